Background: an optimization exercise with open tools, aiming at small area, a short achievable clock period and few clock cycles per item. Do not read the settings as production practice. Function was checked by simulation only, so behaviour that the tests miss may differ from the original. Order is by start time. A run may have started before the one above it ended, and the first run may already hold edits. The series may have gaps, and a smaller design here may also do less where the tests do not look. Power is estimated from default activity; no workload was simulated.

--- config.mk ---
export PLATFORM = sky130hd
export DESIGN_NAME = layer_fade_ramp_engine
export DESIGN_NICKNAME = layer_fade_ramp_engine
export VERILOG_FILES = /design/flow/design.v
export SDC_FILE = /design/flow/constraint.sdc
export NUM_CORES = 4
export LEC_CHECK = 0
export CAP_MARGIN = 20
export CORE_MARGIN = 2
export CORE_UTILIZATION = 40
export SLEW_MARGIN = 20
--- constraint.sdc ---
create_clock -name core_clock -period 11.0 [get_ports {clk}]
set_input_delay 2.2000 -clock core_clock [delete_from_list [all_inputs] [get_ports {clk}]]
set_output_delay 2.2000 -clock core_clock [all_outputs]
set_load 0.01 [all_outputs]
--- design.v ---
`timescale 1ns / 1ps
package lfre_pkg;
  typedef enum logic [4:0] {
    ST_IDLE,
    ST_TICK_MUL,
    ST_TICK_DIV,
    ST_TICK_FIN,
    ST_PRE,
    ST_SB_MUL,
    ST_SB_FIN,
    ST_SS_MUL,
    ST_SS_FIN,
    ST_GOAL,
    ST_BRANCH,
    ST_SLEW,
    ST_IP_MUL,
    ST_IP_DIV,
    ST_IP_FIN,
    ST_APPLY,
    ST_PUBLISH
  } state_t;
  typedef enum logic [1:0] {
    MUL_TICK,
    MUL_SCALE_B,
    MUL_SCALE_S,
    MUL_INTERP
  } mul_sel_t;
  localparam int CFG_IDX_W = 3;
  localparam int CFG_DATA_W = 16;
  localparam logic [CFG_IDX_W-1:0] CFG_RAMP_STYLE  = 3'd0;
  localparam logic [CFG_IDX_W-1:0] CFG_PERIOD      = 3'd1;
  localparam logic [CFG_IDX_W-1:0] CFG_DURATION    = 3'd2;
  localparam logic [CFG_IDX_W-1:0] CFG_DIM_UNRESP  = 3'd3;
  localparam logic [CFG_IDX_W-1:0] CFG_UNRESP_BPCT = 3'd4;
  localparam logic [CFG_IDX_W-1:0] CFG_UNRESP_SPCT = 3'd5;
  localparam logic [CFG_IDX_W-1:0] CFG_PSAT_OK     = 3'd6;
  localparam logic [1:0] CH_OPA = 2'd0;
  localparam logic [1:0] CH_BRI = 2'd1;
  localparam logic [1:0] CH_SAT = 2'd2;
  localparam logic [15:0] MODAL_BRIGHT = 16'hA8A8;
  localparam logic [15:0] STEP_MIN     = 16'd12;
  localparam logic [23:0] PCT_RECIP    = 24'd10737419;
  localparam logic [6:0]  PCT_FULL     = 7'd100;
  localparam logic [16:0] RECIP_12     = 17'd87382;
  typedef struct packed {
    logic     load_in;
    logic     div_start;
    mul_sel_t mul_sel;
    logic     tick_fin;
    logic     pre;
    logic     scale_b_fin;
    logic     scale_s_fin;
    logic     goal;
    logic     slew;
    logic     ip_fin;
    logic     apply;
    logic     publish;
    logic [1:0] ch;
  } cmd_t;
  typedef struct packed {
    logic req_paint;
    logic mode;
    logic period_zero;
    logic dur_zero;
    logic idle_paint;
    logic need_sb;
    logic need_ss;
    logic step_nz;
    logic div_done;
    logic out_free;
  } status_t;
endpackage
`timescale 1ns / 1ps
module lfre_div (
  input  logic        clk,
  input  logic        rst,
  input  logic        start,
  input  logic [31:0] dividend,
  input  logic [15:0] divisor,
  output logic        done,
  output logic [31:0] quotient
);
  logic        busy;
  logic [4:0]  cnt;
  logic [15:0] rem;
  logic [15:0] dvs;
  logic [31:0] quo;
  logic [16:0] trial;
  logic        ge;
  assign trial    = {rem, quo[31]};
  assign ge       = trial >= {1'b0, dvs};
  assign quotient = quo;
  always_ff @(posedge clk) begin
    if (rst) begin
      busy <= 1'b0;
      done <= 1'b0;
      cnt  <= '0;
    end else begin
      done <= 1'b0;
      if (start) begin
        busy <= 1'b1;
        cnt  <= '0;
      end else if (busy) begin
        cnt <= cnt + 5'd1;
        if (cnt == 5'd31) begin
          busy <= 1'b0;
          done <= 1'b1;
        end
      end
    end
  end
  always_ff @(posedge clk) begin
    if (start) begin
      quo <= dividend;
      rem <= '0;
      dvs <= divisor;
    end else if (busy) begin
      rem <= ge ? 16'(trial - {1'b0, dvs}) : trial[15:0];
      quo <= {quo[30:0], ge};
    end
  end
endmodule
`timescale 1ns / 1ps
module lfre_dp (
  input  logic                          clk,
  input  logic                          rst,
  input  lfre_pkg::cmd_t                cmd,
  output lfre_pkg::status_t             sts,
  input  logic                          cfg_we,
  input  logic [lfre_pkg::CFG_IDX_W-1:0]  cfg_index,
  input  logic [lfre_pkg::CFG_DATA_W-1:0] cfg_data,
  input  logic                          req_type,
  input  logic [15:0]                   elapsed_ms,
  input  logic [15:0]                   req_opacity,
  input  logic [15:0]                   req_brightness,
  input  logic [15:0]                   req_saturation,
  input  logic                          owner_alive,
  input  logic                          modal_active,
  input  logic                          layer_is_modal,
  input  logic                          closing,
  output logic                          out_valid,
  input  logic                          out_ready,
  output logic [15:0]                   out_opacity,
  output logic [15:0]                   out_brightness,
  output logic [15:0]                   out_saturation,
  output logic                          needs_repaint,
  output logic                          stopped
);
  logic        ramp_style;
  logic [15:0] period_ms;
  logic [15:0] duration_ms;
  logic        dim_unresp;
  logic [6:0]  pct_b;
  logic [6:0]  pct_s;
  logic        psat_ok;
  logic        in_paint;
  logic [15:0] in_elapsed, in_o, in_b, in_s;
  logic        in_alive, in_modal, in_self_modal, in_closing;
  logic [15:0] cur_o, cur_b, cur_s;
  logic [15:0] goal_o, goal_b, goal_s;
  logic signed [16:0] delta_o, delta_b, delta_s;
  logic [15:0] step_size;
  logic [15:0] time_left;
  logic [15:0] tgt_o, tgt_b, tgt_s;
  logic [15:0] res_o, res_b, res_s;
  logic        res_o_pos;
  logic        rp, stp;
  logic [12:0] st12;
  logic [13:0] st6;
  logic [22:0] sc_prod;
  logic [15:0] mul_a, mul_b, divisor;
  logic [31:0] product, quotient;
  logic        div_done;
  logic        dim_path;
  logic [15:0] eff_s;
  logic [32:0] recip_p;
  logic [15:0] q_sat;
  logic [46:0] sc_p;
  logic [15:0] sc_sat;
  logic signed [16:0] ip_delta;
  logic [15:0] ip_tgt, ip_mag, ip_val;
  logic [31:0] ip_q;
  logic signed [33:0] ip_v;
  logic [15:0] tick_st;
  logic [15:0] sl_o, sl_b, sl_s;
  logic [15:0] def_b, def_s;
  function automatic logic [15:0] slew(input logic [15:0] cur, input logic [15:0] tgt,
                                       input logic [15:0] st);
    logic [16:0] up;
    logic [15:0] dn;
    up = {1'b0, cur} + {1'b0, st};
    dn = (st >= cur) ? 16'd0 : cur - st;
    if (tgt > cur) slew = (up > {1'b0, tgt}) ? tgt : up[15:0];
    else if (tgt < cur) slew = (dn < tgt) ? tgt : dn;
    else slew = cur;
  endfunction
  assign dim_path = !in_alive && dim_unresp;
  assign eff_s    = psat_ok ? cur_s : in_s;
  always_comb begin
    case (cmd.ch)
      lfre_pkg::CH_OPA: begin ip_delta = delta_o; ip_tgt = tgt_o; end
      lfre_pkg::CH_BRI: begin ip_delta = delta_b; ip_tgt = tgt_b; end
      default:          begin ip_delta = delta_s; ip_tgt = tgt_s; end
    endcase
  end
  assign ip_mag = ip_delta[16] ? 16'(-ip_delta) : ip_delta[15:0];
  always_comb begin
    case (cmd.mul_sel)
      lfre_pkg::MUL_TICK: begin
        mul_a = in_elapsed; mul_b = 16'hFFFF; divisor = period_ms;
      end
      lfre_pkg::MUL_SCALE_B: begin
        mul_a = tgt_b; mul_b = {9'd0, pct_b}; divisor = period_ms;
      end
      lfre_pkg::MUL_SCALE_S: begin
        mul_a = tgt_s; mul_b = {9'd0, pct_s}; divisor = period_ms;
      end
      default: begin
        mul_a = ip_mag; mul_b = time_left; divisor = duration_ms;
      end
    endcase
  end
  assign product = mul_a * mul_b;
  lfre_div u_div (
    .clk      (clk),
    .rst      (rst),
    .start    (cmd.div_start),
    .dividend (product),
    .divisor  (divisor),
    .done     (div_done),
    .quotient (quotient)
  );
  assign q_sat   = (|quotient[31:16]) ? 16'hFFFF : quotient[15:0];
  assign tick_st = (period_ms == 16'd0) ? 16'hFFFF : q_sat;
  assign sc_p   = 47'(sc_prod) * 47'(lfre_pkg::PCT_RECIP);
  assign sc_sat = sc_p[46] ? 16'hFFFF : sc_p[45:30];
  assign ip_q = (duration_ms == 16'd0) ? 32'd0 : quotient;
  assign ip_v = ip_delta[16] ? $signed({18'd0, ip_tgt}) + $signed({2'b00, ip_q})
                             : $signed({18'd0, ip_tgt}) - $signed({2'b00, ip_q});
  assign ip_val = ip_v[33] ? 16'd0 : ((|ip_v[32:16]) ? 16'hFFFF : ip_v[15:0]);
  assign recip_p = 33'(step_size) * 33'(lfre_pkg::RECIP_12);
  assign sl_o = slew(cur_o, tgt_o, step_size);
  assign sl_b = slew(cur_b, tgt_b, {3'd0, st12});
  assign sl_s = slew(cur_s, tgt_s, {2'd0, st6});
  always_comb begin
    def_b = in_b;
    def_s = in_s;
    if (!dim_path && in_modal && !in_self_modal) begin
      def_b = lfre_pkg::MODAL_BRIGHT;
      def_s = 16'd0;
    end
  end
  always_ff @(posedge clk) begin
    if (rst) begin
      ramp_style  <= 1'b0;
      period_ms   <= 16'd100;
      duration_ms <= 16'd100;
      dim_unresp  <= 1'b0;
      pct_b       <= 7'd65;
      pct_s       <= 7'd0;
      psat_ok     <= 1'b1;
    end else if (cfg_we) begin
      case (cfg_index)
        lfre_pkg::CFG_RAMP_STYLE:  ramp_style  <= cfg_data[0];
        lfre_pkg::CFG_PERIOD:      period_ms   <= cfg_data[15:0];
        lfre_pkg::CFG_DURATION:    duration_ms <= cfg_data[15:0];
        lfre_pkg::CFG_DIM_UNRESP:  dim_unresp  <= cfg_data[0];
        lfre_pkg::CFG_UNRESP_BPCT: pct_b       <= cfg_data[6:0];
        lfre_pkg::CFG_UNRESP_SPCT: pct_s       <= cfg_data[6:0];
        lfre_pkg::CFG_PSAT_OK:     psat_ok     <= cfg_data[0];
        default: ;
      endcase
    end
  end
  always_ff @(posedge clk) begin
    if (cmd.load_in) begin
      in_paint      <= req_type;
      in_elapsed    <= elapsed_ms;
      in_o          <= req_opacity;
      in_b          <= req_brightness;
      in_s          <= req_saturation;
      in_alive      <= owner_alive;
      in_modal      <= modal_active;
      in_self_modal <= layer_is_modal;
      in_closing    <= closing;
    end
    st12    <= recip_p[32:20];
    st6     <= recip_p[32:19];
    sc_prod <= product[22:0];
  end
  always_ff @(posedge clk) begin
    if (rst) begin
      cur_o <= 16'hFFFF; cur_b <= 16'hFFFF; cur_s <= 16'hFFFF;
      goal_o <= 16'hFFFF; goal_b <= 16'hFFFF; goal_s <= 16'hFFFF;
      delta_o <= '0; delta_b <= '0; delta_s <= '0;
      step_size <= '0;
      time_left <= '0;
    end else begin
      if (cmd.tick_fin) begin
        if (!ramp_style) begin
          step_size <= (tick_st < lfre_pkg::STEP_MIN) ? lfre_pkg::STEP_MIN : tick_st;
          time_left <= '0;
        end else if (time_left != 16'd0) begin
          step_size <= 16'd1;
          time_left <= (in_elapsed >= time_left) ? 16'd0 : time_left - in_elapsed;
        end else begin
          step_size <= '0;
        end
      end
      if (cmd.pre && !psat_ok) cur_s <= in_s;
      if (cmd.goal && ramp_style &&
          (tgt_o != goal_o || tgt_b != goal_b || tgt_s != goal_s)) begin
        time_left <= duration_ms;
        step_size <= 16'd1;
        delta_o   <= $signed({1'b0, tgt_o}) - $signed({1'b0, cur_o});
        delta_b   <= $signed({1'b0, tgt_b}) - $signed({1'b0, cur_b});
        delta_s   <= $signed({1'b0, tgt_s}) - $signed({1'b0, cur_s});
        goal_o    <= tgt_o;
        goal_b    <= tgt_b;
        goal_s    <= tgt_s;
      end
      if (cmd.apply) begin
        step_size <= '0;
        if (res_o_pos) begin
          cur_o <= res_o;
          cur_b <= res_b;
          cur_s <= res_s;
        end else begin
          cur_o <= 16'd0;
        end
      end
    end
  end
  always_ff @(posedge clk) begin
    if (cmd.pre) begin
      tgt_o <= in_closing ? 16'd0 : in_o;
      tgt_b <= def_b;
      tgt_s <= def_s;
      rp    <= 1'b0;
      stp   <= 1'b0;
    end
    if (cmd.scale_b_fin) tgt_b <= sc_sat;
    if (cmd.scale_s_fin) tgt_s <= sc_sat;
    if (cmd.slew) begin
      res_o     <= sl_o;
      res_o_pos <= sl_o != 16'd0;
      res_b     <= sl_b;
      res_s     <= sl_s;
    end
    if (cmd.ip_fin) begin
      case (cmd.ch)
        lfre_pkg::CH_OPA: begin
          res_o     <= ip_val;
          res_o_pos <= !ip_v[33] && (ip_v != 34'sd0);
        end
        lfre_pkg::CH_BRI: res_b <= ip_val;
        default:          res_s <= ip_val;
      endcase
    end
    if (cmd.apply) begin
      if (res_o_pos) rp <= (res_o != tgt_o) || (res_b != tgt_b) || (res_s != tgt_s);
      else stp <= 1'b1;
    end
  end
  always_ff @(posedge clk) begin
    if (rst) begin
      out_valid <= 1'b0;
    end else if (cmd.publish) begin
      out_valid <= 1'b1;
    end else if (out_ready) begin
      out_valid <= 1'b0;
    end
  end
  always_ff @(posedge clk) begin
    if (cmd.publish) begin
      out_opacity    <= cur_o;
      out_brightness <= cur_b;
      out_saturation <= cur_s;
      needs_repaint  <= rp;
      stopped        <= stp;
    end
  end
  always_comb begin
    sts.req_paint   = in_paint;
    sts.mode        = ramp_style;
    sts.period_zero = period_ms == 16'd0;
    sts.dur_zero    = duration_ms == 16'd0;
    sts.idle_paint  = in_alive && !in_closing && !in_modal &&
                      cur_o == in_o && cur_b == in_b && eff_s == in_s;
    sts.need_sb     = dim_path && pct_b != lfre_pkg::PCT_FULL;
    sts.need_ss     = dim_path && pct_s != lfre_pkg::PCT_FULL && psat_ok;
    sts.step_nz     = step_size != 16'd0;
    sts.div_done    = div_done;
    sts.out_free    = !out_valid || out_ready;
  end
endmodule
`timescale 1ns / 1ps
module lfre_ctrl (
  input  logic              clk,
  input  logic              rst,
  input  logic              in_valid,
  output logic              in_ready,
  input  lfre_pkg::status_t sts,
  output lfre_pkg::cmd_t    cmd
);
  lfre_pkg::state_t state, state_next;
  logic [1:0] ch, ch_next;
  always_ff @(posedge clk) begin
    if (rst) begin
      state <= lfre_pkg::ST_IDLE;
      ch    <= lfre_pkg::CH_OPA;
    end else begin
      state <= state_next;
      ch    <= ch_next;
    end
  end
  always_comb begin
    state_next = state;
    ch_next    = ch;
    cmd        = '0;
    cmd.ch     = ch;
    cmd.mul_sel = lfre_pkg::MUL_TICK;
    in_ready   = 1'b0;
    case (state)
      lfre_pkg::ST_IDLE: begin
        in_ready = 1'b1;
        if (in_valid) begin
          cmd.load_in = 1'b1;
          state_next  = lfre_pkg::ST_PRE;
        end
      end
      lfre_pkg::ST_PRE: begin
        if (!sts.req_paint) begin
          state_next = lfre_pkg::ST_TICK_MUL;
        end else begin
          cmd.pre = 1'b1;
          if (sts.idle_paint)   state_next = lfre_pkg::ST_PUBLISH;
          else if (sts.need_sb) state_next = lfre_pkg::ST_SB_MUL;
          else if (sts.need_ss) state_next = lfre_pkg::ST_SS_MUL;
          else                  state_next = lfre_pkg::ST_GOAL;
        end
      end
      lfre_pkg::ST_TICK_MUL: begin
        if (!sts.mode && !sts.period_zero) begin
          cmd.div_start = 1'b1;
          state_next    = lfre_pkg::ST_TICK_DIV;
        end else begin
          state_next = lfre_pkg::ST_TICK_FIN;
        end
      end
      lfre_pkg::ST_TICK_DIV: begin
        if (sts.div_done) state_next = lfre_pkg::ST_TICK_FIN;
      end
      lfre_pkg::ST_TICK_FIN: begin
        cmd.tick_fin = 1'b1;
        state_next   = lfre_pkg::ST_IDLE;
      end
      lfre_pkg::ST_SB_MUL: begin
        cmd.mul_sel = lfre_pkg::MUL_SCALE_B;
        state_next  = lfre_pkg::ST_SB_FIN;
      end
      lfre_pkg::ST_SB_FIN: begin
        cmd.scale_b_fin = 1'b1;
        state_next = sts.need_ss ? lfre_pkg::ST_SS_MUL : lfre_pkg::ST_GOAL;
      end
      lfre_pkg::ST_SS_MUL: begin
        cmd.mul_sel = lfre_pkg::MUL_SCALE_S;
        state_next  = lfre_pkg::ST_SS_FIN;
      end
      lfre_pkg::ST_SS_FIN: begin
        cmd.scale_s_fin = 1'b1;
        state_next      = lfre_pkg::ST_GOAL;
      end
      lfre_pkg::ST_GOAL: begin
        cmd.goal   = 1'b1;
        state_next = lfre_pkg::ST_BRANCH;
      end
      lfre_pkg::ST_BRANCH: begin
        ch_next = lfre_pkg::CH_OPA;
        if (!sts.step_nz)  state_next = lfre_pkg::ST_PUBLISH;
        else if (sts.mode) state_next = lfre_pkg::ST_IP_MUL;
        else               state_next = lfre_pkg::ST_SLEW;
      end
      lfre_pkg::ST_SLEW: begin
        cmd.slew   = 1'b1;
        state_next = lfre_pkg::ST_APPLY;
      end
      lfre_pkg::ST_IP_MUL: begin
        cmd.mul_sel = lfre_pkg::MUL_INTERP;
        if (sts.dur_zero) begin
          state_next = lfre_pkg::ST_IP_FIN;
        end else begin
          cmd.div_start = 1'b1;
          state_next    = lfre_pkg::ST_IP_DIV;
        end
      end
      lfre_pkg::ST_IP_DIV: begin
        cmd.mul_sel = lfre_pkg::MUL_INTERP;
        if (sts.div_done) state_next = lfre_pkg::ST_IP_FIN;
      end
      lfre_pkg::ST_IP_FIN: begin
        cmd.mul_sel = lfre_pkg::MUL_INTERP;
        cmd.ip_fin  = 1'b1;
        if (ch == lfre_pkg::CH_SAT) begin
          state_next = lfre_pkg::ST_APPLY;
        end else begin
          ch_next    = ch + 2'd1;
          state_next = lfre_pkg::ST_IP_MUL;
        end
      end
      lfre_pkg::ST_APPLY: begin
        cmd.apply  = 1'b1;
        state_next = lfre_pkg::ST_PUBLISH;
      end
      lfre_pkg::ST_PUBLISH: begin
        if (sts.out_free) begin
          cmd.publish = 1'b1;
          state_next  = lfre_pkg::ST_IDLE;
        end
      end
      default: state_next = lfre_pkg::ST_IDLE;
    endcase
  end
endmodule
`timescale 1ns / 1ps
module layer_fade_ramp_engine (
  input  logic        clk,
  input  logic        rst,
  input  logic        cfg_we,
  input  logic [2:0]  cfg_index,
  input  logic [15:0] cfg_data,
  input  logic        in_valid,
  output logic        in_ready,
  input  logic        req_type,
  input  logic [15:0] elapsed_ms,
  input  logic [15:0] req_opacity,
  input  logic [15:0] req_brightness,
  input  logic [15:0] req_saturation,
  input  logic        owner_alive,
  input  logic        modal_active,
  input  logic        layer_is_modal,
  input  logic        closing,
  output logic        out_valid,
  input  logic        out_ready,
  output logic [15:0] out_opacity,
  output logic [15:0] out_brightness,
  output logic [15:0] out_saturation,
  output logic        needs_repaint,
  output logic        stopped
);
  lfre_pkg::cmd_t    cmd;
  lfre_pkg::status_t sts;
  lfre_ctrl u_ctrl (
    .clk      (clk),
    .rst      (rst),
    .in_valid (in_valid),
    .in_ready (in_ready),
    .sts      (sts),
    .cmd      (cmd)
  );
  lfre_dp u_dp (
    .clk            (clk),
    .rst            (rst),
    .cmd            (cmd),
    .sts            (sts),
    .cfg_we         (cfg_we),
    .cfg_index      (cfg_index),
    .cfg_data       (cfg_data),
    .req_type       (req_type),
    .elapsed_ms     (elapsed_ms),
    .req_opacity    (req_opacity),
    .req_brightness (req_brightness),
    .req_saturation (req_saturation),
    .owner_alive    (owner_alive),
    .modal_active   (modal_active),
    .layer_is_modal (layer_is_modal),
    .closing        (closing),
    .out_valid      (out_valid),
    .out_ready      (out_ready),
    .out_opacity    (out_opacity),
    .out_brightness (out_brightness),
    .out_saturation (out_saturation),
    .needs_repaint  (needs_repaint),
    .stopped        (stopped)
  );
endmodule
--- run.sh ---
#!/bin/bash
# synth_recipe.tcl (not shown) runs the flow's synth.tcl, then flattens the netlist and writes it again
# the make line also repeats each setting of config.mk as NAME=value (left out here)
make -C /OpenROAD-flow-scripts/flow DESIGN_CONFIG=/design/flow/config.mk WORK_HOME=/design/flow/orfs CLKGATE_MAP_FILE= SYNTH_SCRIPT=/design/flow/synth_recipe.tcl finish
==> flow_summary.json, run 1 <==
{
  "drv_slew": 0,
  "gp_congestion": 1.00,
  "ctsResizeCount": 0,
  "grt_remaining_overflow": 0,
  "path_clk_slew_ns": 0.06,
  "cts_max_path_buffers": 3,
  "h-tree-depth": 3,
  "min_period_ns": 9.71,
  "grt_setup_unrepaired": "false",
  "drc": 0,
  "timing.fmax_ghz": 0.103,
  "synth_fp_nets": 8213,
  "wire_per_inst_um": 24.9,
  "reg2regPathDepth": 34,
  "insertion_delay_ns": 0.71,
  "synthDistinctLibCells": 85,
  "path_delay_family": "adder cells",
  "critPathLaunch": "u_ctrl.ch[0]",
  "syn_area_um2": 60100,
  "first_pass_iters": 8,
  "numCtsBuffers": 70,
  "worstSetupEndpointType": "register",
  "ys_seq_elements": 562,
  "rrSetupSlack_ns": 1.29,
  "final_cell_count_no_fill": 8979,
  "synth_edf_count": 215,
  "max_cap_viol_count": 0,
  "routed_via_density": 5.69,
  "via_count": 51100,
  "yosys_warnings": 3,
  "crit_required_ns": 11.40,
  "start_kind": "register",
  "seq_area_frac_synth": 0.223,
  "core_um2": 149000,
  "async_flop_share": 0,
  "path_depth": 34,
  "reg2reg_from": "u_ctrl.ch[0]",
  "crit_buf_inv": 5,
  "syn_to_final_growth_pct": 10.4,
  "synthCells": 6867,
  "core.rowCount": 142,
  "die-height_um": 392,
  "cts_sinks": 562,
  "port_buffers": 144,
  "path_common_cell": "fa_1",
  "start_util": 0.402,
  "cts_hold_buf": 0,
  "nNetsFinal": 8247,
  "cts_tree": "built",
  "tightest_slew_ns": 1.20,
  "cts_setup_buffers": 0,
  "detail-route-antenna-nets": 0,
  "fin_crit_sh": 0.882,
  "final_core_util": 0.444,
  "grt_pass1_vias": 50700,
  "grt_max_degree": 159,
  "dieArea_um2": 153000,
  "setup.worst_path.end": "u_dp.u_div.quo[30]",
  "cts_root_buf": "clkbuf_16",
  "grt_antenna_before_repair": 4,
  "placed_cells": 8845,
  "slowest_delay_ns": 0.73,
  "slowest_stage": "a21oi_1",
  "setup_viol": 0,
  "hold_viol": 0,
  "layout-drive-gt1-share": 0.0456,
  "track_usage": 0.290,
  "cp_max_fo": 15,
  "crit_arrival_ns": 10.10,
  "drt_iter0_drc": 4651,
  "netlist.area_leader.share": 0.162,
  "yosysTopAreaCell": "fa_1",
  "min_path_type": "register to register",
  "critPathKind": "register to register",
  "finalWirelength_um": 223000,
  "ys.flop_type": "dfxtp_1",
  "outcome": "timing/DRC/antenna clean",
  "setup-tns-final_ns": 0,
  "die_width_um": 392,
  "relSlewSlack": 0.189,
  "rr_endpoint": "u_dp.u_div.quo[30]",
  "avgSynthCellArea_um2": 8.75,
  "grt_pass1_wl_um": 330000,
  "ios": 145,
  "synth_area_leaders": "fa_1 16%, ha_1 16%, dfxtp_1 12%, edfxtp_1 11%, inv_1 6.0%",
  "dpl.hpwl_um": 181000,
  "skew_ns": 0.0757
}
-- worst reg2reg max path, delay by kind of cell, from the launching register on --
| kind | cells | cell delay (ns) |
|---|---|---|
| buf+inv | 5 | 0.31 |
| compound gates | 10 | 2.43 |
| flops | 1 | 0.31 |
| fa+ha+maj | 8 | 3.90 |
| simple gates | 9 | 2.17 |
| xor+xnor | 2 | 0.29 |
-- layout make-up --
type                    count  area [µm²]
fillers                 14600       83100
multi-input cells        5036       42000
flip-flops and latches    562       13400
inverters                 964        3620
well taps                2016        2520
repair buffers            267        2380
clock buffers             104        2090
clock inverters            25         304
diodes                      5        12.5
-- per-layer routing --
layer,share of wire,track usage
met5,0.00044,0.00319
met1,0.43,0.391
met2,0.44,0.453
met4,0.053,0.134
met3,0.075,0.0467
-- registers in the layout (all words and copies together) (netlist names), 17 cells and up --
| name | flops |
|---|---|
| u_dp.u_div.quo | 32 |
| u_dp.delta_o | 17 |
| u_dp.delta_b | 17 |
| u_dp.sc_prod | 23 |
| u_dp.delta_s | 17 |
-- worst min-delay path by stage --
stage	startpoint	endpoint	slack [ns]	cells past startpoint
2_1_floorplan	u_dp.cur_b[15]	u_dp.out_brightness[15]	0.41	0
5_1_grt	u_dp.stp	u_dp.stopped	0.49	0
6_report	u_dp.rp	u_dp.needs_repaint	0.47	0
4_1_cts	u_dp.rp	u_dp.needs_repaint	0.47	0
3_5_place_dp	u_dp.rp	u_dp.needs_repaint	0.43	0
3_3_place_gp	u_dp.rp	u_dp.needs_repaint	0.42	0
-- layout by cell type (no fill, tap or decap), types with 28 or more instances in the layout --
| master | synthesis | layout |
|---|---|---|
| a211o_1 | 90 | 90 |
| a211oi_1 | 63 | 63 |
| a21o_1 | 97 | 97 |
| a21oi_1 | 368 | 366 |
| a221oi_1 | 29 | 29 |
| a31oi_1 | 41 | 40 |
| and3_1 | 64 | 63 |
| buf_4 | 0 | 119 |
| clkbuf_16 | 0 | 74 |
| clkdlybuf4s50_1 | 0 | 143 |
| dfxtp_1 | 347 | 347 |
| edfxtp_1 | 215 | 215 |
| fa_1 | 485 | 485 |
| ha_1 | 768 | 768 |
| inv_1 | 961 | 961 |
| mux2i_1 | 115 | 115 |
| nand2_1 | 610 | 609 |
| nand2b_1 | 80 | 80 |
| nand3_1 | 104 | 103 |
| nand4_1 | 72 | 72 |
| nor2_1 | 546 | 542 |
| nor2b_1 | 127 | 125 |
| nor3_1 | 108 | 108 |
| nor4_1 | 60 | 58 |
| o211ai_1 | 52 | 52 |
| o21a_1 | 41 | 41 |
| o21ai_0 | 262 | 261 |
| o21bai_1 | 41 | 41 |
| o22ai_1 | 51 | 50 |
| o31ai_1 | 29 | 28 |
| xnor2_1 | 184 | 184 |
| xor2_1 | 171 | 171 |
-- kinds of logic (layout without fill, tap and decap cells) --
family / count (synthesis) / in the layout / share of synthesized area
AND/OR/NAND/NOR: 1903 / 1903 / 0.149
flip-flops: 562 / 562 / 0.223
multiplexers: 131 / 131 / 0.0222
XOR/XNOR: 355 / 355 / 0.0518
buffers and inverters: 1269 / 1360 / 0.0798
other: 0 / 5 / 0
AO/OA/AOI/OAI: 1394 / 1394 / 0.153
adder cells (fa/ha/maj): 1253 / 1253 / 0.322
-- cell usage after synthesis, types with 24 or more instances --
library cell / count
nor4_1: 60
a22oi_1: 27
o211ai_1: 52
o22ai_1: 51
o31ai_1: 29
xnor2_1: 184
nor3_1: 108
nor2_1: 546
nand3_1: 104
xor2_1: 171
a21o_1: 97
nand2b_1: 80
and2_1: 27
fa_1: 485
o21ai_0: 262
a211o_1: 90
or3_1: 27
nand4_1: 72
inv_1: 961
mux2i_1: 115
a2111oi_0: 24
clkbuf_1: 270
dfxtp_1: 347
and3_1: 64
a221oi_1: 29
nand2_1: 610
o21a_1: 41
edfxtp_1: 215
nor2b_1: 127
a31oi_1: 41
a211oi_1: 63
a21oi_1: 368
ha_1: 768
o21bai_1: 41
-- metrics by stage --
stage          setup slack (ns)  cell area (µm²)  hold slack [ns]
2_1_floorplan              2.28            60100            0.406
3_3_place_gp               1.51            63900            0.421
3_5_place_dp               1.54            63900            0.425
4_1_cts                    1.55            66300            0.473
5_1_grt                   0.738            66300            0.489
6_report                   1.29            66300            0.468
Testbench counts, summed over its fixed seeds: cycles 401,818, items 10,240.
Power of run 1 is left out: the tool's default activity adds up to more than one toggle a clock period on the data nets, which glitch-free logic cannot reach.
==> run 2, diff against run 1 <==
==> design.v (replaced) <==
`timescale 1ns / 1ps
package lfre_pkg;
  localparam logic [2:0]  CFG_RAMP_STYLE  = 3'd0;
  localparam logic [2:0]  CFG_PERIOD      = 3'd1;
  localparam logic [2:0]  CFG_DURATION    = 3'd2;
  localparam logic [2:0]  CFG_DIM_UNRESP  = 3'd3;
  localparam logic [2:0]  CFG_UNRESP_BPCT = 3'd4;
  localparam logic [2:0]  CFG_UNRESP_SPCT = 3'd5;
  localparam logic [2:0]  CFG_PSAT_OK     = 3'd6;
  localparam logic [15:0] MODAL_BRIGHT = 16'hA8A8;
  localparam int DIV_STAGES = 4;
  localparam int PCT_STAGES = 4;
endpackage
`timescale 1ns / 1ps
`timescale 1ns / 1ps
module lfre_pct (
  input  logic        clk,
  input  logic        clr,
  input  logic        en,
  input  logic [3:0]  cnt,
  input  logic [15:0] x,
  input  logic [6:0]  pct,
  output logic [15:0] q_sat
);
  localparam int S = lfre_pkg::PCT_STAGES;
  logic [6:0]  r, r_n;
  logic [16:0] q, q_n;
  always_comb begin
    logic [8:0] t;
    logic [1:0] k;
    logic [3:0] idx;
    logic [S+1:0] dsum;
    r_n = r;
    dsum = '0;
    t    = '0;
    k    = '0;
    idx  = '0;
    for (int j = 0; j < S; j++) begin
      idx = 4'(15 - (int'(cnt) * S + j));
      t = {1'b0, r_n, 1'b0} + (x[idx] ? {2'b00, pct} : 9'd0);
      if (t >= 9'd300)      begin k = 2'd3; t = t - 9'd300; end
      else if (t >= 9'd200) begin k = 2'd2; t = t - 9'd200; end
      else if (t >= 9'd100) begin k = 2'd1; t = t - 9'd100; end
      else                  begin k = 2'd0; end
      r_n = t[6:0];
      dsum = dsum + ((S+2)'(k) << (S - 1 - j));
    end
    q_n = (q << S) + 17'(dsum);
  end
  always_ff @(posedge clk) begin
    if (clr) begin
      r <= '0;
      q <= '0;
    end else if (en) begin
      r <= r_n;
      q <= q_n;
    end
  end
  assign q_sat = q[16] ? 16'hFFFF : q[15:0];
endmodule
`timescale 1ns / 1ps
`timescale 1ns / 1ps
module layer_fade_ramp_engine (
  input  logic        clk,
  input  logic        rst,
  input  logic        cfg_we,
  input  logic [2:0]  cfg_index,
  input  logic [15:0] cfg_data,
  input  logic        in_valid,
  output logic        in_ready,
  input  logic        req_type,
  input  logic [15:0] elapsed_ms,
  input  logic [15:0] req_opacity,
  input  logic [15:0] req_brightness,
  input  logic [15:0] req_saturation,
  input  logic        owner_alive,
  input  logic        modal_active,
  input  logic        layer_is_modal,
  input  logic        closing,
  output logic        out_valid,
  input  logic        out_ready,
  output logic [15:0] out_opacity,
  output logic [15:0] out_brightness,
  output logic [15:0] out_saturation,
  output logic        needs_repaint,
  output logic        stopped
);
  localparam int SD = lfre_pkg::DIV_STAGES;
  localparam int ND = 16 / SD;
  localparam int SP = lfre_pkg::PCT_STAGES;
  localparam int NP = 16 / SP;
  logic        ramp_style;
  logic [15:0] period_ms;
  logic [15:0] duration_ms;
  logic        dim_unresp;
  logic [6:0]  pct_b, pct_s;
  logic        psat_ok;
  logic [15:0] cur_o, cur_b, cur_s;
  logic [15:0] goal_o, goal_b, goal_s;
  logic [16:0] delta_o, delta_b, delta_s;
  logic [15:0] step;
  logic [13:0] st12;
  logic [14:0] st6;
  logic [15:0] tl;
  logic        ov_r, rp_r, stp_r;
  typedef enum logic [2:0] {E_IDLE, E_SDIV, E_FIX, E_MUL, E_DIV, E_APPLY, E_DONE} eng_t;
  eng_t        eng;
  logic [15:0] rem, quo, dvs;
  logic [3:0]  cnt;
  logic [1:0]  r12, r6;
  logic [1:0]  ch;
  logic        ovf, pos;
  logic [4:0]  pcnt;
  logic [15:0] qb_sat, qs_sat;
  logic [15:0] eff_s, t_o, t_b, t_s;
  logic        idle, dim_path, need_pb, need_ps, modal_ovr, new_goal, step_nz;
  logic        pct_need, pct_done, pct_ok, out_free, slow_cond;
  logic        paint_go, paint_fast, slow_start, slow_done, tick_acc, accept;
  assign eff_s     = psat_ok ? cur_s : req_saturation;
  assign idle      = owner_alive && !closing && !modal_active &&
                     cur_o == req_opacity && cur_b == req_brightness &&
                     eff_s == req_saturation;
  assign dim_path  = !owner_alive && dim_unresp;
  assign need_pb   = dim_path && pct_b != 7'd100;
  assign need_ps   = dim_path && pct_s != 7'd100 && psat_ok;
  assign modal_ovr = !dim_path && modal_active && !layer_is_modal;
  assign t_o       = closing ? 16'd0 : req_opacity;
  assign t_b       = need_pb ? qb_sat : (modal_ovr ? lfre_pkg::MODAL_BRIGHT : req_brightness);
  assign t_s       = need_ps ? qs_sat : (modal_ovr ? 16'd0 : req_saturation);
  assign new_goal  = ramp_style && (t_o != goal_o || t_b != goal_b || t_s != goal_s);
  assign step_nz   = step != 16'd0;
  assign pct_need  = in_valid && req_type && (need_pb || need_ps);
  assign pct_done  = pcnt == 5'(NP);
  assign pct_ok    = !(need_pb || need_ps) || pct_done;
  assign out_free  = !ov_r || out_ready;
  assign slow_cond = ramp_style && step_nz && !new_goal && !idle;
  assign paint_go   = in_valid && req_type && eng == E_IDLE && out_free && pct_ok;
  assign paint_fast = paint_go && !slow_cond;
  assign slow_start = paint_go && slow_cond;
  assign slow_done  = in_valid && req_type && eng == E_DONE;
  assign tick_acc   = in_valid && !req_type;
  assign in_ready   = !in_valid || !req_type || paint_fast || slow_done;
  assign accept     = in_valid && in_ready;
  lfre_pct u_pb (
    .clk (clk), .clr (rst || accept), .en (pct_need && !pct_done), .cnt (pcnt[3:0]),
    .x (req_brightness), .pct (pct_b), .q_sat (qb_sat)
  );
  lfre_pct u_ps (
    .clk (clk), .clr (rst || accept), .en (pct_need && !pct_done), .cnt (pcnt[3:0]),
    .x (req_saturation), .pct (pct_s), .q_sat (qs_sat)
  );
  always_ff @(posedge clk) begin
    if (rst || accept) pcnt <= '0;
    else if (pct_need && !pct_done) pcnt <= pcnt + 5'd1;
  end
  function automatic logic [15:0] slew(input logic [15:0] c, input logic [15:0] t,
                                       input logic [15:0] k);
    logic [16:0] up;
    logic [15:0] dn;
    up = {1'b0, c} + {1'b0, k};
    dn = (k >= c) ? 16'd0 : c - k;
    if (t > c)      slew = (up > {1'b0, t}) ? t : up[15:0];
    else if (t < c) slew = (dn < t) ? t : dn;
    else            slew = c;
  endfunction
  logic [15:0] v_o, v_b, v_s;
  logic        do_step, vpos;
  always_comb begin
    if (!ramp_style) begin
      v_o = slew(cur_o, t_o, step);
      v_b = slew(cur_b, t_b, {2'd0, st12});
      v_s = slew(eff_s, t_s, {1'd0, st6});
    end else if (duration_ms != 16'd0) begin
      v_o = cur_o;
      v_b = cur_b;
      v_s = eff_s;
    end else begin
      v_o = t_o;
      v_b = t_b;
      v_s = t_s;
    end
    do_step = !idle && (ramp_style ? new_goal : step_nz);
    vpos    = v_o != 16'd0;
  end
  logic [15:0] rem_d, quo_d;
  logic [13:0] st12_d;
  logic [14:0] st6_d;
  logic [1:0]  r12_d, r6_d;
  always_comb begin
    logic [16:0] trial;
    logic        ge;
    logic [2:0]  rr;
    int          bi;
    rem_d  = rem;
    quo_d  = quo;
    st12_d = st12;
    st6_d  = st6;
    r12_d  = r12;
    r6_d   = r6;
    rr     = '0;
    trial  = '0;
    ge     = 1'b0;
    for (int j = 0; j < SD; j++) begin
      bi    = 15 - (int'(cnt) * SD + j);
      trial = {rem_d, quo_d[15]};
      ge    = trial >= {1'b0, dvs};
      rem_d = ge ? 16'(trial - {1'b0, dvs}) : trial[15:0];
      quo_d = {quo_d[14:0], ge};
      if (bi >= 2) begin
        rr     = {r12_d, ge};
        st12_d = {st12_d[12:0], rr >= 3'd3};
        r12_d  = (rr >= 3'd3) ? 2'(rr - 3'd3) : rr[1:0];
      end
      if (bi >= 1) begin
        rr    = {r6_d, ge};
        st6_d = {st6_d[13:0], rr >= 3'd3};
        r6_d  = (rr >= 3'd3) ? 2'(rr - 3'd3) : rr[1:0];
      end
    end
  end
  logic [16:0] msum;
  assign msum = {1'b0, rem} + (quo[0] ? {1'b0, dvs} : 17'd0);
  logic [16:0] d_ch, absd_o, absd_b, absd_s;
  logic [15:0] t_ch;
  logic [16:0] q_ap;
  logic signed [18:0] v_ap;
  logic [15:0] v_apc;
  assign absd_o = delta_o[16] ? 17'(-delta_o) : delta_o;
  assign absd_b = delta_b[16] ? 17'(-delta_b) : delta_b;
  assign absd_s = delta_s[16] ? 17'(-delta_s) : delta_s;
  always_comb begin
    case (ch)
      2'd0:    begin d_ch = delta_o; t_ch = t_o; end
      2'd1:    begin d_ch = delta_b; t_ch = t_b; end
      default: begin d_ch = delta_s; t_ch = t_s; end
    endcase
    q_ap  = (duration_ms == 16'd0) ? 17'd0 : (ovf ? 17'h10000 : {1'b0, quo});
    v_ap  = d_ch[16] ? $signed({3'b000, t_ch}) + $signed({2'b00, q_ap})
                     : $signed({3'b000, t_ch}) - $signed({2'b00, q_ap});
    v_apc = v_ap[18] ? 16'd0 : ((|v_ap[17:16]) ? 16'hFFFF : v_ap[15:0]);
  end
  always_ff @(posedge clk) begin
    if (rst) begin
      ramp_style  <= 1'b0;
      period_ms   <= 16'd100;
      duration_ms <= 16'd100;
      dim_unresp  <= 1'b0;
      pct_b       <= 7'd65;
      pct_s       <= 7'd0;
      psat_ok     <= 1'b1;
    end else if (cfg_we) begin
      case (cfg_index)
        lfre_pkg::CFG_RAMP_STYLE:  ramp_style  <= cfg_data[0];
        lfre_pkg::CFG_PERIOD:      period_ms   <= cfg_data;
        lfre_pkg::CFG_DURATION:    duration_ms <= cfg_data;
        lfre_pkg::CFG_DIM_UNRESP:  dim_unresp  <= cfg_data[0];
        lfre_pkg::CFG_UNRESP_BPCT: pct_b       <= cfg_data[6:0];
        lfre_pkg::CFG_UNRESP_SPCT: pct_s       <= cfg_data[6:0];
        lfre_pkg::CFG_PSAT_OK:     psat_ok     <= cfg_data[0];
        default: ;
      endcase
    end
  end
  always_ff @(posedge clk) begin
    if (rst) begin
      cur_o  <= 16'hFFFF; cur_b  <= 16'hFFFF; cur_s  <= 16'hFFFF;
      goal_o <= 16'hFFFF; goal_b <= 16'hFFFF; goal_s <= 16'hFFFF;
      delta_o <= '0; delta_b <= '0; delta_s <= '0;
      step <= '0; st12 <= '0; st6 <= '0;
      tl   <= '0;
      ov_r <= 1'b0; rp_r <= 1'b0; stp_r <= 1'b0;
      eng  <= E_IDLE;
      cnt  <= '0;
      ch   <= '0;
      ovf  <= 1'b0;
      pos  <= 1'b0;
      r12  <= '0;
      r6   <= '0;
    end else begin
      if (out_ready) ov_r <= 1'b0;
      case (eng)
        E_SDIV: begin
          rem  <= rem_d;
          quo  <= quo_d;
          st12 <= st12_d;
          st6  <= st6_d;
          r12  <= r12_d;
          r6   <= r6_d;
          cnt  <= cnt + 4'd1;
          if (cnt == 4'(ND - 1)) begin
            step <= quo_d;
            eng  <= (quo_d < 16'd12) ? E_FIX : E_IDLE;
          end
        end
        E_FIX: begin
          step <= 16'd12;
          st12 <= 14'd1;
          st6  <= 15'd2;
          eng  <= E_IDLE;
        end
        E_MUL: begin
          rem <= msum[16:1];
          quo <= {msum[0], quo[15:1]};
          cnt <= cnt + 4'd1;
          if (cnt == 4'd15) begin
            cnt <= '0;
            dvs <= duration_ms;
            eng <= E_DIV;
          end
        end
        E_DIV: begin
          rem <= rem_d;
          quo <= quo_d;
          cnt <= cnt + 4'd1;
          if (cnt == 4'd0) ovf <= rem >= dvs;
          if (cnt == 4'(ND - 1)) eng <= E_APPLY;
        end
        E_APPLY: begin
          cnt <= '0;
          rem <= '0;
          quo <= tl;
          if (ch == 2'd0) begin
            cur_o <= v_apc;
            pos   <= !v_ap[18] && v_ap != 19'sd0;
            if (v_ap[18] || v_ap == 19'sd0) begin
              eng <= E_DONE;
            end else begin
              ch  <= 2'd1;
              dvs <= absd_b[15:0];
              eng <= E_MUL;
            end
          end else if (ch == 2'd1) begin
            cur_b <= v_apc;
            ch    <= 2'd2;
            dvs   <= absd_s[15:0];
            eng   <= E_MUL;
          end else begin
            cur_s <= v_apc;
            eng   <= E_DONE;
          end
        end
        default: ;
      endcase
      if (tick_acc) begin
        if (!ramp_style) begin
          tl <= '0;
          if (period_ms == 16'd0 || elapsed_ms >= period_ms) begin
            step <= 16'hFFFF; st12 <= 14'd5461; st6 <= 15'd10922;
            eng  <= E_IDLE;
          end else if (elapsed_ms == 16'd0) begin
            step <= 16'd12; st12 <= 14'd1; st6 <= 15'd2;
            eng  <= E_IDLE;
          end else begin
            eng <= E_SDIV;
            cnt <= '0;
            rem <= elapsed_ms - 16'd1;
            quo <= 16'd0 - elapsed_ms;
            dvs <= period_ms;
            r12 <= '0;
            r6  <= '0;
          end
        end else begin
          eng  <= E_IDLE;
          st12 <= '0;
          st6  <= '0;
          if (tl != 16'd0) begin
            step <= 16'd1;
            tl   <= (elapsed_ms >= tl) ? 16'd0 : tl - elapsed_ms;
          end else begin
            step <= 16'd0;
          end
        end
      end
      if (paint_fast) begin
        ov_r  <= 1'b1;
        cur_s <= eff_s;
        rp_r  <= 1'b0;
        stp_r <= 1'b0;
        if (do_step) begin
          step <= '0; st12 <= '0; st6 <= '0;
          if (vpos) begin
            cur_o <= v_o;
            cur_b <= v_b;
            cur_s <= v_s;
            rp_r  <= v_o != t_o || v_b != t_b || v_s != t_s;
          end else begin
            cur_o <= 16'd0;
            stp_r <= 1'b1;
          end
        end
        if (ramp_style && new_goal && !idle) begin
          tl      <= duration_ms;
          delta_o <= {1'b0, t_o} - {1'b0, cur_o};
          delta_b <= {1'b0, t_b} - {1'b0, cur_b};
          delta_s <= {1'b0, t_s} - {1'b0, eff_s};
          goal_o  <= t_o;
          goal_b  <= t_b;
          goal_s  <= t_s;
        end
      end
      if (slow_start) begin
        cur_s <= eff_s;
        ch    <= 2'd0;
        cnt   <= '0;
        rem   <= '0;
        quo   <= tl;
        dvs   <= absd_o[15:0];
        eng   <= E_MUL;
      end
      if (slow_done) begin
        ov_r  <= 1'b1;
        step  <= '0; st12 <= '0; st6 <= '0;
        rp_r  <= pos && (cur_o != t_o || cur_b != t_b || cur_s != t_s);
        stp_r <= !pos;
        eng   <= E_IDLE;
      end
    end
  end
  assign out_valid      = ov_r;
  assign out_opacity    = cur_o;
  assign out_brightness = cur_b;
  assign out_saturation = cur_s;
  assign needs_repaint  = rp_r;
  assign stopped        = stp_r;
endmodule
==> run 2 against run 1 <==
The layout now fails its checks (setup timing). Maximum frequency fell by 21%. Global-route usage rose by 7.6 points. Sequential share of layout area fell by 7.2 points. Hold slack got worse by 0.0038 ns. Flip-flop and latch count fell by 186. Via count rose by 10%. Synthesized cell count fell by 1.3%. Final cell count rose by 1.4%. Synthesized area fell by 19%. Design area fell by 7.2%. Count of clock-buffer cells in the layout fell by 37. Routed wire length rose by 7.5%.
==> flow_summary.json, run 2 <==
{
  "syn_to_final_growth_pct": 26.9,
  "worstHoldStart": "pos",
  "drv_slew": 0,
  "synth_fp_nets": 7422,
  "cts_tree": "built",
  "grt_pass1_vias": 51400,
  "dieArea_um2": 124000,
  "yosysMostFrequentCell": "nand2_1",
  "most-common-layout-cells": "754 x buf_4, 661 x nor2_1, 661 x nand2_1",
  "violatedChecks": "setup timing",
  "fin_crit_sh": 1.12,
  "tightest_slew_ns": 1.29,
  "power_leakage_nw": 26.2,
  "whs_endpoint": "pos",
  "syn_area_um2": 48500,
  "reg2reg_from": "pcnt[1]",
  "die-height_um": 352,
  "synth_area_leaders": "dfxtp_1 14%, ha_1 14%, xnor2_1 6.1%, a21oi_1 6.1%, nand2_1 5.3%",
  "crit_arrival_ns": 12.93,
  "seq_area_frac_synth": 0.165,
  "drt_iter0_drc": 6697,
  "finalWirelength_um": 240000,
  "outcome": "finished with violations",
  "crit_buf_inv": 9,
  "timing.fmax_ghz": 0.0809,
  "track_usage": 0.366,
  "h-tree-depth": 2,
  "avgSynthCellArea_um2": 7.16,
  "cts_max_path_buffers": 3,
  "via_count": 56400,
  "final_common_cell": "buf_4",
  "min_period_ns": 12.36,
  "insertion_delay_ns": 0.67,
  "yosysTopAreaCell": "dfxtp_1",
  "netlist.area_leader.share": 0.135,
  "async_flop_share": 0,
  "cts_root_buf": "clkbuf_16",
  "synth_common_cells": "686 x nand2_1, 684 x nor2_1, 592 x a21oi_1, 524 x ha_1, 493 x inv_1",
  "critPathLaunch": "req_brightness[3]",
  "setup-tns-final_ns": -25.70,
  "min_path_type": "register to register",
  "hold_path_depth": 2,
  "ys_seq_elements": 376,
  "synthDistinctLibCells": 110,
  "relSlewSlack": 0.133,
  "slowest_stage": "mux4_2",
  "cts_hold_buf": 0,
  "start_kind": "input pin",
  "worstSetupEndpointType": "register",
  "rrSetupSlack_ns": -0.18,
  "routed_via_density": 6.20,
  "grt_setup_unrepaired": "true",
  "hold_viol": 0,
  "reg2regPathDepth": 59,
  "synth_edf_count": 48,
  "ios": 145,
  "grt_antenna_before_repair": 14,
  "critPathKind": "input pin to register",
  "dpl.hpwl_um": 187000,
  "path_delay_family": "compound AO/OA/AOI/OAI gates",
  "port_buffers": 144,
  "worst_slack_ns": -1.36,
  "skew_ns": 0.0354,
  "core_um2": 120000,
  "numCtsBuffers": 49,
  "fillCellCount": 12000,
  "grt_pass1_wl_um": 344000,
  "gp_congestion": 1.12,
  "nNetsFinal": 8087,
  "first_pass_iters": 6,
  "cts_sinks": 376,
  "slowest_delay_ns": 0.60,
  "layout-drive-gt1-share": 0.198,
  "rr_endpoint": "u_pb.q[15]",
  "setup_viol": 56,
  "core.rowCount": 127,
  "grt_max_degree": 102,
  "detail-route-antenna-nets": 0,
  "power_density_nw_per_um2": 351,
  "yosys_warnings": 2,
  "start_util": 0.404,
  "die_width_um": 352,
  "final_core_util": 0.512,
  "synthCells": 6778,
  "path_clk_slew_ns": 0.06,
  "drc": 0,
  "wire_per_inst_um": 26.4,
  "ys.flop_type": "dfxtp_1",
  "grt_remaining_overflow": 0,
  "max_cap_viol_count": 0,
  "ir_worst_vdd_v": 0.000902,
  "crit_required_ns": 11.57,
  "cp_max_fo": 6
}
run 2: layer usage:
metal	GRT usage	vias to the layer above	wire length, µm
met2	0.540	3059	99100
met1	0.496	26900	100000
li1	-	25700	-
met5	0	-	57
met4	0.178	10	14000
met3	0.0871	691	26800
run 2: report_power, final:
| group | leakage, nW | internal [mW] | total [mW] | switching [mW] |
|---|---|---|---|---|
| clock network | 0.840 | 1.01 | 1.76 | 0.744 |
| logic | 22.2 | 8.76 | 18.2 | 9.40 |
| registers | 3.13 | 1.52 | 1.69 | 0.166 |
run 2: logic make-up (layout without fill, tap and decap cells):
kind of cell	Yosys count	in the layout	synth area share
buf+inv	865	1568	0.0677
simple gates	2216	2216	0.213
flops	376	376	0.165
fa+ha+maj	551	551	0.146
mux	160	160	0.0363
compound gates	2162	2162	0.291
xor+xnor	448	448	0.0812
other cells	0	12	0
run 2: final cells by class:
type / instances / area, µm² / share of cell area
Inverter: 515 / 1960 / 0.0319
Timing Repair Buffer: 964 / 7890 / 0.128
Tap cell: 1612 / 2020 / 0.0328
Antenna cell: 12 / 30.0 / 0.000488
Multi-Input combinational cell: 5537 / 39900 / 0.649
Sequential cell: 376 / 8010 / 0.130
Clock inverter: 22 / 262 / 0.00425
Clock buffer: 67 / 1440 / 0.0233
run 2: worst register-to-register path, delay by kind of cell (launching register included):
family | cells | cell delay [ns]
AND/OR/NAND/NOR | 15 | 2.67
flip-flops | 1 | 0.39
AO/OA/AOI/OAI | 21 | 3.95
buffers and inverters | 8 | 0.70
XOR/XNOR | 4 | 0.61
multiplexers | 2 | 0.75
adder cells (fa/ha/maj) | 9 | 2.03
run 2: stage by stage:
stage,instance area [µm²],total power [mW],worst slack (ns),std cells,hold WS (ns)
after floorplan,49600,11.2,-1.77,6778,0.433
after global placement,56800,16.1,-2.74,8855,0.450
after detailed placement,56800,16.3,-2.84,8857,0.456
after CTS,59900,18.8,-1.46,9028,0.467
after global routing,61500,22.9,-1.85,9093,0.500
final,61500,21.6,-1.36,9105,0.464
run 2: repair_timing:
| item | CTS | global route |
|---|---|---|
| hold endpoints to repair | 0 | 0 |
| setup buffers | 89 | 78 |
| endpoints found under the setup margin | 67 | 68 |
| gates resized for setup | 217 | 247 |
| pin swaps | 180 | 228 |
run 2: worst max path at each step:
| stage | slack, ns | endpoint | depth (start not counted) |
|---|---|---|---|
| after floorplan | -1.77 | u_pb.q[15] | 68 |
| after global placement | -2.74 | u_pb.q[15] | 69 |
| after detailed placement | -2.84 | u_pb.q[15] | 69 |
| after CTS | -1.46 | u_pb.q[15] | 64 |
| after global routing | -1.85 | u_pb.q[15] | 65 |
| final | -1.36 | u_pb.q[15] | 60 |
Testbench counts for the RTL of run 2, summed over its fixed seeds: cycles 16,210, items 10,240.
==> run 3, diff against run 2 <==
--- a/design.v
+++ b/design.v
@@ -10,4 +10,4 @@
   localparam logic [15:0] MODAL_BRIGHT = 16'hA8A8;
-  localparam int DIV_STAGES = 4;
-  localparam int PCT_STAGES = 4;
+  localparam int DIV_STAGES = 2;
+  localparam int PCT_STAGES = 2;
 endpackage
@@ -61,2 +61,23 @@
 `timescale 1ns / 1ps
+module lfre_slew (
+  input  logic [15:0] c,
+  input  logic [15:0] t,
+  input  logic [15:0] k,
+  output logic [16:0] dif,
+  output logic        eq,
+  output logic        sel_t,
+  output logic [15:0] v
+);
+  logic [16:0] up, dn;
+  logic        gt, up_ge, dn_le;
+  assign dif   = {1'b0, t} - {1'b0, c};
+  assign eq    = dif == 17'd0;
+  assign gt    = !dif[16] && !eq;
+  assign up    = {1'b0, c} + {1'b0, k};
+  assign dn    = {1'b0, c} - {1'b0, k};
+  assign up_ge = up >= {1'b0, t};
+  assign dn_le = dn[16] || dn[15:0] <= t;
+  assign sel_t = eq || (gt ? up_ge : dn_le);
+  assign v     = sel_t ? t : (gt ? up[15:0] : dn[15:0]);
+endmodule
 `timescale 1ns / 1ps
@@ -111,3 +132,3 @@
   logic [1:0]  ch;
-  logic        ovf, pos;
+  logic        ovf, pos, srp;
   logic [4:0]  pcnt;
@@ -119,5 +140,2 @@
   assign eff_s     = psat_ok ? cur_s : req_saturation;
-  assign idle      = owner_alive && !closing && !modal_active &&
-                     cur_o == req_opacity && cur_b == req_brightness &&
-                     eff_s == req_saturation;
   assign dim_path  = !owner_alive && dim_unresp;
@@ -131,2 +149,10 @@
   assign step_nz   = step != 16'd0;
+  logic [16:0] dif_o, dif_b, dif_s;
+  logic        eq_o, eq_b, eq_s;
+  logic        st_o, st_b, st_s;
+  logic [15:0] sv_o, sv_b, sv_s;
+  lfre_slew u_sl_o (.c(cur_o), .t(t_o), .k(step),           .dif(dif_o), .eq(eq_o), .sel_t(st_o), .v(sv_o));
+  lfre_slew u_sl_b (.c(cur_b), .t(t_b), .k({2'd0, st12}),   .dif(dif_b), .eq(eq_b), .sel_t(st_b), .v(sv_b));
+  lfre_slew u_sl_s (.c(eff_s), .t(t_s), .k({1'd0, st6}),    .dif(dif_s), .eq(eq_s), .sel_t(st_s), .v(sv_s));
+  assign idle      = owner_alive && !closing && !modal_active && eq_o && eq_b && eq_s;
   assign pct_need  = in_valid && req_type && (need_pb || need_ps);
@@ -155,23 +181,16 @@
   end
-  function automatic logic [15:0] slew(input logic [15:0] c, input logic [15:0] t,
-                                       input logic [15:0] k);
-    logic [16:0] up;
-    logic [15:0] dn;
-    up = {1'b0, c} + {1'b0, k};
-    dn = (k >= c) ? 16'd0 : c - k;
-    if (t > c)      slew = (up > {1'b0, t}) ? t : up[15:0];
-    else if (t < c) slew = (dn < t) ? t : dn;
-    else            slew = c;
-  endfunction
   logic [15:0] v_o, v_b, v_s;
-  logic        do_step, vpos;
+  logic        do_step, vpos, rp_f;
   always_comb begin
+    rp_f = 1'b0;
     if (!ramp_style) begin
-      v_o = slew(cur_o, t_o, step);
-      v_b = slew(cur_b, t_b, {2'd0, st12});
-      v_s = slew(eff_s, t_s, {1'd0, st6});
+      v_o  = sv_o;
+      v_b  = sv_b;
+      v_s  = sv_s;
+      rp_f = !(st_o && st_b && st_s);
     end else if (duration_ms != 16'd0) begin
-      v_o = cur_o;
-      v_b = cur_b;
-      v_s = eff_s;
+      v_o  = cur_o;
+      v_b  = cur_b;
+      v_s  = eff_s;
+      rp_f = !(eq_o && eq_b && eq_s);
     end else begin
@@ -220,5 +239,7 @@
   end
+  logic [15:0] em1;
+  assign em1 = elapsed_ms - 16'd1;
   logic [16:0] msum;
   assign msum = {1'b0, rem} + (quo[0] ? {1'b0, dvs} : 17'd0);
-  logic [16:0] d_ch, absd_o, absd_b, absd_s;
+  logic [16:0] d_ch, absd_b;
   logic [15:0] t_ch;
@@ -227,5 +248,12 @@
   logic [15:0] v_apc;
-  assign absd_o = delta_o[16] ? 17'(-delta_o) : delta_o;
-  assign absd_b = delta_b[16] ? 17'(-delta_b) : delta_b;
-  assign absd_s = delta_s[16] ? 17'(-delta_s) : delta_s;
+  logic [16:0] d_nx;
+  always_comb begin
+    case (ch)
+      2'd0:    d_nx = delta_b;
+      default: d_nx = delta_s;
+    endcase
+  end
+  logic [16:0] d_ld;
+  assign d_ld   = (eng == E_APPLY) ? d_nx : delta_o;
+  assign absd_b = d_ld[16] ? 17'(-d_ld) : d_ld;
   always_comb begin
@@ -276,2 +304,3 @@
       pos  <= 1'b0;
+      srp  <= 1'b0;
       r12  <= '0;
@@ -321,2 +350,3 @@
           quo <= tl;
+          if (v_apc != t_ch) srp <= 1'b1;
           if (ch == 2'd0) begin
@@ -334,3 +364,3 @@
             ch    <= 2'd2;
-            dvs   <= absd_s[15:0];
+            dvs   <= absd_b[15:0];
             eng   <= E_MUL;
@@ -355,4 +385,4 @@
             cnt <= '0;
-            rem <= elapsed_ms - 16'd1;
-            quo <= 16'd0 - elapsed_ms;
+            rem <= em1;
+            quo <= ~em1;
             dvs <= period_ms;
@@ -384,3 +414,3 @@
             cur_s <= v_s;
-            rp_r  <= v_o != t_o || v_b != t_b || v_s != t_s;
+            rp_r  <= rp_f;
           end else begin
@@ -392,5 +422,5 @@
           tl      <= duration_ms;
-          delta_o <= {1'b0, t_o} - {1'b0, cur_o};
-          delta_b <= {1'b0, t_b} - {1'b0, cur_b};
-          delta_s <= {1'b0, t_s} - {1'b0, eff_s};
+          delta_o <= dif_o;
+          delta_b <= dif_b;
+          delta_s <= dif_s;
           goal_o  <= t_o;
@@ -401,2 +431,3 @@
       if (slow_start) begin
+        srp   <= 1'b0;
         cur_s <= eff_s;
@@ -406,3 +437,3 @@
         quo   <= tl;
-        dvs   <= absd_o[15:0];
+        dvs   <= absd_b[15:0];
         eng   <= E_MUL;
@@ -412,3 +443,3 @@
         step  <= '0; st12 <= '0; st6 <= '0;
-        rp_r  <= pos && (cur_o != t_o || cur_b != t_b || cur_s != t_s);
+        rp_r  <= pos && srp;
         stp_r <= !pos;
==> run 3 against run 2 <==
Now clean on timing, DRC and antenna. Clock power about the same. Synthesized area fell by 17%. Die area down 16%. Combinational power shrank 84%. Register-to-register slack better by 2.5 ns. Setup slack improved by 1.9 ns. Non-clock buffer count decreased by 710.
==> flow_summary.json, run 3 <==
{
  "async_flop_share": 0,
  "drc": 0,
  "crit_required_ns": 8.80,
  "critPathKind": "input pin to primary output",
  "min_path_type": "register to register",
  "detail-route-antenna-nets": 0,
  "place_area_um2": 43200,
  "fin_crit_sh": 0.946,
  "dpl_worst_slack_ns": 0.507,
  "synth_area_leaders": "dfxtp_1 16%, ha_1 13%, a21oi_1 5.8%, nor2_1 5.5%, nand2_1 5.0%",
  "cts_root_buf": "clkbuf_16",
  "insertion_delay_ns": 0.63,
  "p_total_mw": 6.19,
  "dieArea_um2": 104000,
  "synth_common_cells": "593 x nor2_1, 536 x nand2_1, 471 x a21oi_1, 432 x ha_1, 353 x inv_1",
  "whs_ns": 0.472,
  "netlist.area_leader.share": 0.163,
  "cts_hold_buf": 0,
  "max_cap_viol_count": 0,
  "ys_seq_elements": 377,
  "synthCells": 5444,
  "avgSynthCellArea_um2": 7.43,
  "worst_slack_ns": 0.590,
  "core.rowCount": 116,
  "relSlewSlack": 0.218,
  "final_common_cell": "nor2_1",
  "setup-tns-final_ns": 0,
  "yosysTopAreaCell": "dfxtp_1",
  "cts_setup_buffers": 0,
  "finalWirelength_um": 165000,
  "timing.fmax_ghz": 0.0961,
  "ir_worst_vdd_v": 0.000112,
  "worstSetupEndpointType": "primary output",
  "layout-drive-gt1-share": 0.0579,
  "dpl.hpwl_um": 129000,
  "tightest_slew_ns": 1.17,
  "multi_input_area_um2": 30000,
  "min_period_ns": 10.41,
  "outcome": "timing/DRC/antenna clean",
  "drv_slew": 0,
  "hold_viol": 0,
  "core_um2": 100000,
  "ys.flop_type": "dfxtp_1",
  "grt_antenna_before_repair": 3,
  "drt_iter0_drc": 4809,
  "die_width_um": 322,
  "routed_via_density": 6.15,
  "syn_to_final_growth_pct": 11.2,
  "final_core_util": 0.449,
  "first_pass_iters": 7,
  "grt_max_degree": 85,
  "cts_sinks": 377,
  "ctsResizeCount": 0,
  "wire_per_inst_um": 24.3,
  "setup_viol": 0,
  "grt_setup_unrepaired": "false",
  "synth_edf_count": 48,
  "port_buffers": 144,
  "yosys_warnings": 2,
  "path_clk_slew_ns": 0.06,
  "power_leakage_nw": 18.9,
  "ios": 145,
  "cts_max_path_buffers": 3,
  "nNetsFinal": 5997,
  "start_util": 0.404,
  "die-height_um": 322,
  "track_usage": 0.309,
  "gp_congestion": 1.03,
  "cts_tree": "built",
  "grt_pass1_vias": 38600,
  "crit_arrival_ns": 8.21,
  "h-tree-depth": 2,
  "fillCellCount": 10200,
  "via_count": 41700,
  "fin_area_um2": 45000,
  "power_density_nw_per_um2": 138,
  "regArea_um2": 8030,
  "yosysMostFrequentCell": "nor2_1",
  "syn_area_um2": 40400,
  "seq_area_frac_synth": 0.199,
  "synthDistinctLibCells": 104,
  "start_kind": "input pin",
  "placed_cells": 6698,
  "synth_fp_nets": 5989,
  "grt_pass1_wl_um": 246000,
  "final_cell_count_no_fill": 6791,
  "numCtsBuffers": 49,
  "most-common-layout-cells": "591 x nor2_1, 536 x nand2_1, 468 x a21oi_1",
  "cp_max_fo": 23,
  "grt_remaining_overflow": 0,
  "skew_ns": 0.0282
}
-- run 3: cell count changes in the layout (fill, tap and decap cells not counted), moves of 45 or more --
cell	delta
buf_4	-645
nand2_1	-125
inv_1	-108
o21ai_0	-103
xnor2_1	-92
nor2_1	-70
buf_6	-66
a21oi_1	-63
a21oi_2	-51
ha_1	-45
-- run 3: worst paths after layout --
check	start	end	slack, ns	cells past startpoint
max reg2reg	pcnt[1]	u_ps.q[16]	2.28	33
max	owner_alive	in_ready	0.59	20
min reg2reg	u_ps.r[0]	u_ps.r[0]	0.47	2
min	u_ps.r[0]	u_ps.r[0]	0.47	2
-- run 3: cell type report --
cell class	instances	area share
clock inverter	24	0.00626
antenna	1	0.0000557
multi-input combinational	4407	0.666
inverter	363	0.0304
timing repair buffer	254	0.0507
sequential	377	0.179
tap	1298	0.0361
clock buffer	67	0.0315
-- run 3: critical path, cell delays in order --
cell and delay [ns]:
clkdlybuf4s50_1 0.47, nor2b_1 0.32, o311ai_4 0.29, buf_4 0.31
a31oi_1 0.35, inv_1 0.17, ha_1 0.40, a21o_1 0.19
a21oi_1 0.37, nand2b_1 0.22, or3b_2 0.46, a221o_1 0.35
nor2_1 0.13, nand4b_1 0.22, nor2_1 0.32, and3_1 0.35
o21ai_2 0.10, nor2b_1 0.28, nand3_1 0.14, clkdlybuf4s50_1 0.53
-- run 3: where the power goes --
| part | switching (mW) | internal (mW) |
|---|---|---|
| registers | 0.130 | 1.46 |
| clock network | 0.726 | 1.02 |
| logic | 1.72 | 1.12 |
| total | 2.58 | 3.61 |
-- run 3: kinds of logic after synthesis --
family | Yosys count | share of synthesized area
flip-flops | 377 | 0.199
XOR/XNOR | 292 | 0.0633
buffers and inverters | 660 | 0.0631
adder cells (fa/ha/maj) | 452 | 0.144
multiplexers | 170 | 0.0456
AO/OA/AOI/OAI | 1657 | 0.273
AND/OR/NAND/NOR | 1836 | 0.213
-- run 3: metal layers --
metal	vias to the layer above	global-route usage	part of all wire
met5	-	0	0.00027
met4	4	0.140	0.050
met3	340	0.0500	0.084
met2	1912	0.470	0.43
met1	19800	0.426	0.44
li1	19700	-	-
Testbench counts for the RTL of run 3, summed over its fixed seeds: cycles 22,046, items 10,240.
==> run 4, diff against run 3 <==
--- a/design.v
+++ b/design.v
@@ -29,9 +29,18 @@
     logic [8:0] t;
-    logic [1:0] k;
+    logic [9:0] m1, m2, m3;
+    logic [1:0] k0, k1, k;
+    logic [6:0] r0, r1;
     logic [3:0] idx;
     logic [S+1:0] dsum;
-    r_n = r;
+    r_n  = r;
     dsum = '0;
     t    = '0;
+    m1   = '0;
+    m2   = '0;
+    m3   = '0;
+    k0   = '0;
+    k1   = '0;
     k    = '0;
+    r0   = '0;
+    r1   = '0;
     idx  = '0;
@@ -39,8 +48,14 @@
       idx = 4'(15 - (int'(cnt) * S + j));
-      t = {1'b0, r_n, 1'b0} + (x[idx] ? {2'b00, pct} : 9'd0);
-      if (t >= 9'd300)      begin k = 2'd3; t = t - 9'd300; end
-      else if (t >= 9'd200) begin k = 2'd2; t = t - 9'd200; end
-      else if (t >= 9'd100) begin k = 2'd1; t = t - 9'd100; end
-      else                  begin k = 2'd0; end
-      r_n = t[6:0];
+      if (r_n >= 7'd50) begin k0 = 2'd1; r0 = {r_n[5:0] - 6'd50, 1'b0}; end
+      else              begin k0 = 2'd0; r0 = {r_n[5:0], 1'b0}; end
+      t  = {1'b0, r_n, 1'b0} + {2'b00, pct};
+      m1 = {1'b0, t} - 10'd100;
+      m2 = {1'b0, t} - 10'd200;
+      m3 = {1'b0, t} - 10'd300;
+      if (!m3[9])      begin k1 = 2'd3; r1 = m3[6:0]; end
+      else if (!m2[9]) begin k1 = 2'd2; r1 = m2[6:0]; end
+      else if (!m1[9]) begin k1 = 2'd1; r1 = m1[6:0]; end
+      else             begin k1 = 2'd0; r1 = t[6:0]; end
+      k   = x[idx] ? k1 : k0;
+      r_n = x[idx] ? r1 : r0;
       dsum = dsum + ((S+2)'(k) << (S - 1 - j));
@@ -65,4 +80,2 @@
   input  logic [15:0] k,
-  output logic [16:0] dif,
-  output logic        eq,
   output logic        sel_t,
@@ -71,12 +84,9 @@
   logic [16:0] up, dn;
-  logic        gt, up_ge, dn_le;
-  assign dif   = {1'b0, t} - {1'b0, c};
-  assign eq    = dif == 17'd0;
-  assign gt    = !dif[16] && !eq;
+  logic        up_lt, dn_gt;
   assign up    = {1'b0, c} + {1'b0, k};
   assign dn    = {1'b0, c} - {1'b0, k};
-  assign up_ge = up >= {1'b0, t};
-  assign dn_le = dn[16] || dn[15:0] <= t;
-  assign sel_t = eq || (gt ? up_ge : dn_le);
-  assign v     = sel_t ? t : (gt ? up[15:0] : dn[15:0]);
+  assign up_lt = up < {1'b0, t};
+  assign dn_gt = !dn[16] && dn[15:0] > t;
+  assign sel_t = !up_lt && !dn_gt;
+  assign v     = up_lt ? up[15:0] : (dn_gt ? dn[15:0] : t);
 endmodule
@@ -120,3 +130,3 @@
   logic [15:0] goal_o, goal_b, goal_s;
-  logic [16:0] delta_o, delta_b, delta_s;
+  logic [15:0] cg_o, cg_b, cg_s;
   logic [15:0] step;
@@ -126,3 +136,3 @@
   logic        ov_r, rp_r, stp_r;
-  typedef enum logic [2:0] {E_IDLE, E_SDIV, E_FIX, E_MUL, E_DIV, E_APPLY, E_DONE} eng_t;
+  typedef enum logic [2:0] {E_IDLE, E_SDIV, E_FIX, E_REQ, E_MUL, E_DIV, E_APPLY, E_DONE} eng_t;
   eng_t        eng;
@@ -132,3 +142,4 @@
   logic [1:0]  ch;
-  logic        ovf, pos, srp;
+  logic        ovf, pos, srp, dneg;
+  logic        ev, evs;
   logic [4:0]  pcnt;
@@ -137,4 +148,5 @@
   logic        idle, dim_path, need_pb, need_ps, modal_ovr, new_goal, step_nz;
-  logic        pct_need, pct_done, pct_ok, out_free, slow_cond;
-  logic        paint_go, paint_fast, slow_start, slow_done, tick_acc, accept;
+  logic        eq_o, eq_b, eq_s, eq_all;
+  logic        pct_need, pct_done, pct_ok, out_free, need_ev, slow_cond;
+  logic        pg, ev_go, fast_ok, slow_go, slow_done, tick_acc, accept;
   assign eff_s     = psat_ok ? cur_s : req_saturation;
@@ -149,10 +161,7 @@
   assign step_nz   = step != 16'd0;
-  logic [16:0] dif_o, dif_b, dif_s;
-  logic        eq_o, eq_b, eq_s;
-  logic        st_o, st_b, st_s;
-  logic [15:0] sv_o, sv_b, sv_s;
-  lfre_slew u_sl_o (.c(cur_o), .t(t_o), .k(step),           .dif(dif_o), .eq(eq_o), .sel_t(st_o), .v(sv_o));
-  lfre_slew u_sl_b (.c(cur_b), .t(t_b), .k({2'd0, st12}),   .dif(dif_b), .eq(eq_b), .sel_t(st_b), .v(sv_b));
-  lfre_slew u_sl_s (.c(eff_s), .t(t_s), .k({1'd0, st6}),    .dif(dif_s), .eq(eq_s), .sel_t(st_s), .v(sv_s));
-  assign idle      = owner_alive && !closing && !modal_active && eq_o && eq_b && eq_s;
+  assign eq_o      = cur_o == t_o;
+  assign eq_b      = cur_b == t_b;
+  assign eq_s      = eff_s == t_s;
+  assign eq_all    = eq_o && eq_b && eq_s;
+  assign idle      = owner_alive && !closing && !modal_active && eq_all;
   assign pct_need  = in_valid && req_type && (need_pb || need_ps);
@@ -161,10 +170,12 @@
   assign out_free  = !ov_r || out_ready;
-  assign slow_cond = ramp_style && step_nz && !new_goal && !idle;
-  assign paint_go   = in_valid && req_type && eng == E_IDLE && out_free && pct_ok;
-  assign paint_fast = paint_go && !slow_cond;
-  assign slow_start = paint_go && slow_cond;
-  assign slow_done  = in_valid && req_type && eng == E_DONE;
-  assign tick_acc   = in_valid && !req_type;
-  assign in_ready   = !in_valid || !req_type || paint_fast || slow_done;
-  assign accept     = in_valid && in_ready;
+  assign need_ev   = ramp_style && step_nz;
+  assign slow_cond = need_ev && !new_goal && !idle;
+  assign pg        = in_valid && req_type && eng == E_IDLE && pct_ok;
+  assign ev_go     = pg && need_ev && !ev;
+  assign fast_ok   = pg && out_free && (!need_ev || (ev && !evs));
+  assign slow_go   = pg && out_free && ev && evs;
+  assign slow_done = in_valid && req_type && eng == E_DONE;
+  assign tick_acc  = in_valid && !req_type;
+  assign in_ready  = !in_valid || !req_type || fast_ok || slow_done;
+  assign accept    = in_valid && in_ready;
   lfre_pct u_pb (
@@ -181,2 +192,7 @@
   end
+  logic        st_o, st_b, st_s;
+  logic [15:0] sv_o, sv_b, sv_s;
+  lfre_slew u_sl_o (.c(cur_o), .t(t_o), .k(step),         .sel_t(st_o), .v(sv_o));
+  lfre_slew u_sl_b (.c(cur_b), .t(t_b), .k({2'd0, st12}), .sel_t(st_b), .v(sv_b));
+  lfre_slew u_sl_s (.c(eff_s), .t(t_s), .k({1'd0, st6}),  .sel_t(st_s), .v(sv_s));
   logic [15:0] v_o, v_b, v_s;
@@ -184,3 +200,2 @@
   always_comb begin
-    rp_f = 1'b0;
     if (!ramp_style) begin
@@ -194,7 +209,8 @@
       v_s  = eff_s;
-      rp_f = !(eq_o && eq_b && eq_s);
+      rp_f = !eq_all;
     end else begin
-      v_o = t_o;
-      v_b = t_b;
-      v_s = t_s;
+      v_o  = t_o;
+      v_b  = t_b;
+      v_s  = t_s;
+      rp_f = 1'b0;
     end
@@ -209,2 +225,3 @@
     logic [16:0] trial;
+    logic [17:0] df;
     logic        ge;
@@ -220,2 +237,3 @@
     trial  = '0;
+    df     = '0;
     ge     = 1'b0;
@@ -224,4 +242,5 @@
       trial = {rem_d, quo_d[15]};
-      ge    = trial >= {1'b0, dvs};
-      rem_d = ge ? 16'(trial - {1'b0, dvs}) : trial[15:0];
+      df    = {1'b0, trial} - {2'b00, dvs};
+      ge    = !df[17];
+      rem_d = ge ? df[15:0] : trial[15:0];
       quo_d = {quo_d[14:0], ge};
@@ -239,2 +258,4 @@
   end
+  logic [16:0] tl_d;
+  assign tl_d = {1'b0, tl} - {1'b0, elapsed_ms};
   logic [15:0] em1;
@@ -243,26 +264,27 @@
   assign msum = {1'b0, rem} + (quo[0] ? {1'b0, dvs} : 17'd0);
-  logic [16:0] d_ch, absd_b;
-  logic [15:0] t_ch;
-  logic [16:0] q_ap;
-  logic signed [18:0] v_ap;
-  logic [15:0] v_apc;
-  logic [16:0] d_nx;
+  logic [1:0]  ldch;
+  logic [15:0] ld_g, ld_c;
+  logic [16:0] ld_d, ld_abs;
+  assign ldch = (eng == E_APPLY) ? ch + 2'd1 : 2'd0;
   always_comb begin
-    case (ch)
-      2'd0:    d_nx = delta_b;
-      default: d_nx = delta_s;
+    case (ldch)
+      2'd0:    begin ld_g = goal_o; ld_c = cg_o; end
+      2'd1:    begin ld_g = goal_b; ld_c = cg_b; end
+      default: begin ld_g = goal_s; ld_c = cg_s; end
     endcase
   end
-  logic [16:0] d_ld;
-  assign d_ld   = (eng == E_APPLY) ? d_nx : delta_o;
-  assign absd_b = d_ld[16] ? 17'(-d_ld) : d_ld;
+  assign ld_d   = {1'b0, ld_g} - {1'b0, ld_c};
+  assign ld_abs = ld_d[16] ? 17'(-ld_d) : ld_d;
+  logic [15:0] g_ch;
+  logic [16:0] q_ap;
+  logic signed [18:0] v_ap;
+  logic [15:0] v_apc;
   always_comb begin
     case (ch)
-      2'd0:    begin d_ch = delta_o; t_ch = t_o; end
-      2'd1:    begin d_ch = delta_b; t_ch = t_b; end
-      default: begin d_ch = delta_s; t_ch = t_s; end
+      2'd0:    g_ch = goal_o;
+      2'd1:    g_ch = goal_b;
+      default: g_ch = goal_s;
     endcase
     q_ap  = (duration_ms == 16'd0) ? 17'd0 : (ovf ? 17'h10000 : {1'b0, quo});
-    v_ap  = d_ch[16] ? $signed({3'b000, t_ch}) + $signed({2'b00, q_ap})
-                     : $signed({3'b000, t_ch}) - $signed({2'b00, q_ap});
+    v_ap  = $signed({3'b000, g_ch}) + $signed({2'b00, q_ap} ^ {19{!dneg}}) + 19'(!dneg);
     v_apc = v_ap[18] ? 16'd0 : ((|v_ap[17:16]) ? 16'hFFFF : v_ap[15:0]);
@@ -295,3 +317,3 @@
       goal_o <= 16'hFFFF; goal_b <= 16'hFFFF; goal_s <= 16'hFFFF;
-      delta_o <= '0; delta_b <= '0; delta_s <= '0;
+      cg_o   <= 16'hFFFF; cg_b   <= 16'hFFFF; cg_s   <= 16'hFFFF;
       step <= '0; st12 <= '0; st6 <= '0;
@@ -305,4 +327,7 @@
       srp  <= 1'b0;
+      dneg <= 1'b0;
       r12  <= '0;
       r6   <= '0;
+      ev   <= 1'b0;
+      evs  <= 1'b0;
     end else begin
@@ -329,2 +354,13 @@
         end
+        E_REQ: begin
+          srp   <= 1'b0;
+          cur_s <= eff_s;
+          ch    <= 2'd0;
+          cnt   <= '0;
+          rem   <= '0;
+          quo   <= tl;
+          dvs   <= ld_abs[15:0];
+          dneg  <= ld_d[16];
+          eng   <= E_MUL;
+        end
         E_MUL: begin
@@ -347,6 +383,8 @@
         E_APPLY: begin
-          cnt <= '0;
-          rem <= '0;
-          quo <= tl;
-          if (v_apc != t_ch) srp <= 1'b1;
+          cnt  <= '0;
+          rem  <= '0;
+          quo  <= tl;
+          dvs  <= ld_abs[15:0];
+          dneg <= ld_d[16];
+          if (v_apc != g_ch) srp <= 1'b1;
           if (ch == 2'd0) begin
@@ -358,3 +396,2 @@
               ch  <= 2'd1;
-              dvs <= absd_b[15:0];
               eng <= E_MUL;
@@ -364,3 +401,2 @@
             ch    <= 2'd2;
-            dvs   <= absd_b[15:0];
             eng   <= E_MUL;
@@ -397,3 +433,3 @@
             step <= 16'd1;
-            tl   <= (elapsed_ms >= tl) ? 16'd0 : tl - elapsed_ms;
+            tl   <= (tl_d[16] || tl_d == 17'd0) ? 16'd0 : tl_d[15:0];
           end else begin
@@ -403,3 +439,9 @@
       end
-      if (paint_fast) begin
+      if (accept) ev <= 1'b0;
+      if (ev_go) begin
+        ev  <= 1'b1;
+        evs <= slow_cond;
+      end
+      if (slow_go) eng <= E_REQ;
+      if (fast_ok) begin
         ov_r  <= 1'b1;
@@ -421,21 +463,11 @@
         if (ramp_style && new_goal && !idle) begin
-          tl      <= duration_ms;
-          delta_o <= dif_o;
-          delta_b <= dif_b;
-          delta_s <= dif_s;
-          goal_o  <= t_o;
-          goal_b  <= t_b;
-          goal_s  <= t_s;
+          tl     <= duration_ms;
+          cg_o   <= cur_o;
+          cg_b   <= cur_b;
+          cg_s   <= eff_s;
+          goal_o <= t_o;
+          goal_b <= t_b;
+          goal_s <= t_s;
         end
       end
-      if (slow_start) begin
-        srp   <= 1'b0;
-        cur_s <= eff_s;
-        ch    <= 2'd0;
-        cnt   <= '0;
-        rem   <= '0;
-        quo   <= tl;
-        dvs   <= absd_b[15:0];
-        eng   <= E_MUL;
-      end
       if (slow_done) begin
==> run 4 against run 3 <==
First-iteration DRC count decreased by 1.1%. Total power increased by 11%. Final cell count decreased by 2.2%. Synthesized area decreased by 0.59%. Combinational power increased by 18%. Critical path depth decreased by 8. Hold slack got worse by 0.0025 ns. Clock power increased by 5%. Sequential power increased by 3%. Core utilization decreased by 0.22 points. Still clean. Count of clock-buffer cells in the layout decreased by 4.
==> flow_summary.json, run 4 <==
{
  "insertion_delay_ns": 0.65,
  "seqPwrFrac": 0.239,
  "power_frac_comb": 0.492,
  "slowest_stage": "clkdlybuf4s50_1",
  "outcome": "timing/DRC/antenna clean",
  "critPathKind": "input pin to primary output",
  "setup-tns-final_ns": 0,
  "cts_setup_buffers": 0,
  "ys_seq_elements": 377,
  "final_common_cell": "nand2_1",
  "synth_area_leaders": "dfxtp_1 16%, ha_1 12%, a21oi_1 5.5%, nand2_1 5.4%, xnor2_1 5.1%",
  "yosysMostFrequentCell": "nand2_1",
  "p_int_mw": 3.90,
  "fin_crit_sh": 0.741,
  "finalWirelength_um": 164000,
  "power_density_nw_per_um2": 154,
  "crit_required_ns": 8.80,
  "via_count": 41500,
  "synthCells": 5308,
  "drc": 0,
  "numCtsBuffers": 50,
  "ios": 145,
  "cts_root_buf": "clkbuf_16",
  "grt_max_degree": 87,
  "yosysTopAreaCell": "dfxtp_1",
  "routed_via_density": 6.25,
  "path_clk_slew_ns": 0.06,
  "cp_max_fo": 26,
  "synth_edf_count": 48,
  "min_period_ns": 8.15,
  "netlist.area_leader.share": 0.164,
  "async_flop_share": 0,
  "final_core_util": 0.447,
  "synth_common_cells": "575 x nand2_1, 507 x nor2_1, 440 x a21oi_1, 385 x ha_1, 329 x dfxtp_1",
  "synth_compound_area_frac": 0.293,
  "syn_to_final_growth_pct": 11.0,
  "cts_hold_buf": 0,
  "grt_setup_unrepaired": "false",
  "core.rowCount": 116,
  "nNetsFinal": 5796,
  "cts_max_path_buffers": 3,
  "die-height_um": 321,
  "fillCellCount": 10100,
  "path_delay_family": "buffers and inverters",
  "dieArea_um2": 103000,
  "grt_pass1_wl_um": 244000,
  "grt_antenna_before_repair": 4,
  "seq_area_frac_synth": 0.200,
  "most-common-layout-cells": "574 x nand2_1, 505 x nor2_1, 439 x a21oi_1",
  "slowest_delay_ns": 0.58,
  "reg_top3": "u_pb.q (17), u_ps.q (17)",
  "syn_area_um2": 40200,
  "detail-route-antenna-nets": 0,
  "dpl.hpwl_um": 127000,
  "placed_cells": 6545,
  "wire_per_inst_um": 24.7,
  "die_width_um": 321,
  "power_leakage_nw": 18.6,
  "max_cap_viol_count": 0,
  "h-tree-depth": 2,
  "synth_fp_nets": 5803,
  "core_um2": 99900,
  "setup_viol": 0,
  "synthDistinctLibCells": 117,
  "ys.flop_type": "dfxtp_1",
  "avgSynthCellArea_um2": 7.57,
  "ir_worst_vdd_v": 0.0000997,
  "synthSimpleGateAreaFrac": 0.200,
  "synth_comb_area_leader": "compound AO/OA/AOI/OAI gates",
  "grt_pass1_vias": 38500,
  "start_kind": "input pin",
  "ctsResizeCount": 0,
  "yosys_warnings": 2,
  "muxShareOfSynthArea": 0.0494,
  "tightest_slew_ns": 1.15,
  "grt_remaining_overflow": 0,
  "skew_ns": 0.0387,
  "synthXorXnorAreaFrac": 0.0697,
  "start_util": 0.402,
  "cts_tree": "built",
  "gp_congestion": 1.04,
  "cts_sinks": 377,
  "hold_viol": 0,
  "layout-drive-gt1-share": 0.0640,
  "sw_frac_of_total": 0.431,
  "timing.fmax_ghz": 0.123,
  "drt_iter0_drc": 4757,
  "drv_slew": 0,
  "worstSetupEndpointType": "primary output",
  "relSlewSlack": 0.230,
  "crit_arrival_ns": 5.95,
  "track_usage": 0.307,
  "final_cell_count_no_fill": 6641,
  "port_buffers": 144,
  "power_switching_mw": 2.95,
  "crit_chain": "clkdlybuf4s50_1, nor2b_2, buf_4, o311ai_4, buf_4, a21oi_1, nor3_1, nand2_1, a31o_2, nor2b_1, nand3_1, clkdlybuf4s50_1",
  "p_total_mw": 6.85,
  "clock_power_share": 0.269,
  "first_pass_iters": 7,
  "min_path_type": "register to register",
  "yosys.area_share.adder": 0.128,
  "crit_buf_inv": 4
}
## run 4: cell count changes in the layout (fill, tap and decap cells not counted), moves of 16 or more
cell	previous run	this run
a31oi_1	78	56
nor2b_1	102	67
a22o_1	3	27
nand3_1	107	86
xnor2_1	220	236
a21oi_1	468	439
nor3_1	113	87
nand2_1	536	574
nor2_1	591	505
inv_1	353	289
o211ai_1	104	136
ha_1	432	385
a22oi_1	24	61
## run 4: kinds of logic (layout without fill, tap and decap cells)
logic type,after synthesis,in the layout
flops,377,377
xor+xnor,320,320
simple gates,1709,1709
other cells,0,1
buf+inv,597,631
fa+ha+maj,402,402
compound gates,1719,1719
mux,184,184
## run 4: path summary, 6_finish.rpt
| kind | to | slack [ns] | cells after the start | start |
|---|---|---|---|---|
| max | in_ready | 2.85 | 12 | owner_alive |
| min | evs | 0.47 | 2 | evs |
| max reg2reg | r6[1] | 3.08 | 32 | dvs[1] |
| min reg2reg | evs | 0.47 | 2 | evs |
## run 4: cell type report
cell class	count	area, µm²	share of cell area
sequential	377	8030	0.180
clock inverter	30	402	0.00900
antenna	1	2.50	0.0000561
multi-input combinational	4334	29900	0.669
clock buffer	63	1400	0.0314
timing repair buffer	243	2180	0.0489
tap	1298	1620	0.0364
inverter	295	1110	0.0249
## run 4: stage by stage
stage          area (µm²)  setup slack (ns)  hold WS (ns)
3_3_place_gp        42800              2.56         0.452
4_1_cts             44600              3.00         0.468
2_1_floorplan       40200              4.03         0.436
6_report            44600              2.85         0.469
3_5_place_dp        42800              2.43         0.461
5_1_grt             44600              2.34         0.495
## run 4: power by group through the flow
stage,logic (mW),clock network [mW],registers (mW)
after detailed placement,3.26,0,1.66
after CTS,3.29,1.85,1.63
after floorplan,2.33,0,1.59
after global placement,3.24,0,1.66
final,3.37,1.84,1.64
after global routing,3.65,1.91,1.64
## run 4: per-layer routing
metal / GRT usage / share of wire / vias to the layer above
li1: - / - / 19500
met1: 0.411 / 0.43 / 19800
met2: 0.484 / 0.44 / 1830
met3: 0.0421 / 0.077 / 406
met4: 0.149 / 0.055 / 2
met5: 0 / 0.000043 / -
## run 4: tightest hold or removal path, cell delays in order (launching register included)
cell	delay, ns
dfxtp_1	0.32
nand2_1	0.05
a21oi_1	0.05
Testbench counts for the RTL of run 4, summed over its fixed seeds: cycles 23,079, items 10,240.
==> run 5, diff against run 4 <==
--- a/design.v
+++ b/design.v
@@ -26,3 +26,9 @@
   logic [6:0]  r, r_n;
-  logic [16:0] q, q_n;
+  logic [16:0] q, q_n, q1, q2;
+  logic [9:0]  pm1, pm2, pm3;
+  assign pm1 = {3'b000, pct} - 10'd100;
+  assign pm2 = {3'b000, pct} - 10'd200;
+  assign pm3 = {3'b000, pct} - 10'd300;
+  assign q1  = q + 17'd1;
+  assign q2  = q + 17'd2;
   always_comb begin
@@ -51,5 +57,5 @@
       t  = {1'b0, r_n, 1'b0} + {2'b00, pct};
-      m1 = {1'b0, t} - 10'd100;
-      m2 = {1'b0, t} - 10'd200;
-      m3 = {1'b0, t} - 10'd300;
+      m1 = {2'b00, r_n, 1'b0} + pm1;
+      m2 = {2'b00, r_n, 1'b0} + pm2;
+      m3 = {2'b00, r_n, 1'b0} + pm3;
       if (!m3[9])      begin k1 = 2'd3; r1 = m3[6:0]; end
@@ -62,3 +68,7 @@
     end
-    q_n = (q << S) + 17'(dsum);
+    case (dsum[S+1:S])
+      2'd0:    q_n = {q[16-S:0], dsum[S-1:0]};
+      2'd1:    q_n = {q1[16-S:0], dsum[S-1:0]};
+      default: q_n = {q2[16-S:0], dsum[S-1:0]};
+    endcase
   end
@@ -81,3 +91,4 @@
   output logic        sel_t,
-  output logic [15:0] v
+  output logic [15:0] v,
+  output logic        vnz
 );
@@ -91,2 +102,3 @@
   assign v     = up_lt ? up[15:0] : (dn_gt ? dn[15:0] : t);
+  assign vnz   = up_lt || (dn_gt ? (dn[15:0] != 16'd0) : (t != 16'd0));
 endmodule
@@ -194,7 +206,12 @@
   logic [15:0] sv_o, sv_b, sv_s;
-  lfre_slew u_sl_o (.c(cur_o), .t(t_o), .k(step),         .sel_t(st_o), .v(sv_o));
-  lfre_slew u_sl_b (.c(cur_b), .t(t_b), .k({2'd0, st12}), .sel_t(st_b), .v(sv_b));
-  lfre_slew u_sl_s (.c(eff_s), .t(t_s), .k({1'd0, st6}),  .sel_t(st_s), .v(sv_s));
+  lfre_slew u_sl_o (.c(cur_o), .t(t_o), .k(step),         .sel_t(st_o), .v(sv_o), .vnz(snz_o));
+  lfre_slew u_sl_b (.c(cur_b), .t(t_b), .k({2'd0, st12}), .sel_t(st_b), .v(sv_b), .vnz());
+  lfre_slew u_sl_s (.c(eff_s), .t(t_s), .k({1'd0, st6}),  .sel_t(st_s), .v(sv_s), .vnz());
+  always_comb begin
+    if (!ramp_style)                vnz_o = snz_o;
+    else if (duration_ms != 16'd0) vnz_o = cur_o != 16'd0;
+    else                            vnz_o = !closing && req_opacity != 16'd0;
+  end
   logic [15:0] v_o, v_b, v_s;
-  logic        do_step, vpos, rp_f;
+  logic        do_step, vpos, rp_f, vnz_o, snz_o;
   always_comb begin
@@ -217,3 +234,3 @@
     do_step = !idle && (ramp_style ? new_goal : step_nz);
-    vpos    = v_o != 16'd0;
+    vpos    = vnz_o;
   end
--- a/config.mk
+++ b/config.mk
@@ -9,3 +9,4 @@
 export CORE_MARGIN = 2
-export CORE_UTILIZATION = 40
+export CORE_UTILIZATION = 65
+export SETUP_SLACK_MARGIN = 5
 export SLEW_MARGIN = 20
==> run 5 against run 4 <==
Combinational power shrank 7.1%. Flip-flop and latch count is the same. Total power shrank 5.0%. Now fails the layout checks on capacitance limit, slew limit. Register-to-register slack gained 1.5 ns. Maximum frequency grew 11%. Clock power shrank 5%. Hold slack gained 0.0015 ns. Count of clock-buffer cells in the layout grew 2. Die area shrank 37%.
==> flow_summary.json, run 5 <==
{
  "rr_endpoint": "rp_r",
  "min_period_ns": 7.36,
  "yosysTopAreaCell": "dfxtp_1",
  "whs_endpoint": "evs",
  "cts_root_buf": "clkbuf_16",
  "insertion_delay_ns": 0.63,
  "cts_max_path_buffers": 3,
  "multi_input_area_um2": 32400,
  "final_core_util": 0.777,
  "core_um2": 61900,
  "setup-tns-final_ns": 0,
  "regArea_um2": 8060,
  "ys_seq_elements": 377,
  "setup_viol": 0,
  "track_usage": 0.489,
  "start_util": 0.659,
  "yosys_warnings": 2,
  "power_leakage_nw": 19.7,
  "hold_path_depth": 2,
  "die-height_um": 255,
  "reg_top3": "u_pb.q (17), u_ps.q (17)",
  "wire_per_inst_um": 26.2,
  "hold_viol": 0,
  "die_width_um": 255,
  "avgSynthCellArea_um2": 7.40,
  "grt_pass1_wl_um": 245000,
  "skew_ns": 0.0448,
  "path_depth": 19,
  "crit_required_ns": 11.56,
  "core.rowCount": 91,
  "cts_sinks": 377,
  "reg2reg_from": "pct_s[3]",
  "drt_iter0_drc": 7683,
  "max_cap_viol_count": 1,
  "final_common_cell": "nand2_1",
  "syn_to_final_growth_pct": 17.9,
  "ir_worst_vdd_v": 0.000122,
  "drv_slew": 2,
  "start_kind": "input pin",
  "fin_crit_sh": 0.669,
  "yosysMostFrequentCell": "nand2_1",
  "grt_remaining_overflow": 0,
  "first_pass_iters": 10,
  "cts_tree": "built",
  "timing.fmax_ghz": 0.136,
  "critPathKind": "input pin to register",
  "port_buffers": 144,
  "syn_area_um2": 40800,
  "rrSetupSlack_ns": 4.57,
  "most-common-layout-cells": "562 x nand2_1, 489 x nor2_1, 479 x a21oi_1",
  "numCtsBuffers": 47,
  "reg2regPathDepth": 21,
  "synth_common_cells": "569 x nand2_1, 525 x nor2_1, 511 x a21oi_1, 433 x ha_1, 347 x o21ai_0",
  "cts_hold_buf": 0,
  "via_count": 46600,
  "dpl.hpwl_um": 118000,
  "crit_arrival_ns": 7.92,
  "synth_edf_count": 48,
  "synthCells": 5514,
  "min_path_type": "register to register",
  "path_delay_family": "compound AO/OA/AOI/OAI gates",
  "crit_buf_inv": 3,
  "layout-drive-gt1-share": 0.138,
  "path_clk_slew_ns": 0.07,
  "synth_fp_nets": 6060,
  "grt_antenna_before_repair": 13,
  "drc": 0,
  "grt_setup_unrepaired": "true",
  "tightest_slew_ns": 1.97,
  "dieArea_um2": 64800,
  "finalWirelength_um": 171000,
  "cp_max_fo": 7,
  "outcome": "finished with violations",
  "crit_chain": "clkdlybuf4s50_1, nor2b_4, nor2_4, o21bai_2, a21oi_1, buf_4, ha_1, nor2b_1, o21a_1, o21a_1, o21ai_0, a211oi_2, a211oi_2, buf_4, a21oi_4, nand4_1, nand4_1, o21ai_1, o311a_1",
  "seq_area_frac_synth": 0.197,
  "power_density_nw_per_um2": 135,
  "ios": 145,
  "slowest_delay_ns": 1.47,
  "gp_congestion": 1.10,
  "async_flop_share": 0,
  "worstSetupEndpointType": "register",
  "fillCellCount": 4536,
  "violatedChecks": "capacitance limit, slew limit",
  "worstHoldStart": "evs",
  "slowest_stage": "o21ai_0",
  "whs_ns": 0.471,
  "routed_via_density": 7.12,
  "relSlewSlack": -0.326,
  "synth_area_leaders": "dfxtp_1 16%, ha_1 13%, a21oi_1 6.3%, nand2_1 5.2%, nor2_1 4.8%",
  "h-tree-depth": 2,
  "detail-route-antenna-nets": 0,
  "grt_max_degree": 102,
  "synthDistinctLibCells": 107,
  "grt_pass1_vias": 41400,
  "ys.flop_type": "dfxtp_1",
  "nNetsFinal": 6208,
  "netlist.area_leader.share": 0.161
}
## run 5: cell types whose count changed after synthesis, sizes merged, moves of 45 or more
cell    change
ha         +48
a21oi      +72
o21ai      +71
a211oi     -45
a22oi      +51
o22ai      +50
## run 5: how the worst max path moves through the flow
stage	from	to	slack [ns]
final	layer_is_modal	rp_r	3.64
after global routing	modal_active	cur_s[5]	3.78
after CTS	req_saturation[1]	cur_s[14]	4.65
after detailed placement	req_saturation[0]	cur_s[14]	3.11
after global placement	req_saturation[1]	cur_s[14]	3.19
after floorplan	req_saturation[1]	cur_s[14]	4.67
## run 5: per-layer routing
layer  GRT usage  vias to the layer above  share of wire
met2       0.711                     3582           0.40
met3       0.150                     1043           0.14
li1            -                    20500              -
met4       0.340                       10          0.089
met1       0.617                    21400           0.36
met5           0                        -        0.00034
## run 5: what timing repair did
| item | CTS | global route |
|---|---|---|
| cloned | 5 | 5 |
| endpoints found under the hold margin | 0 | 0 |
| pin swaps | 65 | 128 |
| gates resized for setup | 267 | 269 |
| setup endpoints to repair | 289 | 271 |
| setup buffers | 91 | 89 |
## run 5: tightest hold or removal path, stage by stage (launching register included)
cell and delay, ns:
dfxtp_1 0.32, nand2_1 0.06, a21oi_1 0.05
## run 5: metrics by stage
| step | power [mW] | setup slack [ns] | area [µm²] | std cells |
|---|---|---|---|---|
| floorplan | 3.44 | 4.67 | 41400 | 5514 |
| global placement | 4.15 | 3.19 | 43100 | 6260 |
| detailed placement | 4.19 | 3.11 | 43100 | 6260 |
| CTS | 6.12 | 4.65 | 46400 | 6442 |
| global route | 6.72 | 3.78 | 48100 | 6538 |
| finish | 6.51 | 3.64 | 48100 | 6542 |
## run 5: logic make-up after synthesis
logic type | synth area share
AO/OA/AOI/OAI | 0.293
XOR/XNOR | 0.0678
adder cells (fa/ha/maj) | 0.143
buffers and inverters | 0.0598
flip-flops | 0.197
multiplexers | 0.0373
AND/OR/NAND/NOR | 0.203
## run 5: area by class of cell
class / instances / share of cell area
Multi-Input combinational cell: 4518 / 0.673
Tap cell: 837 / 0.0218
Clock buffer: 65 / 0.0295
Clock inverter: 21 / 0.00614
Inverter: 325 / 0.0267
Sequential cell: 377 / 0.167
Antenna cell: 6 / 0.000312
Timing Repair Buffer: 393 / 0.0749
## run 5: where the power goes
part           internal, mW  total (mW)  leakage [nW]  switching, mW
clock                  1.05        1.75         0.832          0.698
combinational          1.30        3.13          15.8           1.83
sequential             1.46        1.62          3.14          0.166
total                  3.81        6.51          19.7           2.70
Testbench counts for the RTL of run 5, summed over its fixed seeds: cycles 23,079, items 10,240.
==> run 6, diff against run 5 <==
--- a/design.v
+++ b/design.v
@@ -144,3 +144,2 @@
   logic [15:0] step;
-  logic [13:0] st12;
   logic [14:0] st6;
@@ -148,3 +147,4 @@
   logic        ov_r, rp_r, stp_r;
-  typedef enum logic [2:0] {E_IDLE, E_SDIV, E_FIX, E_REQ, E_MUL, E_DIV, E_APPLY, E_DONE} eng_t;
+  typedef enum logic [3:0] {E_IDLE, E_SDIV, E_FIX, E_REQ, E_LD1, E_LD2, E_MUL, E_OVF, E_DIV, E_APPLY,
+                            E_DONE} eng_t;
   eng_t        eng;
@@ -152,3 +152,3 @@
   logic [3:0]  cnt;
-  logic [1:0]  r12, r6;
+  logic [1:0]  r6;
   logic [1:0]  ch;
@@ -180,3 +180,4 @@
   assign pct_done  = pcnt == 5'(NP);
-  assign pct_ok    = !(need_pb || need_ps) || pct_done;
+  assign pct_ok    = !(need_pb || need_ps) || pct_done ||
+                     (!ramp_style && !step_nz && eng == E_IDLE);
   assign out_free  = !ov_r || out_ready;
@@ -207,3 +208,3 @@
   lfre_slew u_sl_o (.c(cur_o), .t(t_o), .k(step),         .sel_t(st_o), .v(sv_o), .vnz(snz_o));
-  lfre_slew u_sl_b (.c(cur_b), .t(t_b), .k({2'd0, st12}), .sel_t(st_b), .v(sv_b), .vnz());
+  lfre_slew u_sl_b (.c(cur_b), .t(t_b), .k({2'd0, st6[14:1]}), .sel_t(st_b), .v(sv_b), .vnz());
   lfre_slew u_sl_s (.c(eff_s), .t(t_s), .k({1'd0, st6}),  .sel_t(st_s), .v(sv_s), .vnz());
@@ -237,5 +238,4 @@
   logic [15:0] rem_d, quo_d;
-  logic [13:0] st12_d;
   logic [14:0] st6_d;
-  logic [1:0]  r12_d, r6_d;
+  logic [1:0]  r6_d;
   always_comb begin
@@ -248,5 +248,3 @@
     quo_d  = quo;
-    st12_d = st12;
     st6_d  = st6;
-    r12_d  = r12;
     r6_d   = r6;
@@ -263,7 +261,2 @@
       quo_d = {quo_d[14:0], ge};
-      if (bi >= 2) begin
-        rr     = {r12_d, ge};
-        st12_d = {st12_d[12:0], rr >= 3'd3};
-        r12_d  = (rr >= 3'd3) ? 2'(rr - 3'd3) : rr[1:0];
-      end
       if (bi >= 1) begin
@@ -279,30 +272,23 @@
   assign em1 = elapsed_ms - 16'd1;
-  logic [16:0] msum;
-  assign msum = {1'b0, rem} + (quo[0] ? {1'b0, dvs} : 17'd0);
-  logic [1:0]  ldch;
-  logic [15:0] ld_g, ld_c;
-  logic [16:0] ld_d, ld_abs;
-  assign ldch = (eng == E_APPLY) ? ch + 2'd1 : 2'd0;
-  always_comb begin
-    case (ldch)
-      2'd0:    begin ld_g = goal_o; ld_c = cg_o; end
-      2'd1:    begin ld_g = goal_b; ld_c = cg_b; end
-      default: begin ld_g = goal_s; ld_c = cg_s; end
-    endcase
-  end
-  assign ld_d   = {1'b0, ld_g} - {1'b0, ld_c};
-  assign ld_abs = ld_d[16] ? 17'(-ld_d) : ld_d;
-  logic [15:0] g_ch;
-  logic [16:0] q_ap;
-  logic signed [18:0] v_ap;
-  logic [15:0] v_apc;
+  logic [15:0] g_ch, c_ch, aa, ab, vc;
+  logic        cin;
+  logic [16:0] asum;
   always_comb begin
     case (ch)
-      2'd0:    g_ch = goal_o;
-      2'd1:    g_ch = goal_b;
-      default: g_ch = goal_s;
+      2'd0:    begin g_ch = goal_o; c_ch = cg_o; end
+      2'd1:    begin g_ch = goal_b; c_ch = cg_b; end
+      default: begin g_ch = goal_s; c_ch = cg_s; end
     endcase
-    q_ap  = (duration_ms == 16'd0) ? 17'd0 : (ovf ? 17'h10000 : {1'b0, quo});
-    v_ap  = $signed({3'b000, g_ch}) + $signed({2'b00, q_ap} ^ {19{!dneg}}) + 19'(!dneg);
-    v_apc = v_ap[18] ? 16'd0 : ((|v_ap[17:16]) ? 16'hFFFF : v_ap[15:0]);
+    case (eng)
+      E_LD1:   begin aa = g_ch; ab = ~c_ch;                cin = 1'b1;  end
+      E_LD2:   begin aa = c_ch; ab = ~g_ch;                cin = 1'b1;  end
+      E_OVF:   begin aa = rem;  ab = ~dvs;                 cin = 1'b1;  end
+      E_APPLY: begin aa = g_ch; ab = dneg ? quo : ~quo;    cin = !dneg; end
+      default: begin aa = rem;  ab = quo[0] ? dvs : 16'd0; cin = 1'b0;  end
+    endcase
+    asum = {1'b0, aa} + {1'b0, ab} + {16'd0, cin};
+    if (duration_ms == 16'd0) vc = g_ch;
+    else if (ovf)             vc = dneg ? 16'hFFFF : 16'd0;
+    else if (dneg)            vc = asum[16] ? 16'hFFFF : asum[15:0];
+    else                      vc = asum[16] ? asum[15:0] : 16'd0;
   end
@@ -335,3 +321,3 @@
       cg_o   <= 16'hFFFF; cg_b   <= 16'hFFFF; cg_s   <= 16'hFFFF;
-      step <= '0; st12 <= '0; st6 <= '0;
+      step <= '0; st6 <= '0;
       tl   <= '0;
@@ -345,3 +331,2 @@
       dneg <= 1'b0;
-      r12  <= '0;
       r6   <= '0;
@@ -355,5 +340,3 @@
           quo  <= quo_d;
-          st12 <= st12_d;
           st6  <= st6_d;
-          r12  <= r12_d;
           r6   <= r6_d;
@@ -367,3 +350,2 @@
           step <= 16'd12;
-          st12 <= 14'd1;
           st6  <= 15'd2;
@@ -375,12 +357,20 @@
           ch    <= 2'd0;
-          cnt   <= '0;
-          rem   <= '0;
-          quo   <= tl;
-          dvs   <= ld_abs[15:0];
-          dneg  <= ld_d[16];
-          eng   <= E_MUL;
+          eng   <= E_LD1;
+        end
+        E_LD1: begin
+          cnt  <= '0;
+          rem  <= '0;
+          quo  <= tl;
+          dvs  <= asum[15:0];
+          dneg <= 1'b0;
+          eng  <= asum[16] ? E_MUL : E_LD2;
+        end
+        E_LD2: begin
+          dvs  <= asum[15:0];
+          dneg <= 1'b1;
+          eng  <= E_MUL;
         end
         E_MUL: begin
-          rem <= msum[16:1];
-          quo <= {msum[0], quo[15:1]};
+          rem <= asum[16:1];
+          quo <= {asum[0], quo[15:1]};
           cnt <= cnt + 4'd1;
@@ -389,5 +379,9 @@
             dvs <= duration_ms;
-            eng <= E_DIV;
+            eng <= E_OVF;
           end
         end
+        E_OVF: begin
+          ovf <= asum[16];
+          eng <= E_DIV;
+        end
         E_DIV: begin
@@ -396,3 +390,2 @@
           cnt <= cnt + 4'd1;
-          if (cnt == 4'd0) ovf <= rem >= dvs;
           if (cnt == 4'(ND - 1)) eng <= E_APPLY;
@@ -400,12 +393,7 @@
         E_APPLY: begin
-          cnt  <= '0;
-          rem  <= '0;
-          quo  <= tl;
-          dvs  <= ld_abs[15:0];
-          dneg <= ld_d[16];
-          if (v_apc != g_ch) srp <= 1'b1;
+          if (vc != g_ch) srp <= 1'b1;
           if (ch == 2'd0) begin
-            cur_o <= v_apc;
-            pos   <= !v_ap[18] && v_ap != 19'sd0;
-            if (v_ap[18] || v_ap == 19'sd0) begin
+            cur_o <= vc;
+            pos   <= vc != 16'd0;
+            if (vc == 16'd0) begin
               eng <= E_DONE;
@@ -413,10 +401,10 @@
               ch  <= 2'd1;
-              eng <= E_MUL;
+              eng <= E_LD1;
             end
           end else if (ch == 2'd1) begin
-            cur_b <= v_apc;
+            cur_b <= vc;
             ch    <= 2'd2;
-            eng   <= E_MUL;
+            eng   <= E_LD1;
           end else begin
-            cur_s <= v_apc;
+            cur_s <= vc;
             eng   <= E_DONE;
@@ -430,6 +418,6 @@
           if (period_ms == 16'd0 || elapsed_ms >= period_ms) begin
-            step <= 16'hFFFF; st12 <= 14'd5461; st6 <= 15'd10922;
+            step <= 16'hFFFF; st6 <= 15'd10922;
             eng  <= E_IDLE;
           end else if (elapsed_ms == 16'd0) begin
-            step <= 16'd12; st12 <= 14'd1; st6 <= 15'd2;
+            step <= 16'd12; st6 <= 15'd2;
             eng  <= E_IDLE;
@@ -441,3 +429,2 @@
             dvs <= period_ms;
-            r12 <= '0;
             r6  <= '0;
@@ -446,3 +433,2 @@
           eng  <= E_IDLE;
-          st12 <= '0;
           st6  <= '0;
@@ -468,3 +454,3 @@
         if (do_step) begin
-          step <= '0; st12 <= '0; st6 <= '0;
+          step <= '0; st6 <= '0;
           if (vpos) begin
@@ -491,3 +477,3 @@
         ov_r  <= 1'b1;
-        step  <= '0; st12 <= '0; st6 <= '0;
+        step  <= '0; st6 <= '0;
         rp_r  <= pos && srp;
--- a/config.mk
+++ b/config.mk
@@ -7,6 +7,6 @@
 export LEC_CHECK = 0
-export CAP_MARGIN = 20
+export CAP_MARGIN = 30
 export CORE_MARGIN = 2
-export CORE_UTILIZATION = 65
+export CORE_UTILIZATION = 45
 export SETUP_SLACK_MARGIN = 5
-export SLEW_MARGIN = 20
+export SLEW_MARGIN = 30
==> run 6 against run 5 <==
The run now finishes clean. Flip-flop and latch count fell by 15. Critical path depth did not move. Via count fell by 5.4%. Sequential power rose by 8%. Final cell count rose by 2.8%. Highest routed layer unchanged.
==> flow_summary.json, run 6 <==
{
  "path_clk_slew_ns": 0.06,
  "grt_setup_unrepaired": "true",
  "cts_root_buf": "clkbuf_16",
  "grt_pass1_vias": 39800,
  "synth_area_leaders": "dfxtp_1 16%, ha_1 12%, a21oi_1 5.7%, nand2_1 5.4%, nor2_1 4.8%",
  "critPathKind": "input pin to register",
  "start_kind": "input pin",
  "grt_pass1_wl_um": 265000,
  "crit_chain": "buf_8, mux2_4, ha_4, a211o_1, or3_1, o21ai_2, o211ai_1, a31o_2, a21oi_4, xnor2_2, ha_1, a21oi_1, o21ai_0, o31ai_4, a31o_4, mux2i_2, a211oi_2, o21a_1, o32a_1",
  "skew_ns": 0.0496,
  "setup.worst_path.end": "cur_s[11]",
  "via_count": 44100,
  "power_density_nw_per_um2": 187,
  "cts_hold_buf": 0,
  "cts_sinks": 362,
  "layout-drive-gt1-share": 0.140,
  "core.rowCount": 108,
  "seq_area_frac_synth": 0.195,
  "rr_endpoint": "eng[3]",
  "avgSynthCellArea_um2": 7.42,
  "netlist.area_leader.share": 0.158,
  "most-common-layout-cells": "558 x nand2_1, 496 x nor2_1, 425 x a21oi_1",
  "async_flop_share": 0,
  "insertion_delay_ns": 0.63,
  "start_util": 0.456,
  "setup_viol": 0,
  "outcome": "timing/DRC/antenna clean",
  "cts_tree": "built",
  "crit_arrival_ns": 6.49,
  "grt_antenna_before_repair": 5,
  "reg_top3": "u_pb.q (17), u_ps.q (17)",
  "crit_required_ns": 11.47,
  "syn_to_final_growth_pct": 18.8,
  "setup-tns-final_ns": 0,
  "ys.flop_type": "dfxtp_1",
  "detail-route-antenna-nets": 0,
  "min_path_type": "register to register",
  "relSlewSlack": 0.262,
  "busiest_layer": "met2",
  "cp_max_fo": 5,
  "cts_max_path_buffers": 3,
  "grt_max_degree": 99,
  "yosysMostFrequentCell": "nand2_1",
  "dpl.hpwl_um": 138000,
  "min_period_ns": 6.02,
  "die_width_um": 301,
  "dieArea_um2": 90600,
  "syn_area_um2": 39700,
  "first_pass_iters": 13,
  "max_cap_viol_count": 0,
  "tightest_slew_ns": 1.09,
  "grt_remaining_overflow": 0,
  "finalWirelength_um": 184000,
  "rrSetupSlack_ns": 5.08,
  "hold_viol": 0,
  "track_usage": 0.386,
  "ir_worst_vdd_v": 0.000184,
  "slowest_stage": "o31ai_4",
  "final_common_cell": "nand2_1",
  "numCtsBuffers": 45,
  "drc": 0,
  "met3_usage": 0.0828,
  "yosysTopAreaCell": "dfxtp_1",
  "ios": 145,
  "place_area_um2": 42500,
  "h-tree-depth": 2,
  "port_buffers": 144,
  "nNetsFinal": 6016,
  "fin_crit_sh": 0.547,
  "grt_util_met1": 0.534,
  "fin_area_um2": 47200,
  "gp_congestion": 1.05,
  "ys_seq_elements": 362,
  "power_leakage_nw": 18.8,
  "met2_usage": 0.572,
  "drt_iter0_drc": 5562,
  "drv_slew": 0,
  "synth_fp_nets": 5843,
  "worstSetupEndpointType": "register",
  "critPathLaunch": "req_saturation[6]",
  "wire_per_inst_um": 27.3,
  "synth_common_cells": "567 x nand2_1, 512 x nor2_1, 456 x a21oi_1, 378 x ha_1, 363 x o21ai_0",
  "timing.fmax_ghz": 0.166,
  "slowest_delay_ns": 0.38,
  "reg2regPathDepth": 20,
  "synthCells": 5353,
  "routed_via_density": 6.56,
  "core_um2": 87200,
  "die-height_um": 301,
  "synth_edf_count": 48,
  "yosys_warnings": 2,
  "synthDistinctLibCells": 98,
  "reg2reg_from": "eng[3]"
}
run 6: cell types whose count changed in the layout (fill, tap and decap cells not counted), sizes merged, moves of 17 or more:
cell | before | now
a21o | 104 | 68
a21oi | 515 | 457
a222oi | 18 | 47
xnor2 | 217 | 194
mux2 | 16 | 33
a211oi | 69 | 91
ha | 433 | 378
o22ai | 82 | 48
inv | 319 | 263
buf | 259 | 303
mux2i | 116 | 164
nor3 | 126 | 99
a22oi | 112 | 44
run 6: area by class of cell:
class	instances	area [µm²]
fill	8425	40000
multi-input combinational	4419	31600
sequential	362	7770
timing repair buffer	430	3780
tap	1155	1450
clock buffer	64	1260
inverter	268	1060
clock inverter	18	221
antenna	8	20.0
run 6: repair_timing:
| item | 4_1_cts | 5_1_grt |
|---|---|---|
| endpoints found under the setup margin | 260 | 214 |
| setup buffers | 94 | 85 |
| pin swaps | 51 | 99 |
| gates resized for setup | 283 | 262 |
| gates cloned | 5 | 4 |
| hold endpoints to repair | 0 | 0 |
run 6: worst min path at each step:
stage	start	end	slack, ns	depth (start not counted)
floorplan	u_ps.q[15]	u_ps.q[15]	0.44	2
global route	u_ps.q[15]	u_ps.q[15]	0.48	2
CTS	u_ps.q[15]	u_ps.q[15]	0.48	2
global placement	pct_b[6]	pct_b[6]	0.45	2
detailed placement	cg_o[7]	cg_o[7]	0.46	2
finish	evs	evs	0.48	2
run 6: metal layers:
layer | vias up | wire length, µm
li1 | 20100 | -
met1 | 21100 | 77700
met2 | 2374 | 77000
met3 | 487 | 19400
met4 | 4 | 9580
met5 | - | 27
run 6: power breakdown:
| part | switching, mW | leakage [nW] | internal [mW] |
|---|---|---|---|
| Clock | 0.684 | 0.717 | 0.877 |
| Combinational | 3.24 | 15.1 | 2.24 |
| Sequential | 0.287 | 3.02 | 1.47 |
| Total | 4.21 | 18.8 | 4.59 |
run 6: stage by stage:
step           total power, mW  setup slack, ns  hold slack, ns   util  std cells
6_report                  8.80             4.98           0.479  0.541       6724
5_1_grt                   9.23             4.88           0.483  0.541       6716
4_1_cts                   8.32             4.96           0.477  0.523       6627
3_5_place_dp              6.51             2.75           0.464  0.488       6446
3_3_place_gp              6.50             2.79           0.454  0.487       6444
2_1_floorplan             4.95             4.52           0.436      -       5353
run 6: cell families after synthesis:
| group | share of synthesized area |
|---|---|
| compound gates | 0.297 |
| simple gates | 0.206 |
| buf+inv | 0.0563 |
| fa+ha+maj | 0.129 |
| flops | 0.195 |
| xor+xnor | 0.0620 |
| mux | 0.0552 |
run 6: critical path, delay by kind of cell:
kind	cells	cell delay, ns
muxes	2	0.57
AOI/OAI and AO/OA	12	2.58
buffers and inverters	1	0.10
and+or+nand+nor	1	0.32
adders and majority gates	2	0.60
xor gates and xnor gates	1	0.10
Testbench counts for the RTL of run 6, summed over its fixed seeds: cycles 21,248, items 10,240.
==> run 7, diff against run 6 <==
--- a/config.mk
+++ b/config.mk
@@ -9,3 +9,3 @@
 export CORE_MARGIN = 2
-export CORE_UTILIZATION = 45
+export CORE_UTILIZATION = 55
 export SETUP_SLACK_MARGIN = 5
==> run 7 against run 6 <==
Hold slack lost 0.021 ns. Maximum frequency fell by 2.8%. Routed wire length about the same. Flip-flop and latch count unchanged. Die area down 18%. First-iteration DRC count is 23% higher. Critical endpoint is now cur_s[6]. Clock power about the same. Core utilization is 12 points higher. Still clean on timing, DRC and antenna. Synthesized area stayed put. Critical path depth increased by 2. Via count rose by 3.6%.
==> flow_summary.json, run 7 <==
{
  "yosysMostFrequentCell": "nand2_1",
  "cp_max_fo": 8,
  "power_leakage_nw": 18.9,
  "layout-drive-gt1-share": 0.141,
  "ys_seq_elements": 362,
  "synthCells": 5353,
  "grt_pass1_vias": 41100,
  "drc": 0,
  "grt_max_degree": 87,
  "cts_tree": "built",
  "gp_congestion": 1.10,
  "crit_arrival_ns": 6.68,
  "path_clk_slew_ns": 0.07,
  "synth_common_cells": "567 x nand2_1, 512 x nor2_1, 456 x a21oi_1, 378 x ha_1, 363 x o21ai_0",
  "ios": 145,
  "worstSetupEndpointType": "register",
  "dieArea_um2": 74400,
  "placed_cells": 6230,
  "most-common-layout-cells": "552 x nand2_1, 492 x nor2_1, 427 x a21oi_1",
  "fillCellCount": 6257,
  "start_kind": "input pin",
  "die-height_um": 273,
  "drt_iter0_drc": 6831,
  "nNetsFinal": 6003,
  "relSlewSlack": 0.208,
  "setup_viol": 0,
  "yosysTopAreaCell": "dfxtp_1",
  "min_path_type": "register to register",
  "detail-route-antenna-nets": 0,
  "ys.flop_type": "dfxtp_1",
  "avgSynthCellArea_um2": 7.42,
  "numCtsBuffers": 44,
  "routed_via_density": 7.02,
  "hold_path_depth": 2,
  "timing.fmax_ghz": 0.161,
  "outcome": "timing/DRC/antenna clean",
  "seq_area_frac_synth": 0.195,
  "start_util": 0.556,
  "yosys_warnings": 2,
  "via_count": 45700,
  "async_flop_share": 0,
  "grt_setup_unrepaired": "true",
  "syn_area_um2": 39700,
  "worst_slack_ns": 4.81,
  "core_um2": 71500,
  "skew_ns": 0.0346,
  "synthDistinctLibCells": 98,
  "final_cell_count_no_fill": 6500,
  "drv_slew": 0,
  "dpl.hpwl_um": 135000,
  "dpl_worst_slack_ns": 2.59,
  "whs_ns": 0.458,
  "crit_required_ns": 11.48,
  "critPathKind": "input pin to register",
  "synth_edf_count": 48,
  "max_cap_viol_count": 0,
  "wire_per_inst_um": 28.3,
  "tightest_slew_ns": 1.18,
  "track_usage": 0.470,
  "cts_hold_buf": 0,
  "hold_viol": 0,
  "insertion_delay_ns": 0.63,
  "die_width_um": 273,
  "core.rowCount": 98,
  "grt_pass1_wl_um": 266000,
  "synth_fp_nets": 5843,
  "final_common_cell": "nand2_1",
  "fin_crit_sh": 0.563,
  "cts_max_path_buffers": 3,
  "reg_top3": "u_pb.q (17), u_ps.q (17)",
  "cts_sinks": 362,
  "syn_to_final_growth_pct": 18.5,
  "synth_area_leaders": "dfxtp_1 16%, ha_1 12%, a21oi_1 5.7%, nand2_1 5.4%, nor2_1 4.8%",
  "setup-tns-final_ns": 0,
  "min_period_ns": 6.19,
  "p_total_mw": 8.99,
  "grt_antenna_before_repair": 8,
  "finalWirelength_um": 184000,
  "first_pass_iters": 13,
  "h-tree-depth": 2,
  "power_density_nw_per_um2": 191,
  "port_buffers": 144,
  "netlist.area_leader.share": 0.158,
  "grt_remaining_overflow": 0,
  "cts_root_buf": "clkbuf_16",
  "ir_worst_vdd_v": 0.000216,
  "reg2regPathDepth": 18
}
run 7: cell count changes in the layout (fill, tap and decap cells not counted), moves of 6 or more:
cell,change
buf_4,-9
clkbuf_1,-8
nand2_4,+6
o21ai_1,-7
diode_2,-6
nand2_1,-6
run 7: critical path, cell delays in order:
cell and delay (ns):
clkdlybuf4s15_2 0.28, mux2_4 0.38, ha_4 0.33, o21ai_0 0.11, o21a_1 0.25, o31ai_4 0.31
o21ai_2 0.11, a21oi_1 0.19, a21oi_2 0.09, xnor2_1 0.17, ha_1 0.35, nand4_1 0.18
or4_4 0.47, o31ai_4 0.08, buf_4 0.16, a31o_4 0.20, mux2_4 0.32, mux2i_1 0.16
o2bb2ai_1 0.14, a21o_1 0.13, o21ai_1 0.05
run 7: area by class of cell:
type / count / area, µm² / area share
Tap cell: 950 / 1190 / 0.0253
Inverter: 268 / 1060 / 0.0225
Timing Repair Buffer: 416 / 3740 / 0.0796
Clock buffer: 59 / 1270 / 0.0270
Clock inverter: 22 / 260 / 0.00553
Multi-Input combinational cell: 4421 / 31800 / 0.675
Sequential cell: 362 / 7770 / 0.165
Antenna cell: 2 / 5.00 / 0.000106
run 7: report_power, final:
| group | internal, mW | switching [mW] | total (mW) | leakage (nW) |
|---|---|---|---|---|
| clock | 0.897 | 0.694 | 1.59 | 0.744 |
| combinational | 2.28 | 3.36 | 5.64 | 15.1 |
| sequential | 1.47 | 0.298 | 1.76 | 3.03 |
| total | 4.64 | 4.35 | 8.99 | 18.9 |
run 7: cell families (layout without fill, tap and decap cells):
kind of cell	Yosys count	after routing	share of synthesized area
and+or+nand+nor	1745	1751	0.206
xor gates and xnor gates	281	281	0.0620
muxes	205	205	0.0552
buffers and inverters	580	765	0.0563
DFF	362	362	0.195
AOI/OAI and AO/OA	1783	1787	0.297
adders and majority gates	397	397	0.129
other	0	2	0
run 7: worst paths after layout:
check / start / endpoint / slack [ns]
hold / removal: u_ps.q[15] / u_ps.q[15] / 0.46
hold reg to reg: u_ps.q[15] / u_ps.q[15] / 0.46
setup / recovery: req_saturation[4] / cur_s[6] / 4.81
setup reg to reg: ch[0] / cur_s[12] / 5.01
run 7: routing by layer:
layer,vias to the layer above,track usage,part of all wire
met3,889,0.142,0.14
met1,21300,0.603,0.38
li1,20100,-,-
met2,3293,0.690,0.41
met4,14,0.285,0.079
met5,-,0,0.00049
run 7: through the flow:
| step | utilization | cell area (µm²) |
|---|---|---|
| after floorplan | - | 40100 |
| after detailed placement | 0.590 | 42200 |
| after global routing | 0.658 | 47100 |
| after CTS | 0.641 | 45800 |
| final | 0.659 | 47100 |
| after global placement | 0.590 | 42100 |
run 7: timing repair:
action / CTS / global route
endpoints found under the setup margin: 262 / 194
pin swaps: 72 / 83
gates cloned: 11 / 2
setup buffers: 115 / 59
gates resized for setup: 350 / 221

[afterwards: timing with drivers on the ports]
How much do the figures lean on ideal ports? The routed layouts below were timed once more, with nothing changed but the port constraints.
Step 1 sets driving cells, clkbuf_16 on the clock port and buf_2 on the other inputs (assumed; they add their load-dependent delay and slew).
Step 2 moves the port delays by t, midway between the first and last clock arrival at a register: inputs arrive t later, outputs are due t later. That takes back most of the time a late clock gives input paths.
Three values: ideal, step 1, step 2; two values: the first two.
run | t (ns) | setup WS [ns] | worst hold slack (ns) | worst register clock-pin slew, ns
run 1 | 0.753 | 1.294 / 1.294 / 1.294 | 0.468 / 0.468 / 0.468 | 0.07 / 0.07
run 2 | 0.730 | -1.357 / -1.308 / -2.038 | 0.464 / 0.464 / 0.464 | 0.07 / 0.07
run 3 | 0.689 | 0.590 / 0.564 / 0.376 | 0.472 / 0.472 / 0.472 | 0.07 / 0.07
run 4 | 0.708 | 2.849 / 2.822 / 2.263 | 0.469 / 0.469 / 0.469 | 0.08 / 0.08
run 5 | 0.683 | 3.642 / 3.689 / 3.006 | 0.471 / 0.471 / 0.471 | 0.07 / 0.07
run 6 | 0.681 | 4.979 / 5.006 / 4.326 | 0.479 / 0.479 / 0.479 | 0.07 / 0.07
run 7 | 0.681 | 4.807 / 4.851 / 4.170 | 0.458 / 0.458 / 0.458 | 0.07 / 0.07
The setup slack of run 2, which loses most, moves by +0.049 ns with the drivers and by -0.681 ns with both steps.
